From an optimization exercise on the open Yosys and OpenROAD flow, aimed at small area; shortcuts taken in it are not production practice. RTL that was checked went through simulation tests only; none was proved equivalent to the original. Runs are listed by start time; runs that overlapped did not see each other's results, and the first one shown may already differ from the original design. The series may have gaps, and a smaller design here may also do less where the tests do not look. The RTL of run 1 was laid out without a check of its function. Power is estimated from default activity; no workload was simulated.

==> design.v <==
module vid_sram_banked #(
    parameter int DEPTH      = 12,
    parameter int ADDR_SPACE = 4,
    parameter int Q          = 16,
    parameter int VID_BW     = 16,
    parameter int RD_LAT     = 3
) (
    input  logic                  clk,
    input  logic                  rst_n,
    input  logic                  wsb,
    input  logic [Q-1:0]          wmask,
    input  logic [ADDR_SPACE-1:0] waddr,
    input  logic [VID_BW*Q-1:0]   wdata,
    input  logic                  rsb,
    input  logic [ADDR_SPACE-1:0] raddr,
    output logic [VID_BW*Q-1:0]   rdata,
    output logic                  rvalid,
    output logic                  collision,
    output logic                  oob_err
);
    localparam int W = VID_BW * Q;
    logic             rd_en, wr_req, rd_in_range, wr_in_range;
    logic [DEPTH-1:0] rsel;     
    logic [DEPTH-1:0] wsel;     
    logic [W-1:0]     mem [DEPTH];
    logic [W-1:0]     rd_word;
    logic [W-1:0]      pipe_data [RD_LAT];
    logic [RD_LAT-1:0] pipe_vld;
    assign rd_en       = ~rsb;
    assign wr_req      = ~wsb;
    assign rd_in_range = (raddr < DEPTH);
    assign wr_in_range = (waddr < DEPTH);
    always_comb begin
        for (int w = 0; w < DEPTH; w++) begin
            rsel[w] = (raddr == w);
            wsel[w] = wr_req & (waddr == w);
        end
    end
    for (genvar w = 0; w < DEPTH; w++) begin : g_word
        for (genvar l = 0; l < Q; l++) begin : g_lane
            always_ff @(posedge clk) begin
                if (wsel[w] & wmask[l])
                    mem[w][l*VID_BW +: VID_BW] <= wdata[l*VID_BW +: VID_BW];
            end
        end
    end
    always_comb begin
        rd_word = '0;
        for (int w = 0; w < DEPTH; w++)
            rd_word = rd_word | ({W{rsel[w]}} & mem[w]);
    end
    always_ff @(posedge clk) begin
        pipe_data[0] <= rd_word;
        for (int s = 1; s < RD_LAT; s++)
            pipe_data[s] <= pipe_data[s-1];
    end
    always_ff @(posedge clk or negedge rst_n) begin
        if (!rst_n) begin
            pipe_vld  <= '0;
            collision <= 1'b0;
            oob_err   <= 1'b0;
        end else begin
            pipe_vld  <= {pipe_vld[RD_LAT-2:0], rd_en};
            collision <= rd_en & wr_req & rd_in_range & (raddr == waddr);
            oob_err   <= (rd_en & ~rd_in_range) | (wr_req & ~wr_in_range);
        end
    end
    assign rdata  = pipe_data[RD_LAT-1];
    assign rvalid = pipe_vld[RD_LAT-1];
endmodule
==> run.sh <==
#!/bin/bash
# synth_recipe.tcl (not shown) runs the flow's synth.tcl, then flattens the netlist and writes it again
# the make line also repeats each setting of config.mk as NAME=value (left out here)
make -C /OpenROAD-flow-scripts/flow DESIGN_CONFIG=/design/flow/config.mk WORK_HOME=/design/flow/orfs CLKGATE_MAP_FILE= SYNTH_SCRIPT=/design/flow/synth_recipe.tcl finish
==> config.mk <==
export PLATFORM = sky130hd
export DESIGN_NAME = vid_sram_banked
export DESIGN_NICKNAME = vid_sram_banked
export VERILOG_FILES = /design/flow/design.v
export SDC_FILE = /design/flow/constraint.sdc
export NUM_CORES = 4
export LEC_CHECK = 0
export CAP_MARGIN = 20
export CORE_MARGIN = 2
export CORE_UTILIZATION = 50
export SLEW_MARGIN = 20
==> constraint.sdc <==
create_clock -name core_clock -period 5.0 [get_ports {clk}]
set_input_delay 1.0000 -clock core_clock [delete_from_list [all_inputs] [get_ports {clk}]]
set_output_delay 1.0000 -clock core_clock [all_outputs]
set_load 0.01 [all_outputs]
==> results.yml, run 1 <==
floorplan:
  row_count: 188
  die_area_mm2: 0.267
  die_y_um: 516
  coreArea_mm2: 0.262
  initial_core_util_pct: 50.2
  pin_count: 543
  die_w_um: 516
yosys:
  synth_flop_cell: "edfxtp_1"
  synth_seq_cells: 3845
  synth_cells: 7037
  syn_area_mm2: 0.131
  synth.net_count: 7321
  yosys_warnings: 3
  syn_avg_cell_area_um2: 18.7
  synth_cell_types: 60
  seq_area_frac_synth_pct: 82.0
  synth-async-reset-ratio_pct: 0.130
  synth_edf_count: 3072
setup_path:
  crit_chain: "clkdlybuf4s50_1, nand2_1, nor2_4, buf_4, and2_1"
  required_ns: 5.55
  cp.arrival_ns: 4.05
  path_class: "input pin to flip-flop"
  path_max_fanout: 16
  cp-start-kind: "input pin"
  crit_slowest_cell: "and2_1"
  cpPeakStageDelay_ns: 0.78
  cp-end-kind: "flip-flop"
status:
  outcome: "complete, no violations"
detailed_routing:
  vias: 76999
  drc: 0
  routed_wl_um: 457000
  ant_nets: 0
  drt-vias-per-instance: 6.54
  drt_pre_antenna_iters: 8
  detail_route.wl_per_cell_um: 38.8
  drt_iter0_drc: 13622
global_routing:
  grt.total_usage_pct: 33.7
  overflow: 0
  grt_pass1_vias: 72133
  antenna_found_initial: 130
  grt_max_degree: 75
  grt_pass1_wl_um: 614000
cts:
  clockBufferDepth: 4
  clkSlewWorstSetupHoldPaths_ns: 0.06
  ctsHoldBuffers: 0
  cts_root_buffer: "clkbuf_16"
  worstSkewPairLatency_ns: 0.97
  htree_levels: 5
  cts.sinks: 3845
  cts_resized: 0
  cts_tree: "done"
  cts-buffers-inserted: 384
  post_cts_buffers: 0
timing:
  finalCritPeriodShare_pct: 69.9
  setup-tns-final_ns: 0
  finalClockSkew_ns: 0.110
  max_freq_mhz: 286
  period_needed_ns: 3.49
  rsz0062_at_grt: "no"
  slew_headroom_pct: 26.0
  hold_ws_ns: 0.262
  hold_viol_final: 0
  maxSlewViolCount: 0
  finalSetupViolCount: 0
  worstMarginPinSlew_ns: 1.11
flow_run:
  maxCapViolations: 0
cells_and_area:
  final_cells: 11776
  final_common_cell: "edfxtp_1"
  finalInstanceArea_mm2: 0.156
  finalCoreUtilization_pct: 59.6
  nNetsFinal: 8154
  mostFrequentLayoutCells: "edfxtp_1 (3072), dfxtp_1 (768), a22oi_1 (640)"
  n_fill_cell: 18912
  area_delta_synth_final_pct: 18.8
  drive_gt1_share_pct: 14.8
place:
  globalplace.congestion: 0.887
  dpl.hpwl_um: 275000
  port_buffers: 542
  placed_cells: 10999
  placed_area_mm2: 0.143
worst_hold_path:
  hold_path_class: "flip-flop to flip-flop"
pwr:
  p_per_area_mw_per_mm2: 444
  leakage_nw: 51.9
  peakVddDrop_uv: 305
==> critical path: cells and delay by family <==
family | cells | cell delay (ns)
buf+inv | 2 | 1.20
simple gates | 3 | 1.82
==> synthesized netlist by cell type (94+ instances only) <==
cell type | number | area [µm²]
buf_2 | 163 | 816
a22oi_1 | 640 | 4800
mux2i_1 | 184 | 1840
a221oi_1 | 134 | 1170
dfxtp_1 | 768 | 15400
o22ai_1 | 194 | 1210
and2_1 | 198 | 1240
nor2_1 | 112 | 420
a22o_1 | 204 | 1790
mux4_2 | 94 | 2120
nand2_1 | 188 | 706
a222oi_1 | 95 | 951
o211ai_1 | 119 | 893
edfxtp_1 | 3072 | 92200
clkbuf_1 | 244 | 916
o2bb2ai_1 | 100 | 876
==> per-layer routing <==
metal / part of all wire (%) / global-route usage [%]
met4: 4.1 / 13.0
met2: 45 / 50.4
met3: 13 / 9.17
met5: 0.097 / 0
met1: 37 / 47.2
==> final cells by class <==
cell class	count	area (µm²)	area share (%)
Clock inverter	176	1800	1.15
Timing Repair Buffer	920	8930	5.73
Antenna cell	71	178	0.114
Inverter	36	140	0.0898
Tap cell	3515	4400	2.82
Clock buffer	530	11200	7.16
Sequential cell	3845	108000	69.1
Multi-Input combinational cell	2683	21700	13.9
==> metrics by stage <==
step / power, mW / setup WS, ns
floorplan: 37.8 / 2.18
global placement: 40.3 / 0.692
detailed placement: 40.4 / 0.668
CTS: 69.3 / 1.62
global route: 70.8 / 1.52
finish: 69.2 / 1.51
==> power by group <==
part / internal [mW] / total, mW / switching, mW
logic: 1.32 / 3.82 / 2.51
clock network: 17.1 / 29.4 / 12.3
registers: 35.5 / 36.0 / 0.474
==> worst paths after layout <==
kind | slack (ns) | endpoint | cells after the start | from
worst max register to register | 3.20 | pipe_data[0][169] | 3 | mem[1][169]
worst min-delay path | 0.26 | pipe_data[1][253] | 0 | pipe_data[0][253]
min in group asynchronous | 0.30 | collision | 1 | rst_n
worst min register to register | 0.26 | pipe_data[1][253] | 0 | pipe_data[0][253]
worst max-delay path | 1.51 | mem[11][112] | 5 | waddr[1]
max in group asynchronous | 4.50 | pipe_vld[2] | 1 | rst_n
==> registers in the layout, indices dropped and copies added, names as in the netlist <==
register / count
mem: 3072
pipe_vld: 3
oob_err: 1
pipe_data: 768
collision: 1
==> kinds of logic after synthesis <==
logic type      after synthesis  share of synthesized area (%)
mux                         336                           3.51
buf+inv                     509                           1.76
xor+xnor                      3                         0.0200
simple gates                679                           2.71
compound gates             1665                           9.95
flops                      3845                           82.0
==> inputs of run 2 (changes only) <==
--- a/design.v
+++ b/design.v
@@ -40,5 +40,12 @@
         for (genvar l = 0; l < Q; l++) begin : g_lane
+            logic              we, we_n;
+            logic [VID_BW-1:0] nxt;
+            assign we   = wsel[w] & wmask[l];
+            assign we_n = ~we;
+            for (genvar b = 0; b < VID_BW; b++) begin : g_bit
+                vsb_hold u_hold (.q(mem[w][l*VID_BW+b]), .d(wdata[l*VID_BW+b]), .en(we), .en_n(we_n),
+                                 .y(nxt[b]));
+            end
             always_ff @(posedge clk) begin
-                if (wsel[w] & wmask[l])
-                    mem[w][l*VID_BW +: VID_BW] <= wdata[l*VID_BW +: VID_BW];
+                mem[w][l*VID_BW +: VID_BW] <= nxt;
             end
@@ -46,6 +53,8 @@
     end
-    always_comb begin
-        rd_word = '0;
-        for (int w = 0; w < DEPTH; w++)
-            rd_word = rd_word | ({W{rsel[w]}} & mem[w]);
+    for (genvar b = 0; b < W; b++) begin : g_rbit
+        logic [DEPTH-1:0] col;
+        for (genvar w = 0; w < DEPTH; w++) begin : g_col
+            assign col[w] = mem[w][b];
+        end
+        vsb_rdmux #(.N(DEPTH)) u_mux (.sel(rsel), .d(col), .y(rd_word[b]));
     end
@@ -70 +79,36 @@
 endmodule
+module vsb_rdmux #(
+    parameter int N = 12
+) (
+    input  logic [N-1:0] sel,
+    input  logic [N-1:0] d,
+    output logic         y
+);
+    logic [3:0] g;
+    for (genvar i = 0; i < 4; i++) begin : g_grp
+        vsb_aoi222 u_aoi (.a(sel[3*i +: 3]), .b(d[3*i +: 3]), .y(g[i]));
+    end
+    vsb_nand4 u_nand (.a(g), .y(y));
+endmodule
+module vsb_aoi222 (
+    input  logic [2:0] a,
+    input  logic [2:0] b,
+    output logic       y
+);
+    assign y = ~|(a & b);
+endmodule
+module vsb_nand4 (
+    input  logic [3:0] a,
+    output logic       y
+);
+    assign y = ~&a;
+endmodule
+module vsb_hold (
+    input  logic q,
+    input  logic d,
+    input  logic en,
+    input  logic en_n,
+    output logic y
+);
+    assign y = (q & en_n) | (d & en);
+endmodule
--- a/config.mk
+++ b/config.mk
@@ -11 +11,3 @@
 export SLEW_MARGIN = 20
+export SYNTH_HIERARCHICAL = 1
+export SYNTH_MINIMUM_KEEP_SIZE = 0
==> results.yml, run 2 <==
setup_path:
  path_class: "input pin to flip-flop"
  crit_chain: "clkdlybuf4s50_1, nand2b_1, nor4b_4, buf_4, nand2_1, a22o_1"
  worst-r2r-cell-count: 2
  path_max_fanout: 22
  crit_buf_inv: 2
  path_delay_family: "simple AND/OR/NAND/NOR gates"
  cp-start-kind: "input pin"
  crit_slowest_cell: "clkdlybuf4s50_1"
  cp-end-kind: "flip-flop"
  cp.arrival_ns: 4.07
  required_ns: 5.85
  cp.depth: 6
  cpPeakStageDelay_ns: 0.68
yosys:
  yosysMostFrequentCell: "dfxtp_1"
  post-synth-top-area-cell: "dfxtp_1"
  synth_cells: 8701
  synth.top_cells.by_count: "dfxtp_1 (3840), a22o_1 (3072), a222oi_1 (1024)"
  seq_area_frac_synth_pct: 65.1
  syn_area_mm2: 0.118
  yosys-top-cells-area: "dfxtp_1 (65%), a22o_1 (23%), a222oi_1 (8.7%), nand4_1 (1.4%), and2_1 (1.0%)"
  synth_cell_types: 28
  yosys_warnings: 11
  synth-async-reset-ratio_pct: 0.130
  synth.net_count: 8985
  syn_avg_cell_area_um2: 13.6
  synth_top_area_share_pct: 65.0
  synth_seq_cells: 3845
  synth_flop_cell: "dfxtp_1"
  synth_edf_count: 0
global_routing:
  grtUsageMet3_pct: 8.34
  grt_pass1_wl_um: 590000
  busiest_layer: "met2"
  globalRouteMet2Util_pct: 47.4
  grt_pass1_vias: 90421
  grtUsageMet1_pct: 42.8
  grt.total_usage_pct: 31.5
  antenna_found_initial: 86
  grt_max_degree: 92
  overflow: 0
cts:
  clockBufferDepth: 4
  cts_tree: "done"
  worstSkewPairLatency_ns: 0.98
  cts_root_buffer: "clkbuf_16"
  ctsHoldBuffers: 0
  cts_resized: 0
  clkSlewWorstSetupHoldPaths_ns: 0.06
  post_cts_buffers: 0
  cts-buffers-inserted: 387
  cts.sinks: 3845
  htree_levels: 5
timing:
  rsz0062_at_grt: "no"
  finalCritPeriodShare_pct: 64.3
  hold_viol_final: 0
  maxSlewViolCount: 0
  finalClockSkew_ns: 0.0314
  max_freq_mhz: 311
  hold_ws_ns: 0.253
  finalSetupViolCount: 0
  worstMarginPinSlew_ns: 1.19
  slew_headroom_pct: 20.8
  period_needed_ns: 3.22
cells_and_area:
  nNetsFinal: 9982
  reg_top3: "mem x3072, pipe_data x768, pipe_vld x3"
  n_fill_cell: 18484
  finalCoreUtilization_pct: 60.3
  final_cells: 13173
  drive_gt1_share_pct: 7.55
  final_common_cell: "dfxtp_1"
  regMostFlops: "mem"
  largest_register_ffs: 3072
  mostFrequentLayoutCells: "dfxtp_1 (3840), a22o_1 (3072), a222oi_1 (1024)"
  multi_input_area_mm2: 0.0412
  area_delta_synth_final_pct: 20.0
  seqCellArea_mm2: 0.0770
pwr:
  swShare_pct: 23.2
  leakage_nw: 54.5
  intPower_mw: 58.8
  p_sw_mw: 17.7
  p_clk_share_pct: 37.6
  combPwrFrac_pct: 10.3
  pwr-share-seq_pct: 52.0
  peakVddDrop_uv: 378
  p_per_area_mw_per_mm2: 539
floorplan:
  die_y_um: 490
  pin_count: 543
  row_count: 178
  die_area_mm2: 0.241
  initial_core_util_pct: 50.3
  die_w_um: 490
  coreArea_mm2: 0.235
place:
  placed_cells: 12459
  globalplace.congestion: 0.838
  dpl.hpwl_um: 235000
  port_buffers: 542
status:
  outcome: "complete, no violations"
detailed_routing:
  drc: 0
  detail_route.wl_per_cell_um: 30.4
  drt_iter0_drc: 13132
  routed_wl_um: 400000
  ant_nets: 0
  drt_pre_antenna_iters: 10
  drt-vias-per-instance: 6.97
  vias: 91757
worst_hold_path:
  hold_path_class: "input pin to asynchronous set/reset pin"
flow_run:
  maxCapViolations: 0
-- run 2: cell families after synthesis --
kind of cell           count (synthesis)  share of synthesized area [%]
AO/OA/AOI/OAI                       4098                           31.4
buffers and inverters                 75                          0.258
flip-flops                          3845                           65.1
AND/OR/NAND/NOR                      680                           3.21
XOR/XNOR                               3                         0.0222
-- run 2: final cells by class --
| type | instances | area share (%) |
|---|---|---|
| clock buffers | 552 | 7.88 |
| multi-input cells | 4781 | 29.0 |
| diodes | 41 | 0.0723 |
| flip-flops and latches | 3845 | 54.3 |
| well taps | 3150 | 2.78 |
| inverters | 1 | 0.00264 |
| clock inverters | 121 | 0.980 |
| repair buffers | 682 | 5.02 |
-- run 2: worst reg2reg max path, stage by stage, from the launching register on --
cell and delay (ns):
dfxtp_1 0.31, a222oi_1 0.64, nand4_1 0.28
-- run 2: path summary, 6_finish.rpt --
check	slack, ns	startpoint	end
worst min register to register	0.31	pipe_data[1][92]	pipe_data[2][92]
worst max register to register	3.59	mem[0][220]	pipe_data[0][220]
max in group asynchronous	4.56	rst_n	collision
worst max-delay path	1.78	waddr[3]	mem[5][122]
min in group core_clock	0.31	pipe_data[1][92]	pipe_data[2][92]
worst min-delay path	0.25	rst_n	oob_err
-- run 2: power groups by stage --
| stage | registers, mW | logic (mW) | clock network [mW] |
|---|---|---|---|
| 3_5_place_dp | 40.2 | 7.83 | 0 |
| 5_1_grt | 40.3 | 8.46 | 30.4 |
| 3_3_place_gp | 40.0 | 7.58 | 0 |
| 4_1_cts | 39.7 | 7.87 | 29.1 |
| 6_report | 39.8 | 7.91 | 28.8 |
| 2_1_floorplan | 39.4 | 5.27 | 0 |
-- run 2: per-layer routing --
layer,wire length [µm],up-vias
met4,15200,58
li1,-,39461
met3,41500,859
met2,176000,5105
met1,167000,46274
met5,380,-
-- run 2: stage by stage --
step                      setup slack, ns  power, mW  setup TNS [ns]  instance area, µm²
final                                1.78       76.5               0              142000
after global routing                 1.75       79.2               0              142000
after CTS                            1.87       76.6               0              142000
after detailed placement            0.899       48.1               0              129000
after global placement              0.951       47.6               0              129000
after floorplan                     -2.56       44.7         -641.74              118000
-- run 2: Yosys stat by module, one instance, submodules excluded, a selection --
module | flops+latches | cells inside
vid_sram_banked | 3845 | 4349
vsb_aoi222 | 0 | 1
vsb_hold | 0 | 1
vsb_nand4 | 0 | 1
==> inputs of run 3 (changes only) <==
--- a/config.mk
+++ b/config.mk
@@ -9,3 +9,6 @@
 export CORE_MARGIN = 2
-export CORE_UTILIZATION = 50
+export CORE_UTILIZATION = 70
+export CTS_BUF_LIST = sky130_fd_sc_hd__clkbuf_8
+export CTS_CLUSTER_DIAMETER = 40
+export CTS_CLUSTER_SIZE = 12
 export SLEW_MARGIN = 20
==> results.yml, run 3 <==
detailed_routing:
  drt_pre_antenna_iters: 12
  detail_route.wl_per_cell_um: 30.2
  drt_iter0_drc: 16209
  routed_wl_um: 368000
  drt-vias-per-instance: 7.68
  ant_nets: 0
  vias: 93444
  drc: 0
yosys:
  yosys-top-cells-area: "dfxtp_1 (65%), a22o_1 (23%), a222oi_1 (8.7%), nand4_1 (1.4%), and2_1 (1.0%)"
  yosysMostFrequentCell: "dfxtp_1"
  synth_compound_gate_area_share_pct: 31.4
  synth_flop_cell: "dfxtp_1"
  synth.top_cells.by_count: "dfxtp_1 (3840), a22o_1 (3072), a222oi_1 (1024)"
  yosys.area_share.adder_pct: 0
  synth_cells: 8701
  syn_avg_cell_area_um2: 13.6
  post-synth-top-area-cell: "dfxtp_1"
  synth_comb_area_leader: "compound AO/OA/AOI/OAI gates"
  synth-async-reset-ratio_pct: 0.130
  synth_seq_cells: 3845
  synthXorXnorAreaFrac_pct: 0.0222
  synth_mux_area_share_pct: 0
  yosys_warnings: 11
  seq_area_frac_synth_pct: 65.1
  synth_cell_types: 28
  synth_edf_count: 0
  synth.net_count: 8985
  synth_top_area_share_pct: 65.0
  synthSimpleGateAreaFrac_pct: 3.21
  syn_area_mm2: 0.118
setup_path:
  path_delay_family: "buffers and inverters"
  cpPeakStageDelay_ns: 0.62
  path_max_fanout: 1
  crit_buf_inv: 1
  cp.arrival_ns: 2.31
  crit_chain: "clkdlybuf4s50_1"
  path_class: "flip-flop to output pin"
  cp-end-kind: "output pin"
  cp-start-kind: "flip-flop"
  crit_slowest_cell: "clkdlybuf4s50_1"
  required_ns: 4.00
place:
  globalplace.congestion: 0.899
  dp_slack_ns: 0.826
  dpl.hpwl_um: 221000
  placed_area_mm2: 0.128
  port_buffers: 542
timing:
  finalClockSkew_ns: 0.0326
  max_freq_mhz: 302
  setup_ws_ns: 1.69
  setup-tns-final_ns: 0
  maxSlewViolCount: 0
  hold_viol_final: 0
  period_needed_ns: 3.31
  finalCritPeriodShare_pct: 66.2
  finalSetupViolCount: 0
  slew_headroom_pct: 16.6
  worstMarginPinSlew_ns: 1.25
  rsz0062_at_grt: "no"
cells_and_area:
  n_fill_cell: 9851
  finalInstanceArea_mm2: 0.136
  nNetsFinal: 9987
  drive_gt1_share_pct: 7.24
  reg_top3: "mem x3072, pipe_data x768, pipe_vld x3"
  regMostFlops: "mem"
  final_common_cell: "dfxtp_1"
  mostFrequentLayoutCells: "dfxtp_1 (3840), a22o_1 (3072), a222oi_1 (1024)"
  area_delta_synth_final_pct: 14.7
  largest_register_ffs: 3072
floorplan:
  row_count: 150
  coreArea_mm2: 0.168
  initial_core_util_pct: 70.6
  die_w_um: 415
  pin_count: 543
  die_y_um: 415
  die_area_mm2: 0.172
pwr:
  p_per_area_mw_per_mm2: 502
  leakage_nw: 52.2
  peakVddDrop_uv: 347
global_routing:
  grt_pass1_wl_um: 552000
  antenna_found_initial: 75
  grt_max_degree: 135
  grt_pass1_vias: 91674
  grt.total_usage_pct: 40.5
  overflow: 0
cts:
  clkSlewWorstSetupHoldPaths_ns: 0.08
  cts_tree: "done"
  ctsHoldBuffers: 0
  post_cts_buffers: 0
  cts_root_buffer: "clkbuf_8"
  cts.sinks: 3845
  htree_levels: 5
  cts-buffers-inserted: 421
  worstSkewPairLatency_ns: 1.11
  clockBufferDepth: 4
  cts_resized: 0
worst_hold_path:
  hold_path_class: "input pin to asynchronous set/reset pin"
flow_run:
  maxCapViolations: 0
status:
  outcome: "complete, no violations"
[run 3: through the flow]
step,instances,total power [mW],hold slack (ns),util [%]
floorplan,8701,44.7,0.310,-
global placement,11484,47.4,0.310,76.2
detailed placement,11484,48.1,0.312,76.2
CTS,12104,67.9,0.0495,80.9
global route,12155,70.4,0.0938,80.9
finish,12165,68.1,0.110,81.0
[run 3: layout make-up]
class / instances / area (µm²) / area share, %
tap: 2204 / 2760 / 2.03
multi-input combinational: 4781 / 41200 / 30.3
timing repair buffer: 653 / 6770 / 4.99
inverter: 1 / 3.75 / 0.00277
sequential: 3845 / 77000 / 56.7
clock buffer: 462 / 6360 / 4.69
antenna: 61 / 153 / 0.113
clock inverter: 158 / 1470 / 1.08
[run 3: per-module statistics from Yosys (local to each module, per instance), excerpt]
module,cells inside,copies in the design,area [µm²]
vsb_nand4,1,256,6.26
vid_sram_banked,4349,1,79500
vsb_hold,1,3072,8.76
vsb_aoi222,1,1024,10.0
[run 3: cell families (layout without fill, tap and decap cells)]
family                 after synthesis  count (layout)
AO/OA/AOI/OAI                     4098            4098
flip-flops                        3845            3845
AND/OR/NAND/NOR                    680             680
buffers and inverters               75            1274
XOR/XNOR                             3               3
other                                0              61
[run 3: power by group]
group          switching [mW]  internal [mW]  total (mW)
logic                    2.86           5.13        7.99
registers                3.19           36.6        39.8
clock network            10.7           9.61        20.3
[run 3: worst paths after layout]
path,slack (ns),end,startpoint,cells past startpoint
max in group asynchronous,4.68,pipe_vld[1],rst_n,1
min in group core_clock,0.30,pipe_data[1][141],pipe_data[0][141],0
hold / removal,0.11,pipe_vld[0],rst_n,1
setup reg to reg,3.55,pipe_data[0][106],mem[3][106],2
hold reg to reg,0.30,pipe_data[1][141],pipe_data[0][141],0
setup / recovery,1.69,rdata[163],pipe_data[2][163],1
[run 3: per-layer routing]
layer	wire (µm)	GRT usage, %	vias up
li1	-	-	39354
met1	136000	52.6	45807
met2	162000	60.3	6978
met3	46300	10.6	1267
met4	22800	25.4	38
met5	277	0	-
[run 3: worst register-to-register path: cells and delay by family, from the launching register on]
kind,cells,cell delay [ns]
and+or+nand+nor,1,0.33
DFF,1,0.33
AOI/OAI and AO/OA,1,0.57
==> inputs of run 4 (changes only) <==
==> flow/run.sh (new file) <==
#!/bin/bash
# The standard layout (standard.sh, the standard flow's own ORFS run, with its standard synthesis), with
# two changes: the port buffers are the smallest buffer cell, and clock tree synthesis uses
# clkbuf_8 leaf clusters of up to 12 sinks and inserts no dummy loads.
set -euo pipefail
CTS_ARGS="-sink_clustering_enable -repair_clock_nets -dont_use_dummy_load -buf_list sky130_fd_sc_hd__clkbuf_8 -sink_clustering_size 12 -sink_clustering_max_diameter 40"
BUFFER_PORTS_ARGS="-buffer_cell sky130_fd_sc_hd__buf_1"
export CTS_ARGS BUFFER_PORTS_ARGS
bash standard.sh "CTS_ARGS=$CTS_ARGS" "BUFFER_PORTS_ARGS=$BUFFER_PORTS_ARGS" finish > standard_make.log 2>&1
==> standard.sh (new file) <==
#!/bin/bash
# synth_recipe.tcl (not shown) runs the flow's synth.tcl, then flattens the netlist and writes it again
# the make line also repeats each setting of config.mk as NAME=value (left out here)
make -C /OpenROAD-flow-scripts/flow DESIGN_CONFIG=/design/flow/config.mk WORK_HOME=/design/flow/orfs CLKGATE_MAP_FILE= SYNTH_SCRIPT=/design/flow/synth_recipe.tcl "${@:-finish}"
--- a/config.mk
+++ b/config.mk
@@ -10,5 +10,2 @@
 export CORE_UTILIZATION = 70
-export CTS_BUF_LIST = sky130_fd_sc_hd__clkbuf_8
-export CTS_CLUSTER_DIAMETER = 40
-export CTS_CLUSTER_SIZE = 12
 export SLEW_MARGIN = 20
removed: run.sh
==> results.yml, run 4 <==
place:
  placed_cells: 11452
  dpl.hpwl_um: 214000
  placed_area_mm2: 0.124
  globalplace.congestion: 0.854
  dp_slack_ns: 1.11
  port_buffers: 542
setup_path:
  crit_chain: "buf_1, nand3b_1, nor3_4, buf_4, nand2_1, a22o_1"
  crit_slowest_cell: "nand2_1"
  path_class: "input pin to flip-flop"
  rrSetupSlack_ns: 3.64
  crit_buf_inv: 2
  cpPeakStageDelay_ns: 0.82
  required_ns: 5.97
  path_max_fanout: 28
  cp-end-kind: "flip-flop"
  cp.arrival_ns: 3.88
  cp-start-kind: "input pin"
  path_delay_family: "simple AND/OR/NAND/NOR gates"
yosys:
  yosys-top-cells-area: "dfxtp_1 (65%), a22o_1 (23%), a222oi_1 (8.7%), nand4_1 (1.4%), and2_1 (1.0%)"
  synth_edf_count: 0
  synth.top_cells.by_count: "dfxtp_1 (3840), a22o_1 (3072), a222oi_1 (1024)"
  synth_top_area_share_pct: 65.0
  yosys_warnings: 11
  synth_cell_types: 28
  post-synth-top-area-cell: "dfxtp_1"
  yosysMostFrequentCell: "dfxtp_1"
  synth_flop_cell: "dfxtp_1"
  synth-async-reset-ratio_pct: 0.130
  seq_area_frac_synth_pct: 65.1
  synth.net_count: 8985
  syn_area_mm2: 0.118
  synth_cells: 8701
  syn_avg_cell_area_um2: 13.6
  synth_seq_cells: 3845
pwr:
  peakVddDrop_uv: 332
  pwr-share-seq_pct: 61.7
  p_per_area_mw_per_mm2: 496
  leakage_nw: 49.6
  p_sw_mw: 15.8
  intPower_mw: 48.7
  combPwrFrac_pct: 11.3
  swShare_pct: 24.5
  p_clk_share_pct: 27.0
cts:
  worstSkewPairLatency_ns: 1.11
  htree_levels: 5
  cts_tree: "done"
  clockBufferDepth: 4
  cts_root_buffer: "clkbuf_8"
  cts_resized: 0
  cts.sinks: 3845
  post_cts_buffers: 0
  ctsHoldBuffers: 1
  cts-buffers-inserted: 427
  clkSlewWorstSetupHoldPaths_ns: 0.07
floorplan:
  die_y_um: 415
  coreArea_mm2: 0.168
  die_w_um: 415
  pin_count: 543
  row_count: 150
  initial_core_util_pct: 70.6
  die_area_mm2: 0.172
cells_and_area:
  nNetsFinal: 9962
  largest_register_ffs: 3072
  n_fill_cell: 10612
  mostFrequentLayoutCells: "dfxtp_1 (3840), a22o_1 (3072), a222oi_1 (1024)"
  final_common_cell: "dfxtp_1"
  finalCoreUtilization_pct: 77.7
  regMostFlops: "mem"
  final_cells: 11967
  finalInstanceArea_mm2: 0.130
  drive_gt1_share_pct: 5.49
  area_delta_synth_final_pct: 10.0
  reg_top3: "mem x3072, pipe_data x768, pipe_vld x3"
worst_hold_path:
  hold_path_class: "input pin to asynchronous set/reset pin"
detailed_routing:
  vias: 93816
  routed_wl_um: 376000
  drt_pre_antenna_iters: 13
  drc: 0
  ant_nets: 0
  drt_iter0_drc: 16332
  detail_route.wl_per_cell_um: 31.4
  drt-vias-per-instance: 7.84
timing:
  hold_ws_ns: 0.287
  hold_viol_final: 0
  finalSetupViolCount: 0
  setup_ws_ns: 2.10
  max_freq_mhz: 345
  rsz0062_at_grt: "no"
  finalCritPeriodShare_pct: 58.0
  worstMarginPinSlew_ns: 1.13
  slew_headroom_pct: 23.8
  finalClockSkew_ns: 0.0452
  maxSlewViolCount: 0
  period_needed_ns: 2.90
status:
  outcome: "complete, no violations"
global_routing:
  grt.total_usage_pct: 41.3
  grt_pass1_vias: 91983
  antenna_found_initial: 105
  grt_pass1_wl_um: 557000
  overflow: 0
  grt_max_degree: 133
flow_run:
  maxCapViolations: 0
## run 4: power groups by stage
stage	clock [mW]	combinational, mW	sequential (mW)
after global placement	0	6.82	39.9
after CTS	17.5	7.18	39.7
after detailed placement	0	7.14	40.3
after global routing	18.7	7.76	40.3
after floorplan	0	5.27	39.4
final	17.4	7.29	39.8
## run 4: cells by family (layout without fill, tap and decap cells)
kind of cell	after synthesis	count (layout)	synth area share, %
buffers and inverters	75	1050	0.258
xor gates and xnor gates	3	3	0.0222
AOI/OAI and AO/OA	4098	4098	31.4
DFF	3845	3845	65.1
other	0	87	0
and+or+nand+nor	680	680	3.21
## run 4: path summary, 6_finish.rpt
path / start / cells after the start / endpoint
max: waddr[0] / 6 / mem[9][120]
min: rst_n / 2 / pipe_vld[0]
max reg2reg: mem[3][104] / 2 / pipe_data[0][104]
min reg2reg: pipe_data[0][142] / 0 / pipe_data[1][142]
max in group asynchronous: rst_n / 2 / pipe_vld[2]
min in group core_clock: pipe_data[0][142] / 0 / pipe_data[1][142]
## run 4: modules after synthesis, one instance, submodules excluded, a selection
| module | cell area [µm²] | times used |
|---|---|---|
| vsb_hold | 8.76 | 3072 |
| vsb_nand4 | 6.26 | 256 |
| vid_sram_banked | 79500 | 1 |
| vsb_aoi222 | 10.0 | 1024 |
## run 4: layout make-up
cell class	instances	area, µm²	share of cell area [%]
sequential	3845	77000	59.1
inverter	1	3.75	0.00288
multi-input combinational	4781	41200	31.6
tap	2204	2760	2.12
antenna	87	218	0.167
clock buffer	427	5880	4.51
timing repair buffer	622	3150	2.42
## run 4: per-stage QoR
step / total power [mW] / TNS, ns
after floorplan: 44.7 / -641.74
after global placement: 46.7 / 0
after detailed placement: 47.4 / 0
after CTS: 64.3 / 0
after global routing: 66.7 / 0
final: 64.5 / 0
## run 4: routing by layer
layer,track usage (%),share of wire [%],up-vias,wire length [µm]
met5,0,0.080,-,302
met4,26.5,6.6,50,24700
met3,12.3,13,1524,49100
met2,61.8,44,7221,164000
met1,52.4,37,45894,138000
li1,-,-,39127,-
==> inputs of run 5 (changes only) <==
--- a/design.v
+++ b/design.v
@@ -42,4 +42,4 @@
             logic [VID_BW-1:0] nxt;
-            assign we   = wsel[w] & wmask[l];
-            assign we_n = ~we;
+            assign we_n = ~(wsel[w] & wmask[l]);
+            vsb_inv u_we (.a(we_n), .y(we));
             for (genvar b = 0; b < VID_BW; b++) begin : g_bit
@@ -114 +114,7 @@
 endmodule
+module vsb_inv (
+    input  logic a,
+    output logic y
+);
+    assign y = ~a;
+endmodule
==> flow/run.sh (replaced) <==
#!/bin/bash
# The standard layout (standard.sh, the standard flow's own ORFS run, with its standard synthesis), with
# two changes: the port buffers are the smallest buffer cell, and clock tree synthesis uses
# clkbuf_8 leaf clusters of up to 16 sinks and inserts no dummy loads.
set -euo pipefail
CTS_ARGS="-sink_clustering_enable -repair_clock_nets -dont_use_dummy_load -buf_list sky130_fd_sc_hd__clkbuf_8 -sink_clustering_size 16 -sink_clustering_max_diameter 50"
BUFFER_PORTS_ARGS="-buffer_cell sky130_fd_sc_hd__buf_1"
export CTS_ARGS BUFFER_PORTS_ARGS
bash standard.sh "CTS_ARGS=$CTS_ARGS" "BUFFER_PORTS_ARGS=$BUFFER_PORTS_ARGS" finish > standard_make.log 2>&1
==> results.yml, run 5 <==
global_routing:
  busiest_layer: "met2"
  overflow: 0
  grtUsageMet3_pct: 10.9
  globalRouteMet2Util_pct: 62.7
  grt_max_degree: 121
  grt.total_usage_pct: 41.8
  grt_pass1_wl_um: 559000
  grtUsageMet1_pct: 53.1
  antenna_found_initial: 99
  grt_pass1_vias: 91422
cells_and_area:
  drive_gt1_share_pct: 6.27
  mostFrequentLayoutCells: "dfxtp_1 (3840), a22o_1 (3072), a222oi_1 (1024)"
  regMostFlops: "mem"
  final_cells: 12054
  final_common_cell: "dfxtp_1"
  area_delta_synth_final_pct: 9.95
  largest_register_ffs: 3072
  n_fill_cell: 10702
  multi_input_area_mm2: 0.0400
  nNetsFinal: 10039
  finalCoreUtilization_pct: 77.5
  seqCellArea_mm2: 0.0770
  reg_top3: "mem x3072, pipe_data x768, pipe_vld x3"
yosys:
  synth.top_cells.by_count: "dfxtp_1 (3840), a22o_1 (3072), a222oi_1 (1024)"
  syn_avg_cell_area_um2: 13.6
  synth-async-reset-ratio_pct: 0.130
  seq_area_frac_synth_pct: 65.4
  post-synth-top-area-cell: "dfxtp_1"
  synth_cell_types: 29
  synth.net_count: 8941
  synth_top_area_share_pct: 65.3
  yosysMostFrequentCell: "dfxtp_1"
  synth_cells: 8657
  yosys_warnings: 11
  synth_edf_count: 0
  synth_flop_cell: "dfxtp_1"
  synth_seq_cells: 3845
  syn_area_mm2: 0.118
  yosys-top-cells-area: "dfxtp_1 (65%), a22o_1 (23%), a222oi_1 (8.7%), nand4_1 (1.4%), inv_1 (0.62%)"
detailed_routing:
  drt_pre_antenna_iters: 12
  ant_nets: 0
  routed_wl_um: 378000
  vias: 93396
  drt-vias-per-instance: 7.75
  detail_route.wl_per_cell_um: 31.3
  drc: 0
  drt_iter0_drc: 16465
floorplan:
  die_w_um: 414
  initial_core_util_pct: 70.5
  pin_count: 543
  die_y_um: 414
  die_area_mm2: 0.172
  coreArea_mm2: 0.167
  row_count: 150
worst_hold_path:
  hold_path_class: "input pin to flip-flop"
  min_from: "rsb"
timing:
  worstMarginPinSlew_ns: 1.18
  finalCritPeriodShare_pct: 63.1
  slew_headroom_pct: 20.8
  rsz0062_at_grt: "no"
  period_needed_ns: 3.15
  hold_viol_final: 0
  finalSetupViolCount: 0
  maxSlewViolCount: 0
  finalClockSkew_ns: 0.0386
  max_freq_mhz: 317
  hold_ws_ns: 0.0978
setup_path:
  cp-end-kind: "flip-flop"
  cp-start-kind: "input pin"
  worst_r2r_startpoint: "mem[3][218]"
  path_max_fanout: 19
  critical_path.startpoint: "waddr[2]"
  path_class: "input pin to flip-flop"
  cp.arrival_ns: 4.17
  required_ns: 6.01
cts:
  clkSlewWorstSetupHoldPaths_ns: 0.09
  cts_resized: 0
  htree_levels: 5
  cts.sinks: 3845
  clockBufferDepth: 4
  ctsHoldBuffers: 1
  cts_root_buffer: "clkbuf_8"
  cts-buffers-inserted: 294
  post_cts_buffers: 0
  cts_tree: "done"
  worstSkewPairLatency_ns: 1.09
place:
  port_buffers: 542
  dpl.hpwl_um: 222000
  placed_cells: 11662
  globalplace.congestion: 0.872
pwr:
  p_clk_share_pct: 23.7
  p_sw_mw: 15.2
  peakVddDrop_uv: 384
  leakage_nw: 50.9
  swShare_pct: 24.7
  combPwrFrac_pct: 11.8
  pwr-share-seq_pct: 64.5
  p_per_area_mw_per_mm2: 477
  intPower_mw: 46.5
status:
  outcome: "complete, no violations"
flow_run:
  maxCapViolations: 0
[run 5: changes by cell type in the layout (fill, tap and decap cells not counted), sizes merged, moves of 2 or more]
cell and delta:
or3b +2, clkbuf -133, nor2 +5, buf +209
inv +193, nor4 -3, and2 -192, diode +10
nor3 -2
[run 5: modules after synthesis, one instance, submodules excluded, excerpt]
module / flip-flops and latches / cell area, µm²
vsb_aoi222: 0 / 10.0
vsb_hold: 0 / 8.76
vsb_nand4: 0 / 6.26
vid_sram_banked: 3845 / 78300
vsb_inv: 0 / 3.75
[run 5: final cells by class]
cell class              count  share of cell area, %
inverters                 194                  0.562
repair buffers            831                   3.65
multi-input cells        4589                   30.9
clock buffers             294                   3.13
well taps                2204                   2.13
flip-flops and latches   3845                   59.5
diodes                     97                  0.187
[run 5: per-stage QoR]
stage | setup TNS, ns | setup slack (ns) | instance area (µm²) | total power [mW]
after global placement | 0 | 1.04 | 125000 | 46.8
after floorplan | -620.31 | -2.47 | 118000 | 44.7
after detailed placement | 0 | 0.930 | 125000 | 47.5
final | 0 | 1.85 | 129000 | 61.7
after CTS | 0 | 1.94 | 129000 | 61.5
after global routing | 0 | 1.81 | 129000 | 63.8
[run 5: worst max-delay path, stage by stage]
cell and delay, ns:
buf_1 0.34, or3b_4 0.52, nor3_4 0.13, buf_4 0.58, nand2_1 0.63, inv_1 0.69, a22o_1 0.25
[run 5: metal layers]
metal / vias up / part of all wire, %
met3: 1473 / 13
li1: 39034 / -
met5: - / 0.078
met4: 42 / 6.7
met1: 45850 / 36
met2: 6997 / 44
[run 5: cell families (layout without fill, tap and decap cells)]
family | after synthesis | in the layout | synth area share [%]
compound gates | 4099 | 4099 | 31.6
xor+xnor | 2 | 2 | 0.0149
buf+inv | 223 | 1319 | 0.760
flops | 3845 | 3845 | 65.4
other cells | 0 | 97 | 0
simple gates | 488 | 488 | 2.26
[run 5: power groups by stage]
stage          Clock (mW)  Sequential (mW)  Combinational [mW]
2_1_floorplan           0             39.4                5.25
3_3_place_gp            0             39.9                6.84
3_5_place_dp            0             40.3                7.17
4_1_cts              14.6             39.6                7.19
5_1_grt              15.7             40.3                7.77
6_report             14.6             39.8                7.29
[run 5: worst paths after layout]
path	to	slack, ns	depth (start not counted)
setup / recovery	mem[4][186]	1.85	7
hold / removal	pipe_vld[0]	0.1	2
setup reg to reg	pipe_data[0][218]	3.62	2
hold reg to reg	pipe_data[2][192]	0.31	0
max in group asynchronous	pipe_vld[1]	4.46	2
min in group asynchronous	oob_err	0.31	2
==> inputs of run 6 (changes only) <==
==> flow/run.sh (replaced) <==
#!/bin/bash
# The standard layout (standard.sh, the standard flow's own ORFS run, with its standard synthesis), with
# two changes: the port buffers are the smallest buffer cell, and clock tree synthesis uses
# clkbuf_8 leaf clusters of up to 12 sinks and inserts no dummy loads.
set -euo pipefail
CTS_ARGS="-sink_clustering_enable -repair_clock_nets -dont_use_dummy_load -buf_list sky130_fd_sc_hd__clkbuf_8 -sink_clustering_size 12 -sink_clustering_max_diameter 40"
BUFFER_PORTS_ARGS="-buffer_cell sky130_fd_sc_hd__buf_1"
export CTS_ARGS BUFFER_PORTS_ARGS
bash standard.sh "CTS_ARGS=$CTS_ARGS" "BUFFER_PORTS_ARGS=$BUFFER_PORTS_ARGS" finish > standard_make.log 2>&1
--- a/config.mk
+++ b/config.mk
@@ -9,3 +9,3 @@
 export CORE_MARGIN = 2
-export CORE_UTILIZATION = 70
+export CORE_UTILIZATION = 80
 export SLEW_MARGIN = 20
==> results.yml, run 6 <==
status:
  outcome: "complete, no violations"
place:
  placed_area_mm2: 0.124
  placed_cells: 11326
  port_buffers: 542
  globalplace.congestion: 0.895
  dp_slack_ns: 1.01
  dpl.hpwl_um: 221000
cells_and_area:
  finalInstanceArea_mm2: 0.130
  seqCellArea_mm2: 0.0770
  final_common_cell: "dfxtp_1"
  nNetsFinal: 10092
  drive_gt1_share_pct: 6.78
  regMostFlops: "mem"
  mostFrequentLayoutCells: "dfxtp_1 (3840), a22o_1 (3072), a222oi_1 (1024)"
  final_cells: 11819
  reg_top3: "mem x3072, pipe_data x768, pipe_vld x3"
  largest_register_ffs: 3072
  area_delta_synth_final_pct: 10.6
  n_fill_cell: 6327
  multi_input_area_mm2: 0.0400
setup_path:
  path_delay_family: "buffers and inverters"
  required_ns: 5.98
  path_max_fanout: 17
  cp-start-kind: "input pin"
  crit_buf_inv: 3
  cpPeakStageDelay_ns: 0.77
  cp.arrival_ns: 4.25
  crit_slowest_cell: "inv_1"
  crit_chain: "buf_1, or3b_4, nor3_4, buf_4, nand2_1, inv_1, a22o_1"
  path_class: "input pin to flip-flop"
  cp-end-kind: "flip-flop"
pwr:
  p_per_area_mw_per_mm2: 496
  peakVddDrop_uv: 354
  pwr-share-seq_pct: 62.2
  swShare_pct: 25.3
  finalPower_mw: 64.5
  intPower_mw: 48.2
  combPwrFrac_pct: 11.7
  leakage_nw: 51.4
  p_sw_mw: 16.3
  p_clk_share_pct: 26.1
timing:
  finalSetupViolCount: 0
  maxSlewViolCount: 0
  rsz0062_at_grt: "no"
  period_needed_ns: 3.27
  setup_ws_ns: 1.73
  finalClockSkew_ns: 0.0505
  slew_headroom_pct: 34.2
  hold_viol_final: 0
  max_freq_mhz: 306
  worstMarginPinSlew_ns: 0.986
  finalCritPeriodShare_pct: 65.4
floorplan:
  die_area_mm2: 0.150
  pin_count: 543
  die_y_um: 388
  die_w_um: 388
  row_count: 140
  initial_core_util_pct: 80.7
  coreArea_mm2: 0.146
flow_run:
  maxCapViolations: 0
detailed_routing:
  detail_route.wl_per_cell_um: 33.4
  drt_iter0_drc: 20131
  top_layer_used: "met5"
  drt-vias-per-instance: 8.33
  wl_met1_um: 131000
  routed_wl_um: 394000
  dr_wl_met2_um: 169000
  routed-wl-met3_um: 64400
  ant_nets: 0
  drc: 0
  drt_pre_antenna_iters: 13
  vias: 98409
global_routing:
  antenna_found_initial: 110
  grt_max_degree: 126
  grt_pass1_wl_um: 583000
  overflow: 0
  grt.total_usage_pct: 49.4
  grt_pass1_vias: 98032
cts:
  cts_tree: "done"
  cts_root_buffer: "clkbuf_8"
  post_cts_buffers: 0
  clkSlewWorstSetupHoldPaths_ns: 0.07
  cts-buffers-inserted: 395
  worstSkewPairLatency_ns: 1.06
  clockBufferDepth: 4
  cts.sinks: 3845
  htree_levels: 5
yosys:
  seq_area_frac_synth_pct: 65.4
  syn_area_mm2: 0.118
  synth_seq_cells: 3845
  yosysMostFrequentCell: "dfxtp_1"
  synth.top_cells.by_count: "dfxtp_1 (3840), a22o_1 (3072), a222oi_1 (1024)"
  post-synth-top-area-cell: "dfxtp_1"
  synth_flop_cell: "dfxtp_1"
  synth_top_area_share_pct: 65.3
  synth_edf_count: 0
  synth.net_count: 8941
  yosys-top-cells-area: "dfxtp_1 (65%), a22o_1 (23%), a222oi_1 (8.7%), nand4_1 (1.4%), inv_1 (0.62%)"
  synth_cell_types: 29
  synth_cells: 8657
  yosys_warnings: 11
  syn_avg_cell_area_um2: 13.6
  synth-async-reset-ratio_pct: 0.130
worst_hold_path:
  hold_path_class: "input pin to flip-flop"
==> run 6: cell counts after synthesis <==
Identical to the previous run, type by type.
==> run 6: repair_timing <==
action                                 4_1_cts  5_1_grt
hold buffers                                 1        0
endpoints found under the hold margin        5        0
gates resized for setup                      0        0
setup endpoints to repair                    0        0
==> run 6: power groups by stage <==
stage | sequential [mW] | combinational, mW | clock [mW]
floorplan | 39.4 | 5.25 | 0
global placement | 39.9 | 6.77 | 0
detailed placement | 40.4 | 7.21 | 0
CTS | 39.9 | 7.34 | 16.6
global route | 40.5 | 7.92 | 17.8
finish | 40.2 | 7.54 | 16.8
==> run 6: kinds of logic (layout without fill, tap and decap cells) <==
group,after synthesis,in the layout,share of synthesized area (%)
flip-flops,3845,3845,65.4
AO/OA/AOI/OAI,4099,4099,31.6
AND/OR/NAND/NOR,488,488,2.26
buffers and inverters,223,1372,0.760
other,0,96,0
XOR/XNOR,2,2,0.0149
==> run 6: final timing paths <==
check	endpoint	slack, ns	cells after the start	startpoint
worst max register to register	pipe_data[0][191]	3.60	2	mem[0][191]
min in group asynchronous	collision	0.33	2	rst_n
worst min register to register	pipe_data[1][97]	0.31	0	pipe_data[0][97]
worst min-delay path	pipe_vld[0]	0.17	2	rsb
worst max-delay path	mem[4][119]	1.73	7	waddr[2]
max in group asynchronous	pipe_vld[0]	4.43	2	rst_n
==> run 6: routing by layer <==
layer	vias to the layer above	GRT usage, %
met5	-	0
met4	64	33.3
met3	2302	17.6
met2	9905	72.8
met1	46967	61.0
li1	39171	-
==> run 6: stage by stage <==
stage	hold WS, ns	TNS [ns]	utilization (%)
6_report	0.174	0	89.2
5_1_grt	0.167	0	89.2
4_1_cts	0.113	0	89.0
3_5_place_dp	0.312	0	85.3
3_3_place_gp	0.309	0	85.3
2_1_floorplan	0.310	-620.31	-
==> run 6: cell type report <==
class                   instances  share of cell area (%)
diodes                         96                   0.185
well taps                    1917                    1.84
multi-input cells            4589                    30.7
inverters                     194                   0.559
repair buffers                783                    3.38
flip-flops and latches       3845                    59.1
clock buffers                 395                    4.18
==> run 6: worst register-to-register path, cell delays in order, from the launching register on <==
cell and delay [ns]:
dfxtp_1 0.33, a222oi_1 0.65, nand4_1 0.23
==> run 6: modules after synthesis (local to each module, per instance), a selection <==
| module | times used | cells inside | flip-flops and latches | cell area, µm² |
|---|---|---|---|---|
| vsb_inv | 192 | 1 | 0 | 3.75 |
| vid_sram_banked | 1 | 4113 | 3845 | 78300 |
| vsb_aoi222 | 1024 | 1 | 0 | 10.0 |
| vsb_hold | 3072 | 1 | 0 | 8.76 |
| vsb_nand4 | 256 | 1 | 0 | 6.26 |
==> inputs of run 7 (changes only) <==
==> flow/run.sh (replaced) <==
#!/bin/bash
# The standard layout (standard.sh, the standard flow's own ORFS run, with its standard synthesis), with
# two changes: the port buffers are the smallest buffer cell, and clock tree synthesis uses
# clkbuf_8 leaf clusters of up to 16 sinks and inserts no dummy loads.
set -euo pipefail
CTS_ARGS="-sink_clustering_enable -repair_clock_nets -dont_use_dummy_load -buf_list sky130_fd_sc_hd__clkbuf_8 -sink_clustering_size 16 -sink_clustering_max_diameter 50"
BUFFER_PORTS_ARGS="-buffer_cell sky130_fd_sc_hd__buf_1"
export CTS_ARGS BUFFER_PORTS_ARGS
bash standard.sh "CTS_ARGS=$CTS_ARGS" "BUFFER_PORTS_ARGS=$BUFFER_PORTS_ARGS" finish > standard_make.log 2>&1
--- a/config.mk
+++ b/config.mk
@@ -9,3 +9,4 @@
 export CORE_MARGIN = 2
-export CORE_UTILIZATION = 80
+export CORE_UTILIZATION = 70
+export GPL_TIMING_DRIVEN = 0
 export SLEW_MARGIN = 20
==> results.yml, run 7 <==
status:
  outcome: "complete, no violations"
yosys:
  synth-async-reset-ratio_pct: 0.130
  synth.net_count: 8941
  post-synth-top-area-cell: "dfxtp_1"
  synth_top_area_share_pct: 65.3
  synth_flop_cell: "dfxtp_1"
  synth_edf_count: 0
  synthSimpleGateAreaFrac_pct: 2.26
  synth_seq_cells: 3845
  synth_comb_area_leader: "compound AO/OA/AOI/OAI gates"
  synth_cell_types: 29
  synth.top_cells.by_count: "dfxtp_1 (3840), a22o_1 (3072), a222oi_1 (1024)"
  synth_compound_gate_area_share_pct: 31.6
  yosys.area_share.adder_pct: 0
  seq_area_frac_synth_pct: 65.4
  yosys-top-cells-area: "dfxtp_1 (65%), a22o_1 (23%), a222oi_1 (8.7%), nand4_1 (1.4%), inv_1 (0.62%)"
  yosys_warnings: 11
  syn_area_mm2: 0.118
  synthXorXnorAreaFrac_pct: 0.0149
  synth_mux_area_share_pct: 0
  yosysMostFrequentCell: "dfxtp_1"
  syn_avg_cell_area_um2: 13.6
  synth_cells: 8657
cells_and_area:
  area_delta_synth_final_pct: 11.2
  finalCoreUtilization_pct: 78.4
  drive_gt1_share_pct: 5.72
  largest_register_ffs: 3072
  final_cells: 12017
  mostFrequentLayoutCells: "dfxtp_1 (3840), a22o_1 (3072), a222oi_1 (1024)"
  regMostFlops: "mem"
  nNetsFinal: 9998
  finalInstanceArea_mm2: 0.131
  reg_top3: "mem x3072, pipe_data x768, pipe_vld x3"
  n_fill_cell: 10378
  final_common_cell: "dfxtp_1"
pwr:
  p_per_area_mw_per_mm2: 473
  peakVddDrop_uv: 378
  leakage_nw: 51.4
  finalPower_mw: 61.9
timing:
  max_freq_mhz: 239
  finalSetupViolCount: 0
  finalClockSkew_ns: 0.0630
  worstMarginPinSlew_ns: 1.05
  slew_headroom_pct: 29.8
  finalCritPeriodShare_pct: 83.6
  maxSlewViolCount: 0
  rsz0062_at_grt: "no"
  hold_viol_final: 0
  period_needed_ns: 4.18
detailed_routing:
  detail_route.wl_per_cell_um: 32.6
  drt_pre_antenna_iters: 13
  vias: 94155
  routed_wl_um: 392000
  drt_iter0_drc: 17438
  drt-vias-per-instance: 7.84
  ant_nets: 0
  drc: 0
worst_hold_path:
  min_from: "rsb"
  hold_path_class: "input pin to flip-flop"
  holdPathEnd: "pipe_vld[0]"
  min_path_cells: 2
cts:
  post_cts_buffers: 0
  worstSkewPairLatency_ns: 1.07
  cts_tree: "done"
  clockBufferDepth: 4
  cts.sinks: 3845
  cts-buffers-inserted: 295
  cts_root_buffer: "clkbuf_8"
  clkSlewWorstSetupHoldPaths_ns: 0.09
  htree_levels: 5
floorplan:
  pin_count: 543
  die_w_um: 414
  die_y_um: 414
  die_area_mm2: 0.172
  initial_core_util_pct: 70.5
  coreArea_mm2: 0.167
  row_count: 150
place:
  placed_cells: 11620
  placed_area_mm2: 0.127
  dpl.hpwl_um: 234000
  globalplace.congestion: 0.820
  port_buffers: 541
setup_path:
  worst-r2r-cell-count: 2
  worst_r2r_startpoint: "mem[0][250]"
  cp.arrival_ns: 5.18
  cp-end-kind: "flip-flop"
  cp-start-kind: "input pin"
  required_ns: 6.00
  path_class: "input pin to flip-flop"
  path_max_fanout: 17
  critical_path.startpoint: "waddr[0]"
  r2r_end: "pipe_data[0][250]"
  rrSetupSlack_ns: 3.76
global_routing:
  grt_pass1_vias: 93716
  grt_pass1_wl_um: 576000
  grt.total_usage_pct: 43.3
  grt_max_degree: 25
  antenna_found_initial: 106
  overflow: 0
flow_run:
  maxCapViolations: 0
-- run 7: worst max-delay path, stage by stage --
cell and delay [ns]:
buf_1 0.56, nand2b_4 0.17, nor2_4 0.53, buf_2 0.86, nand2_1 0.85, inv_1 0.93
a22o_1 0.23
-- run 7: layout make-up --
type	instances	area (µm²)	area share, %
sequential	3845	77000	58.8
multi-input combinational	4589	40000	30.5
timing repair buffer	760	5930	4.53
clock buffer	295	4060	3.10
tap	2204	2760	2.11
inverter	194	728	0.556
antenna	101	253	0.193
buffer	29	188	0.143
-- run 7: logic make-up after synthesis --
| kind of cell | count (synthesis) |
|---|---|
| buffers and inverters | 223 |
| XOR/XNOR | 2 |
| flip-flops | 3845 |
| AND/OR/NAND/NOR | 488 |
| AO/OA/AOI/OAI | 4099 |
-- run 7: worst max-delay path by stage --
stage                             end  slack (ns)
finish                     mem[1][26]        0.82
floorplan           pipe_data[0][100]       -2.47
CTS                        mem[1][26]        1.35
detailed placement         mem[1][31]        0.19
global placement    pipe_data[0][168]      -12.08
global route               mem[1][56]        1.03
-- run 7: per-module statistics from Yosys, one instance, submodules excluded, a selection --
module	copies in the design	cell area, µm²	flops+latches	cells
vid_sram_banked	1	78300	3845	4113
vsb_aoi222	1024	10.0	0	1
vsb_hold	3072	8.76	0	1
vsb_nand4	256	6.26	0	1
vsb_inv	192	3.75	0	1
-- run 7: where the power goes --
group          switching [mW]  leakage, nW  internal [mW]  total, mW
Clock                    9.33         2.12           5.32       14.7
Combinational            2.79         17.3           4.64       7.43
Sequential               3.20         32.0           36.6       39.8
Total                    15.3         51.4           46.6       61.9
-- run 7: repair_timing --
item                      CTS  global route
hold buffers                1             0
hold endpoints to repair    5             0
resized for setup           0             0
-- run 7: metrics by stage --
stage	TNS (ns)	hold WS (ns)	setup WS, ns
floorplan	-620.31	0.310	-2.47
global placement	-2937.47	0.309	-12.08
detailed placement	0	0.312	0.187
CTS	0	0.0309	1.35
global route	0	0.0784	1.03
finish	0	0.122	0.820
-- run 7: layer usage --
metal | track usage, % | up-vias | routed length (µm) | share of wire, %
li1 | - | 38999 | - | -
met1 | 53.9 | 45710 | 138000 | 35
met2 | 64.4 | 7638 | 171000 | 44
met3 | 12.5 | 1776 | 52800 | 13
met4 | 31.8 | 32 | 29800 | 7.6
met5 | 0 | - | 200 | 0.051
==> inputs of run 8 (changes only) <==
--- a/design.v
+++ b/design.v
@@ -42,4 +42,4 @@
             logic [VID_BW-1:0] nxt;
-            assign we_n = ~(wsel[w] & wmask[l]);
-            vsb_inv u_we (.a(we_n), .y(we));
+            assign we   = wsel[w] & wmask[l];
+            assign we_n = ~we;
             for (genvar b = 0; b < VID_BW; b++) begin : g_bit
@@ -114,7 +114 @@
 endmodule
-module vsb_inv (
-    input  logic a,
-    output logic y
-);
-    assign y = ~a;
-endmodule
--- a/config.mk
+++ b/config.mk
@@ -10,3 +10,2 @@
 export CORE_UTILIZATION = 70
-export GPL_TIMING_DRIVEN = 0
 export SLEW_MARGIN = 20
==> results.yml, run 8 <==
yosys:
  syn_avg_cell_area_um2: 13.6
  post-synth-top-area-cell: "dfxtp_1"
  syn_area_mm2: 0.118
  synth-async-reset-ratio_pct: 0.130
  synth_top_area_share_pct: 65.0
  yosys-top-cells-area: "dfxtp_1 (65%), a22o_1 (23%), a222oi_1 (8.7%), nand4_1 (1.4%), and2_1 (1.0%)"
  seq_area_frac_synth_pct: 65.1
  synth.net_count: 8985
  synth_cells: 8701
  yosys_warnings: 11
  synth_edf_count: 0
  synth_cell_types: 28
  synth.top_cells.by_count: "dfxtp_1 (3840), a22o_1 (3072), a222oi_1 (1024)"
  synth_seq_cells: 3845
  yosysMostFrequentCell: "dfxtp_1"
  synth_flop_cell: "dfxtp_1"
cells_and_area:
  area_delta_synth_final_pct: 8.48
  mostFrequentLayoutCells: "dfxtp_1 (3840), a22o_1 (3072), a222oi_1 (1024)"
  largest_register_ffs: 3072
  final_common_cell: "dfxtp_1"
  nNetsFinal: 9829
  final_cells: 11829
  drive_gt1_share_pct: 4.17
  regMostFlops: "mem"
  reg_top3: "mem x3072, pipe_data x768, pipe_vld x3"
  finalCoreUtilization_pct: 76.6
timing:
  setup-tns-final_ns: 0
  finalClockSkew_ns: 0.0452
  hold_ws_ns: 0.288
  setup_ws_ns: 2.11
  period_needed_ns: 2.89
  worstMarginPinSlew_ns: 1.18
  max_freq_mhz: 347
  slew_headroom_pct: 20.8
  maxSlewViolCount: 0
  rsz0062_at_grt: "no"
  hold_viol_final: 0
  finalSetupViolCount: 0
  finalCritPeriodShare_pct: 57.7
cts:
  cts.sinks: 3845
  clkSlewWorstSetupHoldPaths_ns: 0.09
  htree_levels: 5
  clockBufferDepth: 4
  cts-buffers-inserted: 294
  post_cts_buffers: 0
  worstSkewPairLatency_ns: 1.10
  cts_root_buffer: "clkbuf_8"
  cts_tree: "done"
pwr:
  peakVddDrop_uv: 352
  p_per_area_mw_per_mm2: 481
  leakage_nw: 48.6
setup_path:
  critical_path.startpoint: "waddr[0]"
  rrSetupSlack_ns: 3.65
  cp-start-kind: "input pin"
  path_delay_family: "simple AND/OR/NAND/NOR gates"
  worst-r2r-cell-count: 2
  crit_buf_inv: 2
  cpPeakStageDelay_ns: 0.71
  cp.arrival_ns: 3.86
  path_max_fanout: 20
  r2r_end: "pipe_data[0][196]"
  cp-end-kind: "flip-flop"
  crit_slowest_cell: "nor2_4"
  required_ns: 5.97
  path_class: "input pin to flip-flop"
  crit_chain: "buf_1, nand2b_1, nor2_4, buf_12, nand2_1, a22o_1"
  worst_r2r_startpoint: "mem[6][196]"
place:
  dpl.hpwl_um: 214000
  port_buffers: 542
  dp_slack_ns: 1.11
  globalplace.congestion: 0.854
  placed_cells: 11452
detailed_routing:
  drc: 0
  drt_pre_antenna_iters: 13
  drt_iter0_drc: 17117
  drt-vias-per-instance: 7.86
  ant_nets: 0
  routed_wl_um: 374000
  vias: 92937
  detail_route.wl_per_cell_um: 31.6
global_routing:
  grt_pass1_wl_um: 552000
  antenna_found_initial: 100
  grt_pass1_vias: 90478
  overflow: 0
  grt_max_degree: 133
  grt.total_usage_pct: 41.0
floorplan:
  coreArea_mm2: 0.168
  initial_core_util_pct: 70.6
  die_w_um: 415
  pin_count: 543
  row_count: 150
  die_y_um: 415
  die_area_mm2: 0.172
flow_run:
  maxCapViolations: 0
worst_hold_path:
  hold_path_class: "input pin to asynchronous set/reset pin"
status:
  outcome: "complete, no violations"
[run 8: cell count changes after synthesis, moves of 3 or more]
cell	before	now
inv_1	194	1
and2_1	0	192
clkbuf_1	17	53
buf_2	1	18
nor2_4	9	0
buf_4	7	0
buf_6	4	0
nor2_1	6	10
nor3_2	0	3
nor3_4	3	0
[run 8: how the worst max path moves through the flow]
stage,depth (start not counted),to,slack [ns]
floorplan,4,pipe_data[0][100],-2.56
global placement,6,pipe_data[0][141],1.13
detailed placement,6,mem[3][102],1.11
CTS,1,rdata[165],2.13
global route,6,mem[3][136],2.07
finish,6,mem[7][143],2.11
[run 8: cell families (layout without fill, tap and decap cells)]
group	Yosys count	in the layout	share of synthesized area, %
AOI/OAI and AO/OA	4098	4098	31.4
DFF	3845	3845	65.1
and+or+nand+nor	680	680	3.21
buffers and inverters	75	917	0.258
xor gates and xnor gates	3	3	0.0222
other	0	82	0
[run 8: modules after synthesis, one instance, submodules excluded, excerpt]
module / flip-flops and latches / times used / cells inside / cell area (µm²)
vsb_nand4: 0 / 256 / 1 / 6.26
vsb_aoi222: 0 / 1024 / 1 / 10.0
vsb_hold: 0 / 3072 / 1 / 8.76
vid_sram_banked: 3845 / 1 / 4349 / 79500
[run 8: final cells by class]
class | count | area (µm²)
Multi-Input combinational cell | 4781 | 41200
Tap cell | 2204 | 2760
Antenna cell | 82 | 205
Fill cell | 10946 | 39300
Sequential cell | 3845 | 77000
Timing Repair Buffer | 622 | 3150
Clock buffer | 294 | 4050
Inverter | 1 | 3.75
[run 8: layer usage]
| layer | share of wire [%] | track usage, % | wire length, µm |
|---|---|---|---|
| met1 | 37 | 52.9 | 137000 |
| met2 | 44 | 61.2 | 164000 |
| met3 | 13 | 11.1 | 48400 |
| met4 | 6.4 | 26.2 | 24100 |
| met5 | 0.082 | 0 | 308 |
[run 8: repair_timing]
item / in CTS / in global routing
endpoints found under the hold margin: 5 / 0
gates resized for setup: 0 / 0
hold buffers: 1 / 0
[run 8: stage by stage]
step / instance area (µm²) / power (mW)
after global placement: 124000 / 46.7
after global routing: 128000 / 63.8
after detailed placement: 124000 / 47.4
after CTS: 128000 / 61.4
final: 128000 / 61.7
after floorplan: 118000 / 44.7
[run 8: report_power, final]
| part | switching, mW | leakage (nW) | internal (mW) |
|---|---|---|---|
| Clock | 9.32 | 2.11 | 5.31 |
| Sequential | 3.16 | 32.0 | 36.6 |
| Combinational | 2.76 | 14.5 | 4.52 |
| Total | 15.2 | 48.6 | 46.4 |
==> inputs of run 9 (changes only) <==
--- a/config.mk
+++ b/config.mk
@@ -9,3 +9,3 @@
 export CORE_MARGIN = 2
-export CORE_UTILIZATION = 70
+export CORE_UTILIZATION = 60
 export SLEW_MARGIN = 20
==> results.yml, run 9 <==
place:
  globalplace.congestion: 0.848
  dpl.hpwl_um: 225000
  placed_area_mm2: 0.125
  dp_slack_ns: 0.897
  port_buffers: 542
yosys:
  synth_top_area_share_pct: 65.0
  yosysMostFrequentCell: "dfxtp_1"
  syn_avg_cell_area_um2: 13.6
  synth_cell_types: 28
  synth_edf_count: 0
  synth.top_cells.by_count: "dfxtp_1 (3840), a22o_1 (3072), a222oi_1 (1024)"
  synth_cells: 8701
  yosys_warnings: 11
  synth.net_count: 8985
  synth-async-reset-ratio_pct: 0.130
  post-synth-top-area-cell: "dfxtp_1"
  synth_seq_cells: 3845
  synth_flop_cell: "dfxtp_1"
  seq_area_frac_synth_pct: 65.1
  syn_area_mm2: 0.118
  yosys-top-cells-area: "dfxtp_1 (65%), a22o_1 (23%), a222oi_1 (8.7%), nand4_1 (1.4%), and2_1 (1.0%)"
floorplan:
  die_w_um: 448
  initial_core_util_pct: 60.5
  die_y_um: 448
  row_count: 162
  die_area_mm2: 0.201
  pin_count: 543
  coreArea_mm2: 0.195
timing:
  hold_ws_ns: 0.274
  setup-tns-final_ns: 0
  maxSlewViolCount: 0
  rsz0062_at_grt: "no"
  worstMarginPinSlew_ns: 1.21
  finalSetupViolCount: 0
  period_needed_ns: 3.14
  setup_ws_ns: 1.86
  hold_viol_final: 0
  slew_headroom_pct: 19.2
  finalClockSkew_ns: 0.0545
  finalCritPeriodShare_pct: 62.9
  max_freq_mhz: 318
detailed_routing:
  drt_pre_antenna_iters: 13
  drt_iter0_drc: 14129
  ant_nets: 0
  drt-vias-per-instance: 7.44
  detail_route.wl_per_cell_um: 31.4
  routed_wl_um: 387000
  drc: 0
  vias: 91520
cells_and_area:
  mostFrequentLayoutCells: "dfxtp_1 (3840), a22o_1 (3072), a222oi_1 (1024)"
  finalInstanceArea_mm2: 0.130
  drive_gt1_share_pct: 4.71
  area_delta_synth_final_pct: 9.51
  final_common_cell: "dfxtp_1"
  nNetsFinal: 9883
  regMostFlops: "mem"
  n_fill_cell: 14859
  reg_top3: "mem x3072, pipe_data x768, pipe_vld x3"
  largest_register_ffs: 3072
worst_hold_path:
  holdPathEnd: "pipe_data[2][186]"
  min_from: "pipe_data[1][186]"
  min_path_cells: 0
  hold_path_class: "flip-flop to flip-flop"
global_routing:
  antenna_found_initial: 105
  grt_pass1_wl_um: 565000
  grt.total_usage_pct: 36.6
  grt_pass1_vias: 89016
  overflow: 0
  grt_max_degree: 104
setup_path:
  cp-start-kind: "input pin"
  required_ns: 5.98
  path_class: "input pin to flip-flop"
  cp-end-kind: "flip-flop"
  cp.arrival_ns: 4.12
  path_max_fanout: 17
  worst_r2r_startpoint: "mem[0][34]"
  worst-r2r-cell-count: 2
  rrSetupSlack_ns: 3.49
  r2r_end: "pipe_data[0][34]"
pwr:
  finalPower_mw: 62.2
  peakVddDrop_uv: 370
  leakage_nw: 49.0
  p_per_area_mw_per_mm2: 480
flow_run:
  maxCapViolations: 0
cts:
  clkSlewWorstSetupHoldPaths_ns: 0.09
  worstSkewPairLatency_ns: 1.09
  ctsHoldBuffers: 1
  htree_levels: 5
  post_cts_buffers: 0
  cts_root_buffer: "clkbuf_8"
  clockBufferDepth: 4
  cts.sinks: 3845
  cts_resized: 0
  cts_tree: "done"
  cts-buffers-inserted: 318
status:
  outcome: "complete, no violations"
-- run 9: power by group --
part | switching (mW) | internal (mW) | total [mW] | leakage (nW)
sequential | 3.13 | 36.6 | 39.7 | 32.0
combinational | 2.72 | 4.53 | 7.25 | 14.7
clock | 9.50 | 5.72 | 15.2 | 2.29
total | 15.3 | 46.9 | 62.2 | 49.0
-- run 9: logic make-up after synthesis --
kind of cell              count (synthesis)  synth area share [%]
AOI/OAI and AO/OA                      4098                  31.4
xor gates and xnor gates                  3                0.0222
buffers and inverters                    75                 0.258
DFF                                    3845                  65.1
and+or+nand+nor                         680                  3.21
-- run 9: cell type report --
type / instances / area, µm² / share of cell area, %
diodes: 82 / 205 / 0.158
well taps: 2624 / 3280 / 2.53
repair buffers: 652 / 3510 / 2.71
clock buffers: 318 / 4380 / 3.38
multi-input cells: 4781 / 41200 / 31.8
inverters: 1 / 3.75 / 0.00290
flip-flops and latches: 3845 / 77000 / 59.4
-- run 9: critical path: stages --
cell	delay, ns
buf_1	0.48
nand2b_1	0.39
nor2_4	0.91
buf_12	0.28
and2_1	0.79
a22o_1	0.23
-- run 9: worst max path at each step --
stage	start	endpoint
after floorplan	raddr[2]	pipe_data[0][100]
after global routing	waddr[0]	mem[7][11]
after global placement	waddr[0]	mem[7][3]
after CTS	waddr[0]	mem[7][97]
after detailed placement	waddr[0]	mem[7][100]
final	waddr[0]	mem[7][1]
-- run 9: per-layer routing --
layer  vias to the layer above  wire, µm  track usage [%]
met4                        54     23300             23.5
met2                      5804    171000             54.7
met1                     45572    151000             48.5
met3                      1153     40800             7.65
li1                      38937         -                -
met5                         -       365                0
-- run 9: stage by stage --
stage / util, % / cells
after floorplan: - / 8701
after global placement: 64.0 / 11902
after detailed placement: 64.0 / 11902
after CTS: 66.2 / 12221
after global routing: 66.3 / 12286
final: 66.3 / 12303
-- run 9: Yosys stat by module (local to each module, per instance), excerpt --
module	times used	cells	flip-flops and latches
vsb_nand4	256	1	0
vid_sram_banked	1	4349	3845
vsb_hold	3072	1	0
vsb_aoi222	1024	1	0

-- static timing again, ports no longer ideal --
The flow's constraints put no driver on any port. The routed layouts listed below were extracted and timed again, unchanged, in two steps.
Step 1 assumes that a clkbuf_16 drives the clock port and a buf_2 every other input.
Step 2, shift: input delay + t, output delay - t, t = (earliest + latest rising clock arrival at the registers) / 2. This alone moves slack from input paths to output paths.
Three values: ideal ports, drivers, drivers and shift; two values: the first two.
| run | t (ns) | setup WS [ns] | hold slack, ns | clock arrival spread, ns |
|---|---|---|---|---|
| run 1 | 1.024 | 1.506 / 1.582 / 0.558 | 0.262 / 0.228 / 0.262 | 0.114 / 0.114 |
| run 2 | 1.057 | 1.783 / 1.809 / 0.793 | 0.253 / 0.186 / 0.307 | 0.042 / 0.042 |
| run 3 | 1.188 | 1.690 / 1.598 / 0.639 | 0.110 / 0.043 / 0.301 | 0.042 / 0.042 |
| run 4 | 1.182 | 2.099 / 2.034 / 0.908 | 0.287 / 0.225 / 0.292 | 0.065 / 0.064 |
| run 5 | 1.164 | 1.846 / 1.868 / 0.747 | 0.098 / 0.032 / 0.309 | 0.053 / 0.053 |
| run 6 | 1.116 | 1.732 / 1.789 / 0.673 | 0.174 / 0.120 / 0.306 | 0.070 / 0.070 |
| run 7 | 1.137 | 0.820 / 0.876 / -0.261 | 0.122 / 0.049 / 0.304 | 0.068 / 0.068 |
| run 8 | 1.164 | 2.114 / 2.059 / 0.933 | 0.288 / 0.228 / 0.303 | 0.058 / 0.057 |
| run 9 | 1.159 | 1.857 / 1.850 / 0.690 | 0.274 / 0.230 / 0.274 | 0.072 / 0.073 |
Met with ideal ports but missed after step 2: setup timing in run 7. For run 4, which loses most, drivers alone change the setup slack by -0.065 ns; drivers and shift together by -1.191 ns.
